Context: an optimization exercise on an open-source flow, tuned for a short achievable clock period and few clock cycles. The choices shown serve that exercise and are no tape-out recipe.
RTL that was checked went through simulation tests only; none was proved equivalent to the original.
The runs stand in the order in which they began. Some may have run side by side, so a run need not build on the results above it, and the first need not be the original design.
Some runs may be left out. An edit can pass the tests and still lose a function that they never use.
The RTL of run 3 was laid out without a check of its function.
The clock cells of runs 4 and 6 to 11 come from the design's own scripts or RTL, not from TritonCTS.
The flow treats the clock pin as an ideal source. Dropping or thinning the clock tree relies on that and would not hold on a real chip.

### config.mk
export PLATFORM = sky130hd
export DESIGN_NAME = conv_accel_top
export DESIGN_NICKNAME = conv_accel_top
export VERILOG_FILES = /design/flow/design.v
export SDC_FILE = /design/flow/constraint.sdc
export NUM_CORES = 4
export LEC_CHECK = 0
export CAP_MARGIN = 20
export CORE_MARGIN = 2
export CORE_UTILIZATION = 40
export SLEW_MARGIN = 20
### run.sh
#!/bin/bash
# synth_recipe.tcl (not shown) runs the flow's synth.tcl, then flattens the netlist and writes it again
# the make line also repeats each setting of config.mk as NAME=value (left out here)
make -C /OpenROAD-flow-scripts/flow DESIGN_CONFIG=/design/flow/config.mk WORK_HOME=/design/flow/orfs CLKGATE_MAP_FILE= SYNTH_SCRIPT=/design/flow/synth_recipe.tcl finish
### design.v
package conv_accel_pkg;
  typedef logic signed [20-1:0] pixel_t;
  typedef logic [12-1:0] addr_t;
  typedef logic signed [44-1:0] acc_t;
  typedef logic [$clog2(9)-1:0] tap_idx_t;
  typedef enum logic [1:0] {
    IDLE,
    FETCH,
    DRAIN,
    DONE
  } scan_state_t;
  typedef struct packed {
    tap_idx_t tap_idx;
    logic     pad;     
    logic     first;
    logic     last;
    addr_t    addr;    
  } tap_t;
  typedef struct packed {
    pixel_t k0;
    pixel_t k1;
  } coeff_t;
  typedef struct packed {
    logic  valid;
    addr_t addr;
    acc_t  sum0;
    acc_t  sum1;
  } sum_pair_t;
endpackage
`timescale 1ns/1ps
module conv_scan (
  input  logic                  clk,
  input  logic                  reset,
  input  logic                  ready,
  input  logic                  last_written,
  output logic                  busy,
  output conv_accel_pkg::addr_t iaddr,
  output conv_accel_pkg::tap_t  tap,
  output logic                  tap_valid
);
  localparam int POS_W    = 12 / 2;
  localparam int LAST_POS = 64 - 1;
  localparam int K_DIM    = 3;
  localparam conv_accel_pkg::tap_idx_t LAST_TAP = conv_accel_pkg::tap_idx_t'(9 - 1);
  conv_accel_pkg::scan_state_t state_q;
  logic [POS_W-1:0]            row_q;
  logic [POS_W-1:0]            col_q;
  conv_accel_pkg::tap_idx_t    idx_q;
  logic [POS_W-1:0]            nxt_row;
  logic [POS_W-1:0]            nxt_col;
  conv_accel_pkg::tap_idx_t    nxt_idx;
  logic [1:0]                  d_row;
  logic [1:0]                  d_col;
  logic [POS_W+1:0]            nb_row;
  logic [POS_W+1:0]            nb_col;
  conv_accel_pkg::tap_t        nxt_tap;
  conv_accel_pkg::addr_t       nxt_iaddr;
  logic                        fetch_done;
  logic                        start;
  logic                        load;
  logic [POS_W-1:0]            row_off;
  logic [POS_W-1:0]            col_off;
  assign fetch_done = (state_q == conv_accel_pkg::FETCH) && (idx_q == LAST_TAP) &&
                      (row_q == LAST_POS) && (col_q == LAST_POS);
  assign start = ((state_q == conv_accel_pkg::IDLE) || (state_q == conv_accel_pkg::DONE)) && ready;
  assign load  = start || ((state_q == conv_accel_pkg::FETCH) && !fetch_done);
  assign tap_valid = (state_q == conv_accel_pkg::FETCH);
  always_comb begin
    nxt_row = '0;
    nxt_col = '0;
    nxt_idx = '0;
    if (state_q == conv_accel_pkg::FETCH) begin
      nxt_row = row_q;
      nxt_col = col_q;
      nxt_idx = idx_q + 1'b1;
      if (idx_q == LAST_TAP) begin
        nxt_idx = '0;
        nxt_col = col_q + 1'b1;
        if (col_q == LAST_POS) begin
          nxt_row = row_q + 1'b1;
        end
      end
    end
  end
  always_comb begin
    d_row  = 2'(nxt_idx / K_DIM);
    d_col  = 2'(nxt_idx % K_DIM);
    nb_row = {2'b00, nxt_row} + {{POS_W{1'b0}}, d_row} - 1'b1;
    nb_col = {2'b00, nxt_col} + {{POS_W{1'b0}}, d_col} - 1'b1;
    nxt_tap.tap_idx = nxt_idx;
    nxt_tap.pad     = (nb_row > LAST_POS) || (nb_col > LAST_POS);
    nxt_tap.first   = (nxt_idx == '0);
    nxt_tap.last    = (nxt_idx == LAST_TAP);
    nxt_tap.addr    = {nxt_row, nxt_col};
    nxt_iaddr = nxt_tap.pad ? nxt_tap.addr : {nb_row[POS_W-1:0], nb_col[POS_W-1:0]};
  end
  always_ff @(posedge clk or posedge reset) begin
    if (reset) begin
      state_q <= conv_accel_pkg::IDLE;
      busy    <= 1'b0;
    end else begin
      case (state_q)
        conv_accel_pkg::IDLE,
        conv_accel_pkg::DONE: begin
          if (ready) begin
            state_q <= conv_accel_pkg::FETCH;
            busy    <= 1'b1;
          end else begin
            state_q <= conv_accel_pkg::IDLE;
          end
        end
        conv_accel_pkg::FETCH: begin
          if (fetch_done) begin
            state_q <= conv_accel_pkg::DRAIN;
          end
        end
        conv_accel_pkg::DRAIN: begin
          if (last_written) begin
            state_q <= conv_accel_pkg::DONE;
            busy    <= 1'b0;
          end
        end
        default: state_q <= conv_accel_pkg::IDLE;
      endcase
    end
  end
  always_ff @(posedge clk or posedge reset) begin
    if (reset) begin
      row_q <= '0;
      col_q <= '0;
      idx_q <= '0;
      tap   <= '0;
      iaddr <= '0;
    end else if (load) begin
      row_q <= nxt_row;
      col_q <= nxt_col;
      idx_q <= nxt_idx;
      tap   <= nxt_tap;
      iaddr <= nxt_iaddr;
    end
  end
  assign row_off = iaddr[12-1:POS_W] - tap.addr[12-1:POS_W] + 1'b1;
  assign col_off = iaddr[POS_W-1:0] - tap.addr[POS_W-1:0] + 1'b1;
endmodule
`timescale 1ns/1ps
module conv_coeff_bank (
  input  conv_accel_pkg::tap_idx_t tap_idx,
  output conv_accel_pkg::coeff_t   coeff,
  output conv_accel_pkg::pixel_t   bias0,
  output conv_accel_pkg::pixel_t   bias1
);
  always_comb begin
    case (tap_idx)
      4'd0: begin
        coeff.k0 = 20'h0A89E;
        coeff.k1 = 20'hFDB55;
      end
      4'd1: begin
        coeff.k0 = 20'h092D5;
        coeff.k1 = 20'h02992;
      end
      4'd2: begin
        coeff.k0 = 20'h06D43;
        coeff.k1 = 20'hFC994;
      end
      4'd3: begin
        coeff.k0 = 20'h01004;
        coeff.k1 = 20'h050FD;
      end
      4'd4: begin
        coeff.k0 = 20'hF8F71;
        coeff.k1 = 20'h02F20;
      end
      4'd5: begin
        coeff.k0 = 20'hF6E54;
        coeff.k1 = 20'h0202D;
      end
      4'd6: begin
        coeff.k0 = 20'hFA6D7;
        coeff.k1 = 20'h03BD7;
      end
      4'd7: begin
        coeff.k0 = 20'hFC834;
        coeff.k1 = 20'hFD369;
      end
      4'd8: begin
        coeff.k0 = 20'hFAC19;
        coeff.k1 = 20'h05E68;
      end
      default: begin
        coeff = '0;
      end
    endcase
  end
  assign bias0 = 20'h01310;
  assign bias1 = 20'hF7295;
endmodule
`timescale 1ns/1ps
module conv_mac (
  input  logic                      clk,
  input  logic                      reset,
  input  conv_accel_pkg::tap_t      tap,
  input  logic                      tap_valid,
  input  conv_accel_pkg::pixel_t    idata,
  input  conv_accel_pkg::coeff_t    coeff,
  input  conv_accel_pkg::pixel_t    bias0,
  input  conv_accel_pkg::pixel_t    bias1,
  output conv_accel_pkg::sum_pair_t sums
);
  conv_accel_pkg::pixel_t          sample;
  logic                            p_vld_q;
  logic                            p_first_q;
  logic                            p_last_q;
  conv_accel_pkg::addr_t           p_addr_q;
  logic signed [40-1:0]  prod0_q;
  logic signed [40-1:0]  prod1_q;
  conv_accel_pkg::acc_t            bias0_ext;
  conv_accel_pkg::acc_t            bias1_ext;
  logic                            a_vld_q;
  conv_accel_pkg::addr_t           a_addr_q;
  conv_accel_pkg::acc_t            acc0_q;
  conv_accel_pkg::acc_t            acc1_q;
  logic                            s_vld_q;
  conv_accel_pkg::addr_t           s_addr_q;
  conv_accel_pkg::acc_t            s_sum0_q;
  conv_accel_pkg::acc_t            s_sum1_q;
  assign sample = tap.pad ? '0 : idata;
  assign bias0_ext = conv_accel_pkg::acc_t'(bias0) <<< 16;
  assign bias1_ext = conv_accel_pkg::acc_t'(bias1) <<< 16;
  always_ff @(posedge clk or posedge reset) begin
    if (reset) begin
      p_vld_q   <= 1'b0;
      p_first_q <= 1'b0;
      p_last_q  <= 1'b0;
    end else begin
      p_vld_q   <= tap_valid;
      p_first_q <= tap.first;
      p_last_q  <= tap.last;
    end
  end
  always_ff @(posedge clk) begin
    prod0_q  <= sample * coeff.k0;
    prod1_q  <= sample * coeff.k1;
    p_addr_q <= tap.addr;
  end
  always_ff @(posedge clk or posedge reset) begin
    if (reset) begin
      a_vld_q <= 1'b0;
    end else begin
      a_vld_q <= p_vld_q && p_last_q;
    end
  end
  always_ff @(posedge clk) begin
    if (p_vld_q) begin
      acc0_q <= (p_first_q ? conv_accel_pkg::acc_t'(0) : acc0_q) +
                conv_accel_pkg::acc_t'(prod0_q) + (p_last_q ? bias0_ext : '0);
      acc1_q <= (p_first_q ? conv_accel_pkg::acc_t'(0) : acc1_q) +
                conv_accel_pkg::acc_t'(prod1_q) + (p_last_q ? bias1_ext : '0);
      if (p_last_q) begin
        a_addr_q <= p_addr_q;
      end
    end
  end
  always_ff @(posedge clk or posedge reset) begin
    if (reset) begin
      s_vld_q <= 1'b0;
    end else begin
      s_vld_q <= a_vld_q;
    end
  end
  always_ff @(posedge clk) begin
    if (a_vld_q) begin
      s_addr_q <= a_addr_q;
      s_sum0_q <= acc0_q;
      s_sum1_q <= acc1_q;
    end
  end
  assign sums.valid = s_vld_q;
  assign sums.addr  = s_addr_q;
  assign sums.sum0  = s_sum0_q;
  assign sums.sum1  = s_sum1_q;
endmodule
`timescale 1ns/1ps
module conv_writeback (
  input  logic                      clk,
  input  logic                      reset,
  input  conv_accel_pkg::sum_pair_t sums,
  output logic                      cwr,
  output logic [2:0]                csel,
  output conv_accel_pkg::addr_t     caddr_wr,
  output conv_accel_pkg::pixel_t    cdata_wr,
  output logic                      last_written
);
  localparam logic [2:0] CSEL_IDLE = 3'b000;
  localparam logic [2:0] CSEL_K0   = 3'b001;
  localparam logic [2:0] CSEL_K1   = 3'b010;
  localparam conv_accel_pkg::addr_t LAST_ADDR =
    conv_accel_pkg::addr_t'(64 * 64 - 1);
  conv_accel_pkg::pixel_t relu0;
  conv_accel_pkg::pixel_t relu1;
  conv_accel_pkg::pixel_t k1_data_q;
  logic                   k1_pend_q;
  function automatic conv_accel_pkg::pixel_t round_relu(input conv_accel_pkg::acc_t acc);
    logic [44-15-1:0] rounded;
    rounded = acc[44-1:15] + 1'b1;
    if (acc > 0) begin
      round_relu = rounded[20:1];
    end else begin
      round_relu = '0;
    end
  endfunction
  assign relu0 = round_relu(sums.sum0);
  assign relu1 = round_relu(sums.sum1);
  always_ff @(posedge clk or posedge reset) begin
    if (reset) begin
      cwr          <= 1'b0;
      csel         <= CSEL_IDLE;
      caddr_wr     <= '0;
      cdata_wr     <= '0;
      last_written <= 1'b0;
      k1_pend_q    <= 1'b0;
    end else begin
      last_written <= 1'b0;
      if (sums.valid) begin
        cwr       <= 1'b1;
        csel      <= CSEL_K0;
        caddr_wr  <= sums.addr;
        cdata_wr  <= relu0;
        k1_pend_q <= 1'b1;
      end else if (k1_pend_q) begin
        cwr          <= 1'b1;
        csel         <= CSEL_K1;
        cdata_wr     <= k1_data_q;
        k1_pend_q    <= 1'b0;
        last_written <= (caddr_wr == LAST_ADDR);
      end else begin
        cwr  <= 1'b0;
        csel <= CSEL_IDLE;
      end
    end
  end
  always_ff @(posedge clk) begin
    if (sums.valid) begin
      k1_data_q <= relu1;
    end
  end
endmodule
`timescale 1ns/1ps
module conv_accel_top (
  input  logic                   clk,
  input  logic                   reset,
  input  logic                   ready,
  input  conv_accel_pkg::pixel_t idata,
  output logic                   busy,
  output conv_accel_pkg::addr_t  iaddr,
  output logic                   cwr,
  output logic [2:0]             csel,
  output conv_accel_pkg::addr_t  caddr_wr,
  output conv_accel_pkg::pixel_t cdata_wr
);
  conv_accel_pkg::tap_t      tap;
  logic                      tap_valid;
  conv_accel_pkg::coeff_t    coeff;
  conv_accel_pkg::pixel_t    bias0;
  conv_accel_pkg::pixel_t    bias1;
  conv_accel_pkg::sum_pair_t sums;
  logic                      last_written;
  conv_scan conv_scan_i (
    .clk          (clk),
    .reset        (reset),
    .ready        (ready),
    .last_written (last_written),
    .busy         (busy),
    .iaddr        (iaddr),
    .tap          (tap),
    .tap_valid    (tap_valid)
  );
  conv_coeff_bank conv_coeff_bank_i (
    .tap_idx (tap.tap_idx),
    .coeff   (coeff),
    .bias0   (bias0),
    .bias1   (bias1)
  );
  conv_mac conv_mac_i (
    .clk       (clk),
    .reset     (reset),
    .tap       (tap),
    .tap_valid (tap_valid),
    .idata     (idata),
    .coeff     (coeff),
    .bias0     (bias0),
    .bias1     (bias1),
    .sums      (sums)
  );
  conv_writeback conv_writeback_i (
    .clk          (clk),
    .reset        (reset),
    .sums         (sums),
    .cwr          (cwr),
    .csel         (csel),
    .caddr_wr     (caddr_wr),
    .cdata_wr     (cdata_wr),
    .last_written (last_written)
  );
endmodule
### constraint.sdc
create_clock -name core_clock -period 10.0 [get_ports {clk}]
set_input_delay 2.0000 -clock core_clock [delete_from_list [all_inputs] [get_ports {clk}]]
set_output_delay 2.0000 -clock core_clock [all_outputs]
set_load 0.01 [all_outputs]
==> impl_metrics.yaml, run 1 <==
detailed_routing:
  antenna_left: 0
  wl_per_cell_um: 19.9
  vias: 34354
  drt_iter0_drc: 2246
  viasPerCell: 5.15
  dr.pass1.iters: 6
  totalWireLength_mm: 132
  drc_errors: 0
synthesis:
  yosys_warnings: 4
  synth_top_flop_cell: "edfxtp_1"
  synth-edff-count: 220
  synth_comb_area_leader: "adder cells"
  async_flop_share_pct: 19.4
  ys_ff_latch: 387
  yosysSeqAreaShare_pct: 21.1
  synth-simple-area-share_pct: 12.5
  synth_compound_area_share_pct: 7.60
  synth_xor_area_share_pct: 4.00
  synthAdderAreaFrac_pct: 45.1
  postSynthCellCount: 4917
  syn-num-nets: 6183
  synth_mux_area_share_pct: 0.928
  synth_cell_types: 101
  synth_area_per_cell_um2: 9.93
  syn_area_um2: 48800
critical_path:
  crit_family: "adder cells"
  max_stage_delay_ns: 0.55
  crit_top_cell: "fa_1"
  criticalPathCategory: "input pin to flop"
  endpoint_kind: "flop"
  setup.worst_path.start_class: "input pin"
  path_buf_inv: 6
  cp_max_fo: 8
  cpMaxStageDelayCell: "clkdlybuf4s50_1"
  worstPathArrival_ns: 9.79
  required_ns: 10.51
grt:
  grt_max_degree: 76
  grt_pass1_wl_mm: 209
  overflow: 0
  grt_pass1_vias: 36120
  grt.total_usage_pct: 21.7
  antenna_found_initial: 14
sta:
  max_freq_mhz: 108
  final-hold-violation-count: 0
  tns_ns: 0
  max-slew-margin-rel_pct: 25.3
  worst_pin_slew_ns: 1.11
  fin_crit_ns: 9.28
  hold_ws_ns: 0.387
  clock_skew_ns: 0.0212
  slew_violations: 0
  rsz0062_at_grt: "false"
  finalSetupViolCount: 0
  fin_crit_sh_pct: 92.8
  fin_ws_ns: 0.718
cts:
  htreeDepth: 2
  clock_latency_ns: 0.60
  clk_pin_slew_ns: 0.06
  cts_root_buf: "clkbuf_16"
  cts_tree: "built"
  clockBufferDepth: 3
  hold_buffers: 0
  cts_sinks: 387
  cts_buffers: 45
  ctsResizeCount: 0
  cts_setup_buffers: 0
layout:
  drive_above_1_share_pct: 6.20
  final_cell_mix: "952 x inv_1, 862 x fa_1, 508 x nand2_1"
  final_common_cell: "inv_1"
  fin_nets: 6276
  final_core_util_pct: 44.3
  fill_cells: 11716
  syn_to_final_growth_pct: 10.2
placed_design:
  dp_hpwl_mm: 110
  place_ws_ns: 0.163
  place.gp.congestion: 0.937
  numPortBuffers: 70
floorplan:
  pin_count: 72
  die-area_um2: 125000
  start_util_pct: 40.2
  core_area_um2: 121000
  die_w_um: 353
  num_rows: 128
  die_y_um: 353
flow_run:
  drv_cap: 0
run_status:
  outcome: "no timing/DRC/antenna violations"
worst_hold_path:
  hp-class: "flop to flop"
## routing by layer
| layer | wire (µm) | track usage (%) |
|---|---|---|
| met2 | 61900 | 35.2 |
| met1 | 57300 | 29.9 |
| met5 | 67 | 0 |
| met3 | 9070 | 3.40 |
| met4 | 4180 | 6.63 |
## cells in the mapped netlist, types with 5 or more instances
cell type | number | area share (%)
a211o_1 | 8 | 0.14
a211oi_1 | 23 | 0.35
a21o_1 | 80 | 1.2
a21oi_1 | 162 | 1.7
a221o_1 | 7 | 0.14
a221oi_1 | 5 | 0.090
a22oi_1 | 5 | 0.077
a31oi_1 | 18 | 0.23
and2_1 | 27 | 0.35
and3_1 | 24 | 0.31
and4_1 | 10 | 0.18
buf_1 | 7 | 0.054
clkbuf_1 | 168 | 1.3
dfrtp_1 | 75 | 3.8
dfxtp_1 | 92 | 3.8
edfxtp_1 | 220 | 14
fa_1 | 862 | 35
ha_1 | 381 | 9.8
inv_1 | 953 | 7.3
mux2_2 | 19 | 0.44
mux2i_1 | 21 | 0.43
nand2_1 | 508 | 3.9
nand2b_1 | 37 | 0.47
nand3_1 | 65 | 0.67
nand3b_1 | 5 | 0.077
nand4_1 | 28 | 0.36
nor2_1 | 372 | 2.9
nor2b_1 | 143 | 1.8
nor3_1 | 30 | 0.31
nor3b_1 | 6 | 0.092
nor4_1 | 33 | 0.42
o211ai_1 | 7 | 0.11
o21a_1 | 31 | 0.48
o21ai_0 | 82 | 0.84
o21ai_1 | 6 | 0.061
o21bai_1 | 23 | 0.35
o22ai_1 | 25 | 0.32
o31ai_1 | 9 | 0.14
or2_2 | 10 | 0.13
or3_1 | 12 | 0.15
xnor2_1 | 139 | 2.5
xor2_1 | 82 | 1.5
## layout make-up
cell class | instances | area (µm²) | share of cell area (%)
antenna | 2 | 5.00 | 0.00930
clock buffer | 50 | 1150 | 2.15
clock inverter | 33 | 387 | 0.719
inverter | 954 | 3580 | 6.66
multi-input combinational | 3396 | 34300 | 63.8
sequential | 387 | 10300 | 19.2
tap | 1625 | 2030 | 3.78
timing repair buffer | 226 | 1980 | 3.69
## state kept, by name, indices dropped and copies added, names as in the netlist, 2 cells and up
name and cells:
conv_mac_i.a_addr_q 12, conv_mac_i.acc0_q 44, conv_mac_i.acc1_q 44, conv_mac_i.p_addr_q 12, conv_mac_i.prod0_q 40, conv_mac_i.prod1_q 40, conv_mac_i.s_addr_q 12, conv_mac_i.s_sum0_q 44
conv_mac_i.s_sum1_q 44, conv_scan_i.iaddr 12, conv_scan_i.idx_q 4, conv_scan_i.row_q 5, conv_scan_i.state_q 2, conv_scan_i.tap 10, conv_writeback_i.caddr_wr 12, conv_writeback_i.cdata_wr 20
conv_writeback_i.csel 2, conv_writeback_i.k1_data_q 20
## logic make-up (layout without fill, tap and decap cells)
| kind of cell | after synthesis | in the layout |
|---|---|---|
| fa+ha+maj | 1243 | 1243 |
| flops | 387 | 387 |
| mux | 42 | 42 |
| simple gates | 1329 | 1329 |
| other cells | 1 | 3 |
| compound gates | 559 | 559 |
| xor+xnor | 222 | 222 |
| buf+inv | 1134 | 1263 |
## stage by stage
step	std cells	instance area, µm²
floorplan	4917	48800
global placement	6588	52200
detailed placement	6588	52200
CTS	6671	53800
global route	6672	53800
finish	6673	53800
## worst register-to-register path, delay by kind of cell, from the launching register on
kind,cells,cell delay [ns]
DFF,1,0.37
AOI/OAI and AO/OA,10,2.47
buffers and inverters,8,1.14
xor gates and xnor gates,1,0.15
adders and majority gates,9,4.72
and+or+nand+nor,2,0.34
## worst paths after layout
path | startpoint | to | cells after the start | slack, ns
max | idata[6] | conv_mac_i.prod1_q[37]$_DFF_P_ | 25 | 0.72
min | conv_scan_i.tap[12]$_DFFE_PP0P_ | conv_mac_i.p_last_q$_DFF_PP0_ | 0 | 0.39
max reg2reg | conv_scan_i.idx_q[1]$_DFFE_PP0P_ | conv_mac_i.prod1_q[37]$_DFF_P_ | 30 | 0.73
min reg2reg | conv_scan_i.tap[12]$_DFFE_PP0P_ | conv_mac_i.p_last_q$_DFF_PP0_ | 0 | 0.39
max in group asynchronous | reset | conv_mac_i.a_vld_q$_DFF_PP0_ | 3 | 7.13
min in group asynchronous | reset | conv_mac_i.s_vld_q$_DFF_PP0_ | 2 | 1.72
Testbench counts, summed over its fixed seeds: cycles 663,660.
Power of run 1 is not shown: the default activity estimate is doubtful for this run.
--- run 2: outline of the changes from run 1 ---
design.v: 405 -> 11888 lines; modules unchanged: 0
  conv_scan: edited, 114 -> 62 lines
  conv_ksum0: new, 5831 lines, shown in part
  conv_ksum1: new, 5717 lines, not shown
  conv_mac: edited, 84 -> 124 lines
  conv_writeback: edited, 64 -> 72 lines
  conv_accel_top: edited, 57 -> 73 lines
  removed: conv_coeff_bank
  code outside the modules changed too, not shown
==> module conv_scan as of run 2 <==
module conv_scan (
  input  logic                  clk,
  input  logic                  reset,
  input  logic                  start,
  output conv_accel_pkg::addr_t iaddr,
  output logic                  rd_vld,     
  output logic                  rd_pad,     
  output logic [1:0]            rd_row,     
  output logic                  rd_col0,    
  output logic                  rd_col1,    
  output logic                  rd_first    
);
  logic [5:0] s_q;
  logic [5:0] c_q;
  logic [1:0] i_q;
  logic [5:0] s_n;
  logic [5:0] c_n;
  logic [1:0] i_n;
  logic [5:0] row_n;
  logic       last;
  assign last = (s_q == 6'd32) && (i_q == 2'd3);
  always_comb begin
    s_n = s_q;
    c_n = c_q;
    i_n = i_q + 2'd1;
    if (i_q == 2'd3) begin
      c_n = c_q + 6'd1;
      if (c_q == 6'd63) begin
        s_n = s_q + 6'd1;
      end
    end
    if (start) begin
      s_n = '0;
      c_n = '0;
      i_n = '0;
    end
  end
  assign row_n = {s_n[4:0], 1'b0} + {4'd0, i_n} - 6'd1;
  always_ff @(posedge clk or posedge reset) begin
    if (reset) begin
      rd_vld <= 1'b0;
    end else if (start) begin
      rd_vld <= 1'b1;
    end else if (rd_vld && last) begin
      rd_vld <= 1'b0;
    end
  end
  always_ff @(posedge clk) begin
    if (start || rd_vld) begin
      s_q      <= s_n;
      c_q      <= c_n;
      i_q      <= i_n;
      iaddr    <= {row_n, c_n};
      rd_pad   <= ((s_n == 6'd0) && (i_n == 2'd0)) || ((s_n == 6'd31) && (i_n == 2'd3)) ||
                  s_n[5];
      rd_row   <= i_n;
      rd_col0  <= (c_n == 6'd0);
      rd_col1  <= (c_n == 6'd1);
      rd_first <= (s_n == 6'd0) && (c_n == 6'd0);
    end
  end
endmodule
==> module conv_ksum0 as of run 2, first 126 of 5831 lines <==
module conv_ksum0 (
  input  logic        clk,
  input  logic [19:0] x0,
  input  logic [19:0] x1,
  input  logic [19:0] x2,
  input  logic [19:0] x3,
  input  logic [19:0] x4,
  input  logic [19:0] x5,
  input  logic [19:0] x6,
  input  logic [19:0] x7,
  input  logic [19:0] x8,
  output logic [37:0] sa,
  output logic [37:0] sb
);
  logic n1;
  logic n2;
  logic n3;
  logic n4;
  logic n5;
  logic n6;
  logic n7;
  logic n8;
  logic n9;
  logic n10;
  logic n11;
  logic n12;
  logic n13;
  logic n14;
  logic n15;
  logic n16;
  logic n17;
  logic n18;
  logic n19;
  logic n20;
  logic n21;
  logic n22;
  logic n23;
  logic n24;
  logic n25;
  logic n26;
  logic n27;
  logic n28;
  logic n29;
  logic n30;
  logic n31;
  logic n32;
  logic n33;
  logic n34;
  logic n35;
  logic n36;
  logic n37;
  logic n38;
  logic n39;
  logic n40;
  logic n41;
  logic n42;
  logic n43;
  logic n44;
  logic n45;
  logic n46;
  logic n47;
  logic n48;
  logic n49;
  logic n50;
  logic n51;
  logic n52;
  logic n53;
  logic n54;
  logic n55;
  logic n56;
  logic n57;
  logic n58;
  logic n59;
  logic n60;
  logic n61;
  logic n62;
  logic n63;
  logic n64;
  logic n65;
  logic n66;
  logic n67;
  logic n68;
  logic n69;
  logic n70;
  logic n71;
  logic n72;
  logic n73;
  logic n74;
  logic n75;
  logic n76;
  logic n77;
  logic n78;
  logic n79;
  logic n80;
  logic n81;
  logic n82;
  logic n83;
  logic n84;
  logic n85;
  logic n86;
  logic n87;
  logic n88;
  logic n89;
  logic n90;
  logic n91;
  logic n92;
  logic n93;
  logic n94;
  logic n95;
  logic n96;
  logic n97;
  logic n98;
  logic n99;
  logic n100;
  logic n101;
  logic n102;
  logic n103;
  logic n104;
  logic n105;
  logic n106;
  logic n107;
  logic n108;
  logic n109;
  logic n110;
  logic n111;
  logic n112;
==> module conv_mac as of run 2 <==
module conv_mac (
  input  logic                   clk,
  input  logic                   reset,
  input  conv_accel_pkg::pixel_t idata,
  input  logic                   rd_vld,
  input  logic                   rd_pad,
  input  logic [1:0]             rd_row,
  input  logic                   rd_col0,
  input  logic                   rd_col1,
  input  logic                   rd_first,
  output logic                   sum_vld,
  output logic [37:0]            sum0,
  output logic [37:0]            sum1
);
  localparam int LAT = 3;
  logic [19:0] px_q;
  logic        px_vld;
  logic [1:0]  px_row;
  logic        px_col0;
  logic        px_col1;
  logic        px_first;
  logic [19:0] col_q [0:2];
  logic [19:0] new_col [0:3];
  logic [19:0] win_q [0:3][0:2];
  logic [19:0] hold_q [0:3];
  logic [19:0] x_q [0:2][0:2];
  logic        job_q;
  logic        job_d1;
  logic        job_d2;
  logic        op_vld;
  logic        col_done;
  logic [LAT:0] vld_pipe;
  logic [37:0] sa0;
  logic [37:0] sb0;
  logic [37:0] sa1;
  logic [37:0] sb1;
  always_ff @(posedge clk or posedge reset) begin
    if (reset) begin
      px_vld <= 1'b0;
    end else begin
      px_vld <= rd_vld;
    end
  end
  always_ff @(posedge clk) begin
    px_q     <= rd_pad ? '0 : idata;
    px_row   <= rd_row;
    px_col0  <= rd_col0;
    px_col1  <= rd_col1;
    px_first <= rd_first;
  end
  assign col_done = px_vld && (px_row == 2'd3);
  assign new_col[0] = col_q[2];
  assign new_col[1] = col_q[1];
  assign new_col[2] = col_q[0];
  assign new_col[3] = px_q;
  always_ff @(posedge clk) begin
    if (px_vld) begin
      col_q[0] <= px_q;
      col_q[1] <= col_q[0];
      col_q[2] <= col_q[1];
    end
    if (col_done) begin
      for (int r = 0; r < 4; r++) begin
        if (px_col0) begin
          win_q[r][0] <= win_q[r][1];
          win_q[r][1] <= win_q[r][2];
          win_q[r][2] <= '0;
          hold_q[r]   <= new_col[r];
        end else if (px_col1) begin
          win_q[r][0] <= '0;
          win_q[r][1] <= hold_q[r];
          win_q[r][2] <= new_col[r];
        end else begin
          win_q[r][0] <= win_q[r][1];
          win_q[r][1] <= win_q[r][2];
          win_q[r][2] <= new_col[r];
        end
      end
    end
  end
  always_ff @(posedge clk or posedge reset) begin
    if (reset) begin
      job_q    <= 1'b0;
      job_d1   <= 1'b0;
      job_d2   <= 1'b0;
      op_vld   <= 1'b0;
      vld_pipe <= '0;
    end else begin
      job_q    <= col_done && !px_first;
      job_d1   <= job_q;
      job_d2   <= job_d1;
      op_vld   <= job_q || job_d2;
      vld_pipe <= {vld_pipe[LAT-1:0], op_vld};
    end
  end
  always_ff @(posedge clk) begin
    for (int r = 0; r < 3; r++) begin
      for (int c = 0; c < 3; c++) begin
        x_q[r][c] <= job_d2 ? win_q[r+1][c] : win_q[r][c];
      end
    end
  end
  conv_ksum0 conv_ksum0_i (
    .clk (clk),
    .x0  (x_q[0][0]), .x1 (x_q[0][1]), .x2 (x_q[0][2]),
    .x3  (x_q[1][0]), .x4 (x_q[1][1]), .x5 (x_q[1][2]),
    .x6  (x_q[2][0]), .x7 (x_q[2][1]), .x8 (x_q[2][2]),
    .sa  (sa0),
    .sb  (sb0)
  );
  conv_ksum1 conv_ksum1_i (
    .clk (clk),
    .x0  (x_q[0][0]), .x1 (x_q[0][1]), .x2 (x_q[0][2]),
    .x3  (x_q[1][0]), .x4 (x_q[1][1]), .x5 (x_q[1][2]),
    .x6  (x_q[2][0]), .x7 (x_q[2][1]), .x8 (x_q[2][2]),
    .sa  (sa1),
    .sb  (sb1)
  );
  assign sum_vld = vld_pipe[LAT];
  always_ff @(posedge clk) begin
    sum0 <= sa0 + sb0;
    sum1 <= sa1 + sb1;
  end
endmodule
==> module conv_writeback as of run 2 <==
module conv_writeback (
  input  logic                   clk,
  input  logic                   reset,
  input  logic                   start,
  input  logic                   sum_vld,
  input  logic [37:0]            sum0,
  input  logic [37:0]            sum1,
  output logic                   cwr,
  output logic [2:0]             csel,
  output conv_accel_pkg::addr_t  caddr_wr,
  output conv_accel_pkg::pixel_t cdata_wr,
  output logic                   last_written
);
  localparam logic [2:0] CSEL_IDLE = 3'b000;
  localparam logic [2:0] CSEL_K0   = 3'b001;
  localparam logic [2:0] CSEL_K1   = 3'b010;
  conv_accel_pkg::pixel_t relu0;
  conv_accel_pkg::pixel_t relu1;
  conv_accel_pkg::pixel_t k1_data_q;
  logic                   k1_pend_q;
  logic [4:0]             wr_s;
  logic                   wr_a;
  logic [5:0]             wr_c;
  function automatic conv_accel_pkg::pixel_t round_relu(input logic [37:0] s);
    logic pos;
    pos = !s[37] && ((|s[36:16]) || (s[15] && (|s[14:0])));
    round_relu = pos ? s[35:16] : '0;
  endfunction
  assign relu0 = round_relu(sum0);
  assign relu1 = round_relu(sum1);
  assign {wr_s, wr_a, wr_c} = caddr_wr;
  assign last_written = cwr && csel[1] && (&caddr_wr);
  always_ff @(posedge clk or posedge reset) begin
    if (reset) begin
      cwr       <= 1'b0;
      csel      <= CSEL_IDLE;
      k1_pend_q <= 1'b0;
    end else begin
      if (sum_vld) begin
        cwr       <= 1'b1;
        csel      <= CSEL_K0;
        k1_pend_q <= 1'b1;
      end else if (k1_pend_q) begin
        cwr       <= 1'b1;
        csel      <= CSEL_K1;
        k1_pend_q <= 1'b0;
      end else begin
        cwr       <= 1'b0;
        csel      <= CSEL_IDLE;
      end
    end
  end
  always_ff @(posedge clk) begin
    if (sum_vld) begin
      cdata_wr  <= relu0;
      k1_data_q <= relu1;
    end else if (k1_pend_q) begin
      cdata_wr  <= k1_data_q;
    end
    if (start) begin
      caddr_wr <= '0;
    end else if (cwr && csel[1]) begin
      if (!wr_a) begin
        caddr_wr <= {wr_s, 1'b1, wr_c};
      end else if (wr_c == 6'd63) begin
        caddr_wr <= {wr_s + 5'd1, 1'b0, 6'd0};
      end else begin
        caddr_wr <= {wr_s, 1'b0, wr_c + 6'd1};
      end
    end
  end
endmodule
==> module conv_accel_top as of run 2 <==
module conv_accel_top (
  input  logic                   clk,
  input  logic                   reset,
  input  logic                   ready,
  input  conv_accel_pkg::pixel_t idata,
  output logic                   busy,
  output conv_accel_pkg::addr_t  iaddr,
  output logic                   cwr,
  output logic [2:0]             csel,
  output conv_accel_pkg::addr_t  caddr_wr,
  output conv_accel_pkg::pixel_t cdata_wr
);
  logic        start;
  logic        rd_vld;
  logic        rd_pad;
  logic [1:0]  rd_row;
  logic        rd_col0;
  logic        rd_col1;
  logic        rd_first;
  logic        sum_vld;
  logic [37:0] sum0;
  logic [37:0] sum1;
  logic        last_written;
  assign start = ready && !busy;
  always_ff @(posedge clk or posedge reset) begin
    if (reset) begin
      busy <= 1'b0;
    end else if (start) begin
      busy <= 1'b1;
    end else if (last_written) begin
      busy <= 1'b0;
    end
  end
  conv_scan conv_scan_i (
    .clk      (clk),
    .reset    (reset),
    .start    (start),
    .iaddr    (iaddr),
    .rd_vld   (rd_vld),
    .rd_pad   (rd_pad),
    .rd_row   (rd_row),
    .rd_col0  (rd_col0),
    .rd_col1  (rd_col1),
    .rd_first (rd_first)
  );
  conv_mac conv_mac_i (
    .clk      (clk),
    .reset    (reset),
    .idata    (idata),
    .rd_vld   (rd_vld),
    .rd_pad   (rd_pad),
    .rd_row   (rd_row),
    .rd_col0  (rd_col0),
    .rd_col1  (rd_col1),
    .rd_first (rd_first),
    .sum_vld  (sum_vld),
    .sum0     (sum0),
    .sum1     (sum1)
  );
  conv_writeback conv_writeback_i (
    .clk          (clk),
    .reset        (reset),
    .start        (start),
    .sum_vld      (sum_vld),
    .sum0         (sum0),
    .sum1         (sum1),
    .cwr          (cwr),
    .csel         (csel),
    .caddr_wr     (caddr_wr),
    .cdata_wr     (cdata_wr),
    .last_written (last_written)
  );
endmodule
==> run 2 against run 1 <==
Effect of this change:
- still clean
- final cell count increased by 86%
- first-iteration DRC count increased to 2.8 times the previous value
- sequential share of layout area grew 22 points
- global-route usage increased by 6.6 points
- synthesized area is 120% higher
- worst hold slack lost 0.056 ns
- non-clock buffer count grew 20
- final area is 130% higher
- largest cell class is now registers
- highest routed layer unchanged
==> impl_metrics.yaml, run 2 <==
run_status:
  outcome: "no timing/DRC/antenna violations"
layout:
  largest-register: "conv_mac_i.win_q"
  syn_to_final_growth_pct: 14.0
  largest_register_ffs: 240
  final_common_cell: "inv_1"
  final_cell_mix: "2,427 x inv_1, 1,889 x fa_1, 1,853 x dfxtp_1"
  drive_above_1_share_pct: 9.25
  fin_nets: 10717
  reg_top3: "conv_mac_i.win_q x240, conv_mac_i.x_q x180, conv_mac_i.hold_q x80"
  stdcell_area_um2: 124000
cts:
  clock_latency_ns: 0.88
  htreeDepth: 5
  cts_buffers: 267
  clockBufferDepth: 4
  clk_pin_slew_ns: 0.06
  cts_setup_buffers: 0
  cts_sinks: 2335
  hold_buffers: 0
  ctsResizeCount: 0
  cts_tree: "built"
  cts_root_buf: "clkbuf_16"
grt:
  grt_pass1_wl_mm: 525
  overflow: 0
  grt.total_usage_pct: 28.3
  grt_max_degree: 180
  antenna_found_initial: 43
  grt_pass1_vias: 63327
placed_design:
  post_dp_cell_area_um2: 115000
  place.gp.congestion: 1.04
  numPortBuffers: 70
  dp_hpwl_mm: 308
synthesis:
  yosys_warnings: 16
  netlist.area_leader.share_pct: 34.7
  synth_top_flop_cell: "dfxtp_1"
  postSynthCellCount: 8173
  syn-num-nets: 10284
  yosysSeqAreaShare_pct: 47.0
  synth_cell_types: 68
  syn_area_um2: 109000
  synth_area_leader_cell: "fa_1"
  async_flop_share_pct: 0.600
  synth.most_common_cell: "inv_1"
  ys_ff_latch: 2335
  synth-edff-count: 444
  synth.top_cells.by_area: "fa_1 35%, dfxtp_1 34%, edfxtp_1 12%, inv_1 8.4%, ha_1 2.3%"
  synth_commonest_cells: "2,431 x inv_1, 1,889 x fa_1, 1,877 x dfxtp_1, 444 x edfxtp_1, 304 x nand2_1"
  synth_area_per_cell_um2: 13.3
critical_path:
  cpMaxStageDelayCell: "clkdlybuf4s50_1"
  crit_family: "buffers and inverters"
  crit_path_cell_trace: "clkdlybuf4s50_1"
  cp.depth: 1
  criticalPathCategory: "flop to output port"
  worstPathArrival_ns: 1.93
  cp_max_fo: 5
  endpoint_kind: "output port"
  required_ns: 8.00
  reg2reg_depth: 10
  setup.worst_path.start_class: "flop"
  path_buf_inv: 1
  max_stage_delay_ns: 0.62
floorplan:
  core_area_um2: 271000
  pin_count: 72
  die-area_um2: 277000
  die_y_um: 526
  die_w_um: 526
  start_util_pct: 40.2
  num_rows: 191
sta:
  hold_ws_ns: 0.330
  worst_pin_slew_ns: 1.25
  clock_skew_ns: 0.0545
  final-hold-violation-count: 0
  max-slew-margin-rel_pct: 16.4
  max_freq_mhz: 255
  fin_crit_sh_pct: 39.3
  slew_violations: 0
  fin_crit_ns: 3.93
  tns_ns: 0
  finalSetupViolCount: 0
  rsz0062_at_grt: "false"
detailed_routing:
  vias: 58837
  dr.pass1.iters: 6
  antenna_left: 0
  viasPerCell: 4.74
  drt_iter0_drc: 6370
  drc_errors: 0
  wl_per_cell_um: 31.1
  totalWireLength_mm: 385
worst_hold_path:
  hp-class: "flop to flop"
  worstHoldPathCells: 0
flow_run:
  drv_cap: 0
run 2: cell types whose count changed after synthesis, moves of 161 or more:
cell	change
dfxtp_1	+1785
edfxtp_1	+224
fa_1	+1027
ha_1	-182
inv_1	+1478
mux2_2	+161
nand2_1	-204
nor2_1	-324
run 2: cell type report:
type	instances	area, µm²
fill	24231	147000
sequential	2335	51300
multi-input combinational	3324	48300
inverter	2432	9130
clock buffer	388	7840
tap	3570	4470
timing repair buffer	246	2070
clock inverter	82	1040
antenna	25	62.6
run 2: cells by family after synthesis:
| group | count (synthesis) | synth area share [%] |
|---|---|---|
| flip-flops | 2335 | 47.0 |
| adder cells (fa/ha/maj) | 2088 | 37.0 |
| multiplexers | 184 | 1.90 |
| AND/OR/NAND/NOR | 704 | 3.22 |
| XOR/XNOR | 94 | 0.755 |
| AO/OA/AOI/OAI | 253 | 1.47 |
| buffers and inverters | 2514 | 8.67 |
| other | 1 | 0.00344 |
run 2: worst paths after layout:
kind,slack (ns),startpoint,to
max,6.07,conv_scan_i.c_q[3]$_DFFE_PP_,iaddr[3]
min,0.33,conv_mac_i.conv_ksum1_i.s1_c34_0$_DFF_P_,conv_mac_i.conv_ksum1_i.s2_c34_0$_DFF_P_
max reg2reg,6.16,conv_mac_i.conv_ksum1_i.s3_c6_0$_DFF_P_,conv_mac_i.sum1[35]$_DFF_P_
min reg2reg,0.33,conv_mac_i.conv_ksum1_i.s1_c34_0$_DFF_P_,conv_mac_i.conv_ksum1_i.s2_c34_0$_DFF_P_
max in group asynchronous,8.05,reset,conv_mac_i.job_d2$_DFF_PP0_
min in group asynchronous,1.51,reset,conv_mac_i.px_vld$_DFF_PP0_
run 2: worst reg2reg max path: stages, from the launching register on:
cell and delay, ns:
dfxtp_1 0.30, ha_1 0.35, a21o_1 0.19, or3_1 0.30, a21oi_1 0.25, nor3_1 0.11
o21ai_1 0.98, a31oi_1 0.36, a21oi_1 0.56, o31ai_1 0.15, xor2_1 0.16
run 2: through the flow:
stage / utilization [%] / cells / setup WS [ns]
2_1_floorplan: - / 8173 / 0.00417
3_5_place_dp: 42.5 / 11906 / 5.22
5_1_grt: 45.8 / 12380 / 5.97
4_1_cts: 45.8 / 12376 / 6.00
6_report: 45.8 / 12402 / 6.07
3_3_place_gp: 42.5 / 11906 / 4.98
run 2: per-layer routing:
metal	share of wire [%]	up-vias	GRT usage, %
met4	5.3	12	12.6
met1	42	30889	38.5
met3	11	663	9.16
met2	42	2798	41.0
met5	0.022	-	0
li1	-	24475	-
Testbench counts for the RTL of run 2, summed over its fixed seeds: cycles 147,744.
Power of run 2 is left out: the tool's default activity adds up to more than one toggle a clock period on the data nets, which glitch-free logic cannot reach.
==> inputs of run 3 (changes only) <==
--- a/design.v
+++ b/design.v
@@ -34,7 +34,7 @@
         s_n = s_q + 6'd1;
       end
     end
-    if (start) begin
+    if (!rd_vld) begin
       s_n = '0;
       c_n = '0;
       i_n = '0;
@@ -50,8 +50,18 @@
       rd_vld <= 1'b0;
     end
   end
-  always_ff @(posedge clk) begin
-    if (start || rd_vld) begin
+  always_ff @(posedge clk or posedge reset) begin
+    if (reset) begin
+      s_q      <= '0;
+      c_q      <= '0;
+      i_q      <= '0;
+      iaddr    <= {6'd63, 6'd0};
+      rd_pad   <= 1'b1;
+      rd_row   <= '0;
+      rd_col0  <= 1'b1;
+      rd_col1  <= 1'b0;
+      rd_first <= 1'b1;
+    end else begin
       s_q      <= s_n;
       c_q      <= c_n;
       i_q      <= i_n;
@@ -11646,11 +11656,17 @@
   logic        job_d2;
   logic        op_vld;
   logic        col_done;
-  logic [LAT:0] vld_pipe;
+  logic [LAT+1:0] vld_pipe;
   logic [37:0] sa0;
   logic [37:0] sb0;
   logic [37:0] sa1;
   logic [37:0] sb1;
+  logic [19:0] lo0_q;
+  logic [19:0] lo1_q;
+  logic [18:0] ha0_q;
+  logic [18:0] hb0_q;
+  logic [18:0] ha1_q;
+  logic [18:0] hb1_q;
   always_ff @(posedge clk or posedge reset) begin
     if (reset) begin
       px_vld <= 1'b0;
@@ -11707,7 +11723,7 @@
       job_d1   <= job_q;
       job_d2   <= job_d1;
       op_vld   <= job_q || job_d2;
-      vld_pipe <= {vld_pipe[LAT-1:0], op_vld};
+      vld_pipe <= {vld_pipe[LAT:0], op_vld};
     end
   end
   always_ff @(posedge clk) begin
@@ -11733,17 +11749,23 @@
     .sa  (sa1),
     .sb  (sb1)
   );
-  assign sum_vld = vld_pipe[LAT];
+  assign sum_vld = vld_pipe[LAT+1];
   always_ff @(posedge clk) begin
-    sum0 <= sa0 + sb0;
-    sum1 <= sa1 + sb1;
+    lo0_q <= {1'b0, sa0[18:0]} + {1'b0, sb0[18:0]};
+    lo1_q <= {1'b0, sa1[18:0]} + {1'b0, sb1[18:0]};
+    ha0_q <= sa0[37:19];
+    hb0_q <= sb0[37:19];
+    ha1_q <= sa1[37:19];
+    hb1_q <= sb1[37:19];
+    sum0  <= {ha0_q + hb0_q + {18'd0, lo0_q[19]}, lo0_q[18:0]};
+    sum1  <= {ha1_q + hb1_q + {18'd0, lo1_q[19]}, lo1_q[18:0]};
   end
 endmodule
 `timescale 1ns/1ps
 module conv_writeback (
   input  logic                   clk,
   input  logic                   reset,
-  input  logic                   start,
+  input  logic                   busy,
   input  logic                   sum_vld,
   input  logic [37:0]            sum0,
   input  logic [37:0]            sum1,
@@ -11799,7 +11821,11 @@
     end else if (k1_pend_q) begin
       cdata_wr  <= k1_data_q;
     end
-    if (start) begin
+  end
+  always_ff @(posedge clk or posedge reset) begin
+    if (reset) begin
+      caddr_wr <= '0;
+    end else if (!busy) begin
       caddr_wr <= '0;
     end else if (cwr && csel[1]) begin
       if (!wr_a) begin
@@ -11875,7 +11901,7 @@
   conv_writeback conv_writeback_i (
     .clk          (clk),
     .reset        (reset),
-    .start        (start),
+    .busy         (busy),
     .sum_vld      (sum_vld),
     .sum0         (sum0),
     .sum1         (sum1),
--- a/config.mk
+++ b/config.mk
@@ -5,6 +5,7 @@
 export SDC_FILE = /design/flow/constraint.sdc
 export NUM_CORES = 4
 export LEC_CHECK = 0
+export ABC_CLOCK_PERIOD_IN_PS = 2500
 export CAP_MARGIN = 20
 export CORE_MARGIN = 2
 export CORE_UTILIZATION = 40
==> run 3 against run 2 <==
Effect of this change:
- critical endpoint is now busy
- non-clock buffer count shrank 21
- largest cell class unchanged
- still clean
- global-route usage is 1.1 points higher
- worst hold slack lost 0.023 ns
==> impl_metrics.yaml, run 3 <==
layout:
  fin_nets: 10785
  ff_latch_area_um2: 53600
  multi_input_area_um2: 48000
  final_cell_mix: "2,438 x inv_1, 1,959 x dfxtp_1, 1,893 x fa_1"
  largest_register_ffs: 240
  drive_above_1_share_pct: 9.53
  fill_cells: 24774
  final_core_util_pct: 45.9
  reg_top3: "conv_mac_i.win_q x240, conv_mac_i.x_q x180, conv_mac_i.hold_q x80"
  final_common_cell: "inv_1"
  syn_to_final_growth_pct: 14.3
  largest-register: "conv_mac_i.win_q"
cts:
  htreeDepth: 5
  hold_buffers: 0
  cts_sinks: 2450
  cts_buffers: 279
  cts_root_buf: "clkbuf_16"
  cts_setup_buffers: 0
  clockBufferDepth: 4
  clk_pin_slew_ns: 0.06
  ctsResizeCount: 0
  clock_latency_ns: 0.89
  cts_tree: "built"
synthesis:
  synth.top_cells.by_area: "dfxtp_1 36%, fa_1 34%, edfxtp_1 11%, inv_1 8.3%, ha_1 2.2%"
  synth_area_per_cell_um2: 13.5
  yosysSeqAreaShare_pct: 48.2
  ys_ff_latch: 2450
  syn-num-nets: 10352
  syn_area_um2: 111000
  synth_top_flop_cell: "dfxtp_1"
  synth-edff-count: 420
  synth_cell_types: 66
  synth.most_common_cell: "inv_1"
  synth_area_leader_cell: "dfxtp_1"
  yosys_warnings: 16
  netlist.area_leader.share_pct: 35.7
  postSynthCellCount: 8239
  async_flop_share_pct: 2.08
  synth_commonest_cells: "2,441 x inv_1, 1,979 x dfxtp_1, 1,893 x fa_1, 420 x edfxtp_1, 304 x nand2_1"
worst_hold_path:
  worstHoldPathCells: 0
  hp-class: "flop to flop"
critical_path:
  criticalPathCategory: "flop to output port"
  r2r_start: "conv_mac_i.x_q[1][14]$_DFF_P_"
  setup.worst_path.start_class: "flop"
  crit_path_cell_trace: "clkdlybuf4s50_1"
  endpoint_kind: "output port"
  cp.depth: 1
  path_buf_inv: 1
  cpMaxStageDelayCell: "clkdlybuf4s50_1"
  crit_path_start: "busy$_DFFE_PP0P_"
  max_stage_delay_ns: 0.62
  required_ns: 8.00
  reg2reg_to: "conv_mac_i.conv_ksum0_i.s1_c23_14$_DFF_P_"
  critPathCapture: "busy"
  cp_max_fo: 17
  worstPathArrival_ns: 2.12
  reg2reg_slack_ns: 6.36
  reg2reg_depth: 5
  crit_family: "buffers and inverters"
sta:
  rsz0062_at_grt: "false"
  slew_violations: 0
  fin_crit_sh_pct: 41.2
  finalSetupViolCount: 0
  tns_ns: 0
  max-slew-margin-rel_pct: 18.0
  final-hold-violation-count: 0
  worst_pin_slew_ns: 1.23
  fin_crit_ns: 4.12
  clock_skew_ns: 0.0557
  max_freq_mhz: 243
detailed_routing:
  drt_iter0_drc: 6427
  totalWireLength_mm: 406
  dr.pass1.iters: 6
  viasPerCell: 4.68
  antenna_left: 0
  drc_errors: 0
  vias: 58965
  wl_per_cell_um: 32.2
grt:
  grt_pass1_vias: 63272
  overflow: 0
  antenna_found_initial: 48
  grt_pass1_wl_mm: 544
  grt.total_usage_pct: 29.4
  grt_max_degree: 105
floorplan:
  die_y_um: 531
  num_rows: 193
  die_w_um: 531
  pin_count: 72
  start_util_pct: 40.2
  core_area_um2: 276000
  die-area_um2: 282000
run_status:
  outcome: "no timing/DRC/antenna violations"
flow_run:
  drv_cap: 0
placed_design:
  place.gp.congestion: 1.01
  dp_hpwl_mm: 333
  numPortBuffers: 70
## run 3: kinds of logic after synthesis
group / after synthesis / synth area share (%)
xor gates and xnor gates: 81 / 0.639
AOI/OAI and AO/OA: 225 / 1.29
buffers and inverters: 2514 / 8.52
and+or+nand+nor: 693 / 3.10
adders and majority gates: 2090 / 36.4
other: 1 / 0.00338
muxes: 185 / 1.87
DFF: 2450 / 48.2
## run 3: metal layers
layer  global-route usage [%]  vias to the layer above  routed length, µm
met4                     8.61                       10              13300
met1                     42.2                    31233             181000
met2                     41.9                     2563             169000
li1                         -                    24590                  -
met5                        0                        -                 69
met3                     9.90                      569              42600
## run 3: worst register-to-register path, stage by stage (launching register included)
cell and delay, ns:
dfxtp_1 0.89, inv_1 0.63, fa_1 0.89, inv_1 0.17
fa_1 0.46, fa_1 0.47
## run 3: worst min path at each step
stage | endpoint | slack (ns) | from
2_1_floorplan | conv_mac_i.conv_ksum0_i.s2_c0_1$_DFF_P_ | 0.31 | conv_mac_i.conv_ksum0_i.s1_c0_1$_DFF_P_
3_3_place_gp | conv_mac_i.sum1[1]$_DFF_P_ | 0.31 | conv_mac_i.lo1_q[1]$_DFF_P_
3_5_place_dp | conv_mac_i.conv_ksum1_i.s2_c34_0$_DFF_P_ | 0.31 | conv_mac_i.conv_ksum1_i.s1_c34_0$_DFF_P_
4_1_cts | conv_mac_i.hb1_q[16]$_DFF_P_ | 0.30 | conv_mac_i.conv_ksum1_i.s3_c35_1$_DFF_P_
5_1_grt | conv_mac_i.hb1_q[16]$_DFF_P_ | 0.31 | conv_mac_i.conv_ksum1_i.s3_c35_1$_DFF_P_
6_report | conv_mac_i.hb1_q[16]$_DFF_P_ | 0.31 | conv_mac_i.conv_ksum1_i.s3_c35_1$_DFF_P_
## run 3: final cells by class
class / count / area share (%)
Antenna cell: 16 / 0.0316
Clock buffer: 379 / 6.43
Clock inverter: 117 / 1.10
Inverter: 2441 / 7.22
Multi-Input combinational cell: 3275 / 37.9
Sequential cell: 2450 / 42.2
Tap cell: 3705 / 3.65
Timing Repair Buffer: 225 / 1.47
## run 3: metrics by stage
stage / instance area (µm²) / hold slack [ns] / worst slack (ns) / cells
floorplan: 111000 / 0.310 / 0.00417 / 8239
global placement: 117000 / 0.310 / 6.40 / 12096
detailed placement: 117000 / 0.312 / 6.31 / 12096
CTS: 127000 / 0.303 / 5.79 / 12592
global route: 127000 / 0.312 / 5.77 / 12597
finish: 127000 / 0.308 / 5.88 / 12608
Power of run 3 is not shown: the default activity estimate is doubtful for this run.
--- run 4: outline of the changes from run 3 ---
design.v: 11914 -> 7230 lines; modules unchanged: 0
  conv_scan: edited, 72 -> 60 lines
  conv_ksum: new, 6905 lines, shown in part
  conv_mac: edited, 136 -> 129 lines
  conv_writeback: edited, 76 -> 57 lines
  conv_accel_top: edited, 73 -> 70 lines
  removed: conv_ksum0, conv_ksum1
==> module conv_scan as of run 4 <==
module conv_scan (
  input  logic                  clk,
  input  logic                  reset,
  input  logic                  start,
  output conv_accel_pkg::addr_t iaddr,
  output logic                  rd_vld,     
  output logic                  rd_pad,     
  output logic [1:0]            rd_row,     
  output logic                  rd_col0,    
  output logic                  rd_col1,    
  output logic                  rd_first    
);
  logic [5:0] s_q;
  logic [5:0] c_q;
  logic [1:0] i_q;
  logic [5:0] s_n;
  logic [5:0] c_n;
  logic [1:0] i_n;
  logic [5:0] row_n;
  logic       last;
  assign last = (s_q == 6'd32) && (i_q == 2'd3);
  always_comb begin
    s_n = s_q;
    c_n = c_q;
    i_n = i_q + 2'd1;
    if (i_q == 2'd3) begin
      c_n = c_q + 6'd1;
      if (c_q == 6'd63) begin
        s_n = s_q + 6'd1;
      end
    end
    if (!rd_vld) begin
      s_n = '0;
      c_n = '0;
      i_n = '0;
    end
  end
  assign row_n = {s_n[4:0], 1'b0} + {4'd0, i_n} - 6'd1;
  always_ff @(posedge clk or posedge reset) begin
    if (reset) begin
      rd_vld <= 1'b0;
    end else if (start) begin
      rd_vld <= 1'b1;
    end else if (rd_vld && last) begin
      rd_vld <= 1'b0;
    end
  end
  always_ff @(posedge clk) begin
    s_q      <= s_n;
    c_q      <= c_n;
    i_q      <= i_n;
    iaddr    <= {row_n, c_n};
    rd_pad   <= ((s_n == 6'd0) && (i_n == 2'd0)) || ((s_n == 6'd31) && (i_n == 2'd3)) ||
                s_n[5];
    rd_row   <= i_n;
    rd_col0  <= (c_n == 6'd0);
    rd_col1  <= (c_n == 6'd1);
    rd_first <= (s_n == 6'd0) && (c_n == 6'd0);
  end
endmodule
==> module conv_ksum as of run 4, first 117 of 6905 lines <==
module conv_ksum (
  input  logic        clk,
  input  logic [19:0] x0,
  input  logic [19:0] x1,
  input  logic [19:0] x2,
  input  logic [19:0] x3,
  input  logic [19:0] x4,
  input  logic [19:0] x5,
  input  logic [19:0] x6,
  input  logic [19:0] x7,
  input  logic [19:0] x8,
  input  logic        k0,
  input  logic        k1,
  input  logic        k2,
  input  logic        k3,
  input  logic        k4,
  input  logic        k5,
  input  logic        k6,
  input  logic        k7,
  input  logic        k8,
  input  logic        kc,
  output logic [37:0] sa,
  output logic [37:0] sb
);
  logic n1;
  logic n2;
  logic n3;
  logic n4;
  logic n5;
  logic n6;
  logic n7;
  logic n8;
  logic n9;
  logic n10;
  logic n11;
  logic n12;
  logic n13;
  logic n14;
  logic n15;
  logic n16;
  logic n17;
  logic n18;
  logic n19;
  logic n20;
  logic n21;
  logic n22;
  logic n23;
  logic n24;
  logic n25;
  logic n26;
  logic n27;
  logic n28;
  logic n29;
  logic n30;
  logic n31;
  logic n32;
  logic n33;
  logic n34;
  logic n35;
  logic n36;
  logic n37;
  logic n38;
  logic n39;
  logic n40;
  logic n41;
  logic n42;
  logic n43;
  logic n44;
  logic n45;
  logic n46;
  logic n47;
  logic n48;
  logic n49;
  logic n50;
  logic n51;
  logic n52;
  logic n53;
  logic n54;
  logic n55;
  logic n56;
  logic n57;
  logic n58;
  logic n59;
  logic n60;
  logic n61;
  logic n62;
  logic n63;
  logic n64;
  logic n65;
  logic n66;
  logic n67;
  logic n68;
  logic n69;
  logic n70;
  logic n71;
  logic n72;
  logic n73;
  logic n74;
  logic n75;
  logic n76;
  logic n77;
  logic n78;
  logic n79;
  logic n80;
  logic n81;
  logic n82;
  logic n83;
  logic n84;
  logic n85;
  logic n86;
  logic n87;
  logic n88;
  logic n89;
  logic n90;
  logic n91;
  logic n92;
  logic n93;
==> module conv_mac as of run 4 <==
module conv_mac (
  input  logic                   clk,
  input  logic                   reset,
  input  conv_accel_pkg::pixel_t idata,
  input  logic                   rd_vld,
  input  logic                   rd_pad,
  input  logic [1:0]             rd_row,
  input  logic                   rd_col0,
  input  logic                   rd_col1,
  input  logic                   rd_first,
  output logic                   sum_vld,
  output logic [37:0]            sum
);
  localparam int LAT = 3;
  logic [19:0] px_q;
  logic        px_vld;
  logic [1:0]  px_row;
  logic        px_col0;
  logic        px_col1;
  logic        px_first;
  logic [19:0] col_q [0:2];
  logic [19:0] new_col [0:3];
  logic [19:0] win_q [0:3][0:2];
  logic [19:0] hold_q [0:3];
  logic [19:0] x_q [0:2][0:2];
  logic        job_q;
  logic        job_d1;
  logic        job_d2;
  logic        job_d3;
  logic        op_vld;
  logic        col_done;
  logic [9:0]  k_q;
  logic [LAT+1:0] vld_pipe;
  logic [37:0] sa;
  logic [37:0] sb;
  logic [19:0] lo_q;
  logic [18:0] ha_q;
  logic [18:0] hb_q;
  always_ff @(posedge clk or posedge reset) begin
    if (reset) begin
      px_vld <= 1'b0;
    end else begin
      px_vld <= rd_vld;
    end
  end
  always_ff @(posedge clk) begin
    px_q     <= rd_pad ? '0 : idata;
    px_row   <= rd_row;
    px_col0  <= rd_col0;
    px_col1  <= rd_col1;
    px_first <= rd_first;
  end
  assign col_done = px_vld && (px_row == 2'd3);
  assign new_col[0] = col_q[2];
  assign new_col[1] = col_q[1];
  assign new_col[2] = col_q[0];
  assign new_col[3] = px_q;
  always_ff @(posedge clk) begin
    if (px_vld) begin
      col_q[0] <= px_q;
      col_q[1] <= col_q[0];
      col_q[2] <= col_q[1];
    end
    if (col_done) begin
      for (int r = 0; r < 4; r++) begin
        if (px_col0) begin
          win_q[r][0] <= win_q[r][1];
          win_q[r][1] <= win_q[r][2];
          win_q[r][2] <= '0;
          hold_q[r]   <= new_col[r];
        end else if (px_col1) begin
          win_q[r][0] <= '0;
          win_q[r][1] <= hold_q[r];
          win_q[r][2] <= new_col[r];
        end else begin
          win_q[r][0] <= win_q[r][1];
          win_q[r][1] <= win_q[r][2];
          win_q[r][2] <= new_col[r];
        end
      end
    end
  end
  always_ff @(posedge clk or posedge reset) begin
    if (reset) begin
      job_q    <= 1'b0;
      job_d1   <= 1'b0;
      job_d2   <= 1'b0;
      job_d3   <= 1'b0;
      op_vld   <= 1'b0;
      vld_pipe <= '0;
    end else begin
      job_q    <= col_done && !px_first;
      job_d1   <= job_q;
      job_d2   <= job_d1;
      job_d3   <= job_d2;
      op_vld   <= job_q || job_d1 || job_d2 || job_d3;
      vld_pipe <= {vld_pipe[LAT:0], op_vld};
    end
  end
  always_ff @(posedge clk) begin
    for (int r = 0; r < 3; r++) begin
      for (int c = 0; c < 3; c++) begin
        if (job_q || job_d2) begin
          x_q[r][c] <= job_d2 ? win_q[r+1][c] : win_q[r][c];
        end
      end
    end
    for (int t = 0; t < 10; t++) begin
      k_q[t] <= !job_q && !k_q[t];
    end
  end
  conv_ksum conv_ksum_i (
    .clk (clk),
    .x0  (x_q[0][0]), .x1 (x_q[0][1]), .x2 (x_q[0][2]),
    .x3  (x_q[1][0]), .x4 (x_q[1][1]), .x5 (x_q[1][2]),
    .x6  (x_q[2][0]), .x7 (x_q[2][1]), .x8 (x_q[2][2]),
    .k0  (k_q[0]), .k1 (k_q[1]), .k2 (k_q[2]), .k3 (k_q[3]), .k4 (k_q[4]),
    .k5  (k_q[5]), .k6 (k_q[6]), .k7 (k_q[7]), .k8 (k_q[8]), .kc (k_q[9]),
    .sa  (sa),
    .sb  (sb)
  );
  assign sum_vld = vld_pipe[LAT+1];
  always_ff @(posedge clk) begin
    lo_q <= {1'b0, sa[18:0]} + {1'b0, sb[18:0]};
    ha_q <= sa[37:19];
    hb_q <= sb[37:19];
    sum  <= {ha_q + hb_q + {18'd0, lo_q[19]}, lo_q[18:0]};
  end
endmodule
==> module conv_writeback as of run 4 <==
module conv_writeback (
  input  logic                   clk,
  input  logic                   reset,
  input  logic                   busy,
  input  logic                   sum_vld,
  input  logic [37:0]            sum,
  output logic                   cwr,
  output logic [2:0]             csel,
  output conv_accel_pkg::addr_t  caddr_wr,
  output conv_accel_pkg::pixel_t cdata_wr,
  output logic                   last_written
);
  localparam logic [2:0] CSEL_IDLE = 3'b000;
  localparam logic [2:0] CSEL_K0   = 3'b001;
  localparam logic [2:0] CSEL_K1   = 3'b010;
  logic       wr_k;
  logic [4:0] wr_s;
  logic       wr_a;
  logic [5:0] wr_c;
  function automatic conv_accel_pkg::pixel_t round_relu(input logic [37:0] s);
    logic pos;
    pos = !s[37] && ((|s[36:16]) || (s[15] && (|s[14:0])));
    round_relu = pos ? s[35:16] : '0;
  endfunction
  assign {wr_s, wr_a, wr_c} = caddr_wr;
  assign last_written = cwr && csel[1] && (&caddr_wr);
  always_ff @(posedge clk or posedge reset) begin
    if (reset) begin
      cwr  <= 1'b0;
      wr_k <= 1'b0;
    end else begin
      cwr  <= sum_vld;
      if (!busy) begin
        wr_k <= 1'b0;
      end else if (sum_vld) begin
        wr_k <= !wr_k;
      end
    end
  end
  always_ff @(posedge clk) begin
    csel     <= sum_vld ? (wr_k ? CSEL_K1 : CSEL_K0) : CSEL_IDLE;
    cdata_wr <= round_relu(sum);
  end
  always_ff @(posedge clk) begin
    if (!busy) begin
      caddr_wr <= '0;
    end else if (cwr && csel[1]) begin
      if (!wr_a) begin
        caddr_wr <= {wr_s, 1'b1, wr_c};
      end else if (wr_c == 6'd63) begin
        caddr_wr <= {wr_s + 5'd1, 1'b0, 6'd0};
      end else begin
        caddr_wr <= {wr_s, 1'b0, wr_c + 6'd1};
      end
    end
  end
endmodule
==> module conv_accel_top, changes in run 4 <==
@@ -18,8 +18,7 @@
   logic        rd_col1;
   logic        rd_first;
   logic        sum_vld;
-  logic [37:0] sum0;
-  logic [37:0] sum1;
+  logic [37:0] sum;
   logic        last_written;
   assign start = ready && !busy;
   always_ff @(posedge clk or posedge reset) begin
@@ -54,16 +53,14 @@
     .rd_col1  (rd_col1),
     .rd_first (rd_first),
     .sum_vld  (sum_vld),
-    .sum0     (sum0),
-    .sum1     (sum1)
+    .sum      (sum)
   );
   conv_writeback conv_writeback_i (
     .clk          (clk),
     .reset        (reset),
     .busy         (busy),
     .sum_vld      (sum_vld),
-    .sum0         (sum0),
-    .sum1         (sum1),
+    .sum          (sum),
     .cwr          (cwr),
     .csel         (csel),
     .caddr_wr     (caddr_wr),
removed: run.sh
==> flow/run.sh (new file) <==
#!/bin/bash
set -e
export SETUP_SLACK_MARGIN=7.5
export PRE_CTS_TCL=$PWD/flow/pre_cts.tcl
bash standard.sh > standard_flow.log 2>&1
==> flow/clock_tree.tcl (new file) <==
# Two-level clock tree for net clk, built in place of TritonCTS:
#   clk port -> NROOT root clkbuf_16 (one per group of leaves)
#            -> NLEAF leaf clkbuf_16, each at the centroid of a k-means cluster of flip-flops
#            -> flip-flop clock pins
# All sinks see two buffers; clusters are compact and of similar size, so the tree is balanced.
proc ct_centroid {pts} {
  set sx 0.0; set sy 0.0
  foreach p $pts { set sx [expr {$sx + [lindex $p 1]}]; set sy [expr {$sy + [lindex $p 2]}] }
  set n [llength $pts]
  return [list [expr {$sx / $n}] [expr {$sy / $n}]]
}

proc build_clock_tree {nleaf nroot {capf 1.15} {iters 20} {cell sky130_fd_sc_hd__clkbuf_16}} {
  set block [ord::get_db_block]
  set db [ord::get_db]
  set clk [$block findNet clk]
  set sinks {}
  foreach it [$clk getITerms] {
    set bb [[$it getInst] getBBox]
    lappend sinks [list $it [expr {([$bb xMin] + [$bb xMax]) / 2.0}] [expr {([$bb yMin] + [$bb yMax]) / 2.0}]]
  }
  set n [llength $sinks]
  # initial centres: a grid of strips in x, split in y
  set ncol [expr {int(sqrt($nleaf))}]
  set byx [lsort -real -index 1 $sinks]
  set cents {}
  set k 0
  for {set c 0} {$c < $ncol} {incr c} {
    set nr [expr {($nleaf - $k) / ($ncol - $c)}]
    set lo [expr {$c * $n / $ncol}]
    set hi [expr {($c + 1) * $n / $ncol - 1}]
    set col [lsort -real -index 2 [lrange $byx $lo $hi]]
    set m [llength $col]
    for {set r 0} {$r < $nr} {incr r} {
      lappend cents [ct_centroid [lrange $col [expr {$r * $m / $nr}] [expr {($r + 1) * $m / $nr - 1}]]]
      incr k
    }
  }
  # k-means with a size cap, so that no leaf buffer drives too many pins
  set cap [expr {int($capf * $n / $nleaf) + 1}]
  for {set iter 0} {$iter < $iters} {incr iter} {
    set members [lrepeat $nleaf {}]
    set sizes [lrepeat $nleaf 0]
    # assign points in order of their distance to their best centre
    set order {}
    foreach s $sinks {
      set ds {}
      set j 0
      foreach ce $cents {
        set dx [expr {[lindex $s 1] - [lindex $ce 0]}]
        set dy [expr {[lindex $s 2] - [lindex $ce 1]}]
        lappend ds [list $j [expr {$dx * $dx + $dy * $dy}]]
        incr j
      }
      set ds [lsort -real -index 1 $ds]
      lappend order [list $s [lrange $ds 0 5] [lindex $ds 0 1]]
    }
    foreach o [lsort -real -index 2 $order] {
      set placed 0
      foreach d [lindex $o 1] {
        set j [lindex $d 0]
        if {[lindex $sizes $j] < $cap} {
          lset members $j [concat [lindex $members $j] [list [lindex $o 0]]]
          lset sizes $j [expr {[lindex $sizes $j] + 1}]
          set placed 1
          break
        }
      }
      if {!$placed} {
        set j [lindex $o 1 0 0]
        lset members $j [concat [lindex $members $j] [list [lindex $o 0]]]
        lset sizes $j [expr {[lindex $sizes $j] + 1}]
      }
    }
    set nc {}
    for {set j 0} {$j < $nleaf} {incr j} {
      if {[lindex $sizes $j] > 0} {
        lappend nc [ct_centroid [lindex $members $j]]
      } else {
        lappend nc [lindex $cents $j]
      }
    }
    set cents $nc
  }
  # group leaves for the roots: split by x, then by y
  set leaves {}
  for {set j 0} {$j < $nleaf} {incr j} {
    if {[lindex $sizes $j] > 0} { lappend leaves [list $j {*}[lindex $cents $j]] }
  }
  set nl [llength $leaves]
  set rx [expr {$nroot >= 2 ? 2 : 1}]
  set ry [expr {$nroot / $rx}]
  set byx [lsort -real -index 1 $leaves]
  set groups {}
  for {set a 0} {$a < $rx} {incr a} {
    set part [lsort -real -index 2 [lrange $byx [expr {$a * $nl / $rx}] [expr {($a + 1) * $nl / $rx - 1}]]]
    set m [llength $part]
    for {set b 0} {$b < $ry} {incr b} {
      lappend groups [lrange $part [expr {$b * $m / $ry}] [expr {($b + 1) * $m / $ry - 1}]]
    }
  }
  set master [$db findMaster $cell]
  set r 0
  set maxsz 0
  foreach g $groups {
    set sx 0.0; set sy 0.0; set w 0
    foreach l $g {
      set sz [lindex $sizes [lindex $l 0]]
      set sx [expr {$sx + [lindex $l 1] * $sz}]; set sy [expr {$sy + [lindex $l 2] * $sz}]
      incr w $sz
    }
    set root [odb::dbInst_create $block $master clkroot_buf_$r]
    $root setLocation [expr {int($sx / $w)}] [expr {int($sy / $w)}]
    $root setPlacementStatus PLACED
    set rnet [odb::dbNet_create $block clknet_root_$r]
    $rnet setSigType CLOCK
    [$root findITerm A] connect $clk
    [$root findITerm X] connect $rnet
    foreach l $g {
      set j [lindex $l 0]
      set lb [odb::dbInst_create $block $master clkleaf_buf_$j]
      $lb setLocation [expr {int([lindex $l 1])}] [expr {int([lindex $l 2])}]
      $lb setPlacementStatus PLACED
      set lnet [odb::dbNet_create $block clknet_leaf_$j]
      $lnet setSigType CLOCK
      [$lb findITerm A] connect $rnet
      [$lb findITerm X] connect $lnet
      foreach s [lindex $members $j] {
        set it [lindex $s 0]
        $it disconnect
        $it connect $lnet
      }
      if {[lindex $sizes $j] > $maxsz} { set maxsz [lindex $sizes $j] }
    }
    incr r
  }
  puts "clock tree: $n sinks, $nl leaves (at most $maxsz sinks each), $r roots"
}
==> flow/pre_cts.tcl (new file) <==
# PRE_CTS_TCL hook of ORFS's cts.tcl: builds the clock tree with flow/clock_tree.tcl
# (four root buffers on the clock port, 64 leaf buffers over k-means clusters of
# flip-flops) and turns the following clock_tree_synthesis call into a no-op.
source [file join [file dirname [info script]] clock_tree.tcl]
build_clock_tree 64 4
set_propagated_clock [all_clocks]
rename clock_tree_synthesis my_unused_clock_tree_synthesis
proc clock_tree_synthesis {args} {
  puts "clock_tree_synthesis $args: skipped, the clock tree was built by flow/pre_cts.tcl"
}
==> standard.sh (new file) <==
#!/bin/bash
# synth_recipe.tcl (not shown) runs the flow's synth.tcl, then flattens the netlist and writes it again
# the make line also repeats each setting of config.mk as NAME=value (left out here)
make -C /OpenROAD-flow-scripts/flow DESIGN_CONFIG=/design/flow/config.mk WORK_HOME=/design/flow/orfs CLKGATE_MAP_FILE= SYNTH_SCRIPT=/design/flow/synth_recipe.tcl "${@:-finish}"
--- a/config.mk
+++ b/config.mk
@@ -8,5 +8,5 @@
 export ABC_CLOCK_PERIOD_IN_PS = 2500
 export CAP_MARGIN = 20
 export CORE_MARGIN = 2
-export CORE_UTILIZATION = 40
+export CORE_UTILIZATION = 65
 export SLEW_MARGIN = 20
==> run 4 against run 3 <==
Effect of this change:
- still clean on timing, DRC and antenna
- critical path depth did not move
- synthesized cell count fell by 18%
- first-iteration DRC count fell by 0.23%
- setup slack improved by 1.0 ns
- register-to-register slack improved by 0.56 ns
- final area fell by 25%
- final cell count fell by 30%
- sequential cell count fell by 780
- maximum frequency rose by 33%
- die area fell by 54%
- utilization rose by 30 points
- largest cell class is now multi-input gates
==> impl_metrics.yaml, run 4 <==
critical_path:
  endpoint_kind: "output port"
  crit_path_start: "busy$_DFFE_PP0P_"
  required_ns: 8.00
  cp_max_fo: 2
  cpMaxStageDelayCell: "dfrtp_2"
  setup.worst_path.start_class: "flop"
  worstPathArrival_ns: 1.09
  max_stage_delay_ns: 0.43
  criticalPathCategory: "flop to output port"
  reg2reg_to: "conv_mac_i.conv_ksum_i.s1_c23_18$_DFF_P_"
  r2r_start: "conv_mac_i.k_q[2]$_DFF_P_"
  crit_path_cell_trace: "buf_6"
  reg2reg_depth: 11
  reg2reg_slack_ns: 6.92
  crit_family: "flip-flops"
  path_buf_inv: 1
worst_hold_path:
  min_from: "conv_mac_i.conv_ksum_i.s3_c28_1$_DFF_P_"
  min_to: "conv_mac_i.hb_q[9]$_DFF_P_"
  hp-class: "flop to flop"
  worstHoldPathCells: 0
layout:
  largest_register_ffs: 240
  final_core_util_pct: 75.7
  drive_above_1_share_pct: 23.7
  largest-register: "conv_mac_i.win_q"
  final_common_cell: "inv_1"
  fin_nets: 8501
  syn_to_final_growth_pct: 15.5
  final_cell_mix: "1,373 x inv_1, 1,057 x dfxtp_1, 951 x fa_1"
  reg_top3: "conv_mac_i.win_q x240, conv_mac_i.x_q x180, conv_mac_i.hold_q x80"
synthesis:
  syn-num-nets: 8067
  synth.most_common_cell: "inv_1"
  synth_commonest_cells: "1,596 x inv_1, 1,214 x fa_1, 1,095 x dfxtp_1, 696 x nand2_1, 560 x edfxtp_1"
  yosys_warnings: 15
  ys_ff_latch: 1670
  async_flop_share_pct: 0.898
  synth.top_cells.by_area: "fa_1 29%, dfxtp_1 27%, edfxtp_1 20%, inv_1 7.3%, nand2_1 3.2%"
  yosysSeqAreaShare_pct: 47.5
  syn_area_um2: 82400
  synth-edff-count: 560
  synth_cell_types: 63
  synth_area_leader_cell: "fa_1"
  synth_top_flop_cell: "dfxtp_1"
  netlist.area_leader.share_pct: 29.5
  synth_area_per_cell_um2: 12.2
  postSynthCellCount: 6739
detailed_routing:
  wl_met1_mm: 96.6
  drc_errors: 0
  wl_per_cell_um: 30.1
  drt_iter0_drc: 6412
  totalWireLength_mm: 266
  antenna_left: 0
  highest_layer: "met5"
  dr_wl_met3_mm: 39.0
  wl_met2_mm: 108
  viasPerCell: 5.70
  vias: 50329
  dr.pass1.iters: 8
grt:
  grt.total_usage_pct: 41.3
  overflow: 0
  grt_max_degree: 177
  grt_pass1_vias: 52681
  grt_pass1_wl_mm: 371
  antenna_found_initial: 9
sta:
  max_freq_mhz: 323
  rsz0062_at_grt: "true"
  worst_pin_slew_ns: 1.11
  fin_crit_sh_pct: 30.9
  finalSetupViolCount: 0
  final-hold-violation-count: 0
  slew_violations: 0
  tns_ns: 0
  clock_skew_ns: 0.0751
  max-slew-margin-rel_pct: 25.9
  fin_crit_ns: 3.09
floorplan:
  die_y_um: 360
  pin_count: 72
  die-area_um2: 130000
  start_util_pct: 65.6
  core_area_um2: 126000
  num_rows: 130
  die_w_um: 360
flow_run:
  drv_cap: 0
placed_design:
  dp_hpwl_mm: 204
  place.gp.congestion: 1.14
  numPortBuffers: 70
cts:
  clock_latency_ns: 0.57
  clk_pin_slew_ns: 0.11
run_status:
  outcome: "no timing/DRC/antenna violations"
[run 4: changes by cell type after synthesis, sizes merged, moves of 55 or more]
| cell | before | now |
|---|---|---|
| a21oi | 63 | 198 |
| nand2 | 304 | 696 |
| edfxtp | 420 | 560 |
| nor2 | 51 | 161 |
| ha | 197 | 91 |
| fa | 1893 | 1214 |
| o21ai | 66 | 144 |
| inv | 2441 | 1596 |
| nor2b | 125 | 180 |
| clkbuf | 66 | 132 |
| dfxtp | 1979 | 1095 |
[run 4: repair_timing]
| item | CTS | global route |
|---|---|---|
| pin swaps | 247 | 169 |
| hold buffers | 0 | 0 |
| gates resized for setup | 1260 | 289 |
| gates cloned | 31 | 1 |
| endpoints found under the setup margin | 812 | 575 |
| setup buffers | 323 | 69 |
[run 4: metrics by stage]
stage	setup slack, ns	instance area [µm²]	hold slack [ns]	instances
after CTS	6.91	93600	0.334	8751
after detailed placement	6.30	85300	0.312	8329
final	6.91	95200	0.325	8828
after global routing	6.87	95100	0.341	8821
after global placement	6.35	85300	0.310	8329
after floorplan	5.55	83300	0.310	6739
[run 4: layout make-up]
class | count | area (µm²)
multi-input combinational | 3314 | 40100
sequential | 1670 | 39200
fill | 8034 | 30600
inverter | 1599 | 6200
timing repair buffer | 516 | 5750
tap | 1650 | 2060
buffer | 68 | 1700
timing repair inverter | 4 | 91.3
antenna | 7 | 17.5
[run 4: cell families (layout without fill, tap and decap cells)]
logic type | Yosys count | in the layout | share of synthesized area [%]
AOI/OAI and AO/OA | 447 | 447 | 3.11
xor gates and xnor gates | 61 | 61 | 0.648
adders and majority gates | 1305 | 1305 | 30.9
buffers and inverters | 1756 | 2187 | 8.02
DFF | 1670 | 1670 | 47.5
muxes | 185 | 185 | 2.52
other | 1 | 8 | 0.00455
and+or+nand+nor | 1314 | 1315 | 7.38
[run 4: how the worst max path moves through the flow]
stage               cells after the start                                        to
finish                                  1                                      busy
CTS                                     1                                      busy
floorplan                               2         conv_mac_i.hold_q[0][0]$_DFFE_PP_
global route                            1                                      busy
global placement                       10  conv_mac_i.conv_ksum_i.s1_c18_17$_DFF_P_
detailed placement                     10  conv_mac_i.conv_ksum_i.s1_c18_17$_DFF_P_
[run 4: per-layer routing]
layer | GRT usage, % | vias to the layer above
met1 | 54.1 | 25004
li1 | - | 20892
met5 | 0 | -
met3 | 17.6 | 1053
met4 | 24.9 | 12
met2 | 57.6 | 3368
Testbench counts for the RTL of run 4, summed over its fixed seeds: cycles 147,762.
Power of run 4 is left out: the tool's default activity adds up to more than one toggle a clock period on the data nets, which glitch-free logic cannot reach.
--- run 5: outline of the changes from run 4 ---
design.v: 7230 -> 7229 lines; modules unchanged: 1
  conv_ksum: edited, 6905 -> 6897 lines, shown in part
  conv_mac: edited, 129 -> 132 lines
  conv_writeback: edited, 57 -> 60 lines
  conv_accel_top: edited, 70 -> 71 lines
==> module conv_ksum as of run 5, first 124 of 6897 lines <==
module conv_ksum (
  input  logic        clk,
  input  logic [19:0] x0,
  input  logic [19:0] x1,
  input  logic [19:0] x2,
  input  logic [19:0] x3,
  input  logic [19:0] x4,
  input  logic [19:0] x5,
  input  logic [19:0] x6,
  input  logic [19:0] x7,
  input  logic [19:0] x8,
  input  logic [58:0] k,    
  input  logic [58:0] kn,   
  output logic [37:0] sa,
  output logic [37:0] sb
);
  logic n1;
  logic n2;
  logic n3;
  logic n4;
  logic n5;
  logic n6;
  logic n7;
  logic n8;
  logic n9;
  logic n10;
  logic n11;
  logic n12;
  logic n13;
  logic n14;
  logic n15;
  logic n16;
  logic n17;
  logic n18;
  logic n19;
  logic n20;
  logic n21;
  logic n22;
  logic n23;
  logic n24;
  logic n25;
  logic n26;
  logic n27;
  logic n28;
  logic n29;
  logic n30;
  logic n31;
  logic n32;
  logic n33;
  logic n34;
  logic n35;
  logic n36;
  logic n37;
  logic n38;
  logic n39;
  logic n40;
  logic n41;
  logic n42;
  logic n43;
  logic n44;
  logic n45;
  logic n46;
  logic n47;
  logic n48;
  logic n49;
  logic n50;
  logic n51;
  logic n52;
  logic n53;
  logic n54;
  logic n55;
  logic n56;
  logic n57;
  logic n58;
  logic n59;
  logic n60;
  logic n61;
  logic n62;
  logic n63;
  logic n64;
  logic n65;
  logic n66;
  logic n67;
  logic n68;
  logic n69;
  logic n70;
  logic n71;
  logic n72;
  logic n73;
  logic n74;
  logic n75;
  logic n76;
  logic n77;
  logic n78;
  logic n79;
  logic n80;
  logic n81;
  logic n82;
  logic n83;
  logic n84;
  logic n85;
  logic n86;
  logic n87;
  logic n88;
  logic n89;
  logic n90;
  logic n91;
  logic n92;
  logic n93;
  logic n94;
  logic n95;
  logic n96;
  logic n97;
  logic n98;
  logic n99;
  logic n100;
  logic n101;
  logic n102;
  logic n103;
  logic n104;
  logic n105;
  logic n106;
  logic n107;
  logic n108;
==> module conv_mac, changes in run 5 <==
@@ -11,7 +11,8 @@
   output logic                   sum_vld,
   output logic [37:0]            sum
 );
-  localparam int LAT = 3;
+  localparam int LAT  = 3;
+  localparam int NSEL = 59;
   logic [19:0] px_q;
   logic        px_vld;
   logic [1:0]  px_row;
@@ -29,7 +30,8 @@
   logic        job_d3;
   logic        op_vld;
   logic        col_done;
-  logic [9:0]  k_q;
+  logic [NSEL-1:0] k_q;
+  logic [NSEL-1:0] kn_q;
   logic [LAT+1:0] vld_pipe;
   logic [37:0] sa;
   logic [37:0] sb;
@@ -105,8 +107,9 @@
         end
       end
     end
-    for (int t = 0; t < 10; t++) begin
-      k_q[t] <= !job_q && !k_q[t];
+    for (int t = 0; t < NSEL; t++) begin
+      k_q[t]  <= !job_q && !k_q[t];
+      kn_q[t] <= job_q || !kn_q[t];
     end
   end
   conv_ksum conv_ksum_i (
@@ -114,8 +117,8 @@
     .x0  (x_q[0][0]), .x1 (x_q[0][1]), .x2 (x_q[0][2]),
     .x3  (x_q[1][0]), .x4 (x_q[1][1]), .x5 (x_q[1][2]),
     .x6  (x_q[2][0]), .x7 (x_q[2][1]), .x8 (x_q[2][2]),
-    .k0  (k_q[0]), .k1 (k_q[1]), .k2 (k_q[2]), .k3 (k_q[3]), .k4 (k_q[4]),
-    .k5  (k_q[5]), .k6 (k_q[6]), .k7 (k_q[7]), .k8 (k_q[8]), .kc (k_q[9]),
+    .k   (k_q),
+    .kn  (kn_q),
     .sa  (sa),
     .sb  (sb)
   );
==> module conv_writeback as of run 5 <==
module conv_writeback (
  input  logic                   clk,
  input  logic                   reset,
  input  logic                   busy,      
  input  logic                   sum_vld,
  input  logic [37:0]            sum,
  output logic                   cwr,
  output logic [2:0]             csel,
  output conv_accel_pkg::addr_t  caddr_wr,
  output conv_accel_pkg::pixel_t cdata_wr,
  output logic                   last_written
);
  localparam logic [2:0] CSEL_IDLE = 3'b000;
  localparam logic [2:0] CSEL_K0   = 3'b001;
  localparam logic [2:0] CSEL_K1   = 3'b010;
  logic       wr_k;
  logic       k1_q;
  logic [4:0] wr_s;
  logic       wr_a;
  logic [5:0] wr_c;
  function automatic conv_accel_pkg::pixel_t round_relu(input logic [37:0] s);
    logic pos;
    pos = !s[37] && ((|s[36:16]) || (s[15] && (|s[14:0])));
    round_relu = pos ? s[35:16] : '0;
  endfunction
  assign {wr_s, wr_a, wr_c} = caddr_wr;
  assign last_written = k1_q && (&caddr_wr);
  always_ff @(posedge clk or posedge reset) begin
    if (reset) begin
      cwr  <= 1'b0;
      k1_q <= 1'b0;
      wr_k <= 1'b0;
    end else begin
      cwr  <= sum_vld;
      k1_q <= sum_vld && wr_k;
      if (!busy) begin
        wr_k <= 1'b0;
      end else if (sum_vld) begin
        wr_k <= !wr_k;
      end
    end
  end
  always_ff @(posedge clk) begin
    csel     <= sum_vld ? (wr_k ? CSEL_K1 : CSEL_K0) : CSEL_IDLE;
    cdata_wr <= round_relu(sum);
  end
  always_ff @(posedge clk) begin
    if (!busy) begin
      caddr_wr <= '0;
    end else if (k1_q) begin
      if (!wr_a) begin
        caddr_wr <= {wr_s, 1'b1, wr_c};
      end else if (wr_c == 6'd63) begin
        caddr_wr <= {wr_s + 5'd1, 1'b0, 6'd0};
      end else begin
        caddr_wr <= {wr_s, 1'b0, wr_c + 6'd1};
      end
    end
  end
endmodule
==> module conv_accel_top, changes in run 5 <==
@@ -20,14 +20,15 @@
   logic        sum_vld;
   logic [37:0] sum;
   logic        last_written;
-  assign start = ready && !busy;
+  logic        busy_i;
+  assign start = ready && !busy_i;
   always_ff @(posedge clk or posedge reset) begin
     if (reset) begin
-      busy <= 1'b0;
-    end else if (start) begin
-      busy <= 1'b1;
-    end else if (last_written) begin
-      busy <= 1'b0;
+      busy   <= 1'b0;
+      busy_i <= 1'b0;
+    end else begin
+      busy   <= start || (busy && !last_written);
+      busy_i <= start || (busy_i && !last_written);
     end
   end
   conv_scan conv_scan_i (
@@ -58,7 +59,7 @@
   conv_writeback conv_writeback_i (
     .clk          (clk),
     .reset        (reset),
-    .busy         (busy),
+    .busy         (busy_i),
     .sum_vld      (sum_vld),
     .sum          (sum),
     .cwr          (cwr),
--- a/flow/clock_tree.tcl
+++ b/flow/clock_tree.tcl
@@ -20,6 +20,8 @@
     lappend sinks [list $it [expr {([$bb xMin] + [$bb xMax]) / 2.0}] [expr {([$bb yMin] + [$bb yMax]) / 2.0}]]
   }
   set n [llength $sinks]
+  # nleaf 0: one leaf buffer per 24 sinks or so
+  if {$nleaf < 1} { set nleaf [expr {($n + 23) / 24}] }
   # initial centres: a grid of strips in x, split in y
   set ncol [expr {int(sqrt($nleaf))}]
   set byx [lsort -real -index 1 $sinks]
==> flow/pre_cts.tcl (replaced) <==
# PRE_CTS_TCL hook of ORFS's cts.tcl: builds the clock tree with flow/clock_tree.tcl
# (four root buffers on the clock port, one leaf buffer per ~24 flip-flops, over k-means
# clusters) and turns the following clock_tree_synthesis call into a no-op.
source [file join [file dirname [info script]] clock_tree.tcl]
build_clock_tree 0 4
set_propagated_clock [all_clocks]
rename clock_tree_synthesis my_unused_clock_tree_synthesis
proc clock_tree_synthesis {args} {
  puts "clock_tree_synthesis $args: skipped, the clock tree was built by flow/pre_cts.tcl"
}
--- a/config.mk
+++ b/config.mk
@@ -8,5 +8,5 @@
 export ABC_CLOCK_PERIOD_IN_PS = 2500
 export CAP_MARGIN = 20
 export CORE_MARGIN = 2
-export CORE_UTILIZATION = 65
+export CORE_UTILIZATION = 75
 export SLEW_MARGIN = 20
==> run 5 against run 4 <==
Effect of this change:
- the flow now stops in 5_1_grt
- synthesized cell count increased by 11%
- synthesized area up 8.0%
==> impl_metrics.yaml, run 5 <==
run_status:
  outcome: "did not finish"
  haltStage: "5_1_grt"
  stop_error: "[ERROR GRT-0232] Routing congestion too high. Check the congestion heatmap in the GUI."
floorplan:
  start_util_pct: 75.5
  num_rows: 126
  die_w_um: 349
  pin_count: 72
  die_y_um: 349
placed_design:
  place.gp.congestion: 1.09
  dp_hpwl_mm: 245
  numPortBuffers: 70
synthesis:
  yosysSeqAreaShare_pct: 46.4
  synth-edff-count: 560
  synth.top_cells.by_area: "fa_1 27%, dfxtp_1 27%, edfxtp_1 19%, inv_1 5.9%, nand2_1 2.8%"
  synth_area_leader_cell: "fa_1"
  yosys_warnings: 15
  syn-num-nets: 8784
  synth.most_common_cell: "inv_1"
  ys_ff_latch: 1781
  netlist.area_leader.share_pct: 27.4
  synth_top_flop_cell: "dfxtp_1"
  async_flop_share_pct: 0.955
  postSynthCellCount: 7453
  synth_cell_types: 66
  syn_area_um2: 89100
  synth_commonest_cells: "1,409 x inv_1, 1,217 x fa_1, 1,204 x dfxtp_1, 666 x nand2_1, 560 x edfxtp_1"
  synth_area_per_cell_um2: 11.9
cts:
  hold_buffers: 0
grt:
  grt_max_degree: 175
==> run 5: cell types whose count changed after synthesis, sizes merged, moves of 74 or more <==
cell / before / now
a22o: 0 / 128
o21ai: 144 / 284
a22oi: 0 / 246
inv: 1596 / 1409
and2: 139 / 278
dfxtp: 1095 / 1204
o22ai: 0 / 74
a21oi: 198 / 37
clkbuf: 132 / 379
==> run 5: metrics by stage <==
stage / setup slack (ns) / instance area (µm²) / hold slack [ns] / utilization (%) / instances
3_3_place_gp: 6.47 / 90900 / 0.310 / 77.1 / 8756
3_5_place_dp: 6.34 / 90900 / 0.312 / 77.1 / 8756
4_1_cts: 6.91 / 99500 / 0.333 / 84.3 / 9350
2_1_floorplan: 5.55 / 89100 / 0.310 / - / 7453
==> run 5: logic make-up after synthesis <==
group	count (synthesis)	synth area share [%]
AOI/OAI and AO/OA	863	6.55
xor gates and xnor gates	57	0.561
adders and majority gates	1308	28.6
buffers and inverters	1801	7.61
DFF	1781	46.4
muxes	182	2.30
other	1	0.00421
and+or+nand+nor	1460	7.91
==> run 5: timing repair <==
item / CTS
cloned: 7
setup endpoints to repair: 768
pin swaps: 172
resized for setup: 882
setup buffers: 508
==> run 5: worst max path at each step <==
stage                                      startpoint                                end  slack (ns)  cells after the start
after floorplan           conv_mac_i.px_vld$_DFF_PP0_  conv_mac_i.hold_q[0][0]$_DFFE_PP_        5.55                      2
after global placement     conv_mac_i.job_q$_DFF_PP0_    conv_mac_i.x_q[0][18]$_DFFE_PP_        6.47                      3
after detailed placement   conv_mac_i.job_q$_DFF_PP0_    conv_mac_i.x_q[4][19]$_DFFE_PP_        6.34                      3
after CTS                              busy$_DFF_PP0_                               busy        6.91                      1
Testbench counts for the RTL of run 5, summed over its fixed seeds: cycles 147,762.
==> inputs of run 6 (changes only) <==
--- a/config.mk
+++ b/config.mk
@@ -8,5 +8,5 @@
 export ABC_CLOCK_PERIOD_IN_PS = 2500
 export CAP_MARGIN = 20
 export CORE_MARGIN = 2
-export CORE_UTILIZATION = 75
+export CORE_UTILIZATION = 65
 export SLEW_MARGIN = 20
==> run 6 against run 5 <==
Effect of this change:
- now clean on timing, DRC and antenna
- synthesized area stayed put
- synthesized cell count is the same
==> impl_metrics.yaml, run 6 <==
floorplan:
  die_y_um: 374
  pin_count: 72
  die-area_um2: 140000
  die_w_um: 374
  core_area_um2: 136000
  num_rows: 135
  start_util_pct: 65.6
layout:
  largest-register: "conv_mac_i.win_q"
  final_cell_mix: "1,246 x inv_1, 1,110 x dfxtp_1, 1,023 x fa_1"
  largest_register_ffs: 240
  layoutNonFillerInstCount: 9639
  fin_nets: 9179
  drive_above_1_share_pct: 20.3
  final_core_util_pct: 74.1
  final_common_cell: "inv_1"
  syn_to_final_growth_pct: 13.0
  reg_top3: "conv_mac_i.win_q x240, conv_mac_i.x_q x180, conv_mac_i.hold_q x80"
sta:
  final-hold-violation-count: 0
  finalSetupViolCount: 0
  tns_ns: 0
  fin_crit_ns: 3.06
  rsz0062_at_grt: "true"
  fin_crit_sh_pct: 30.6
  clock_skew_ns: 0.0706
  max-slew-margin-rel_pct: 21.7
  slew_violations: 0
  max_freq_mhz: 327
  worst_pin_slew_ns: 1.17
critical_path:
  cp_max_fo: 2
  max_stage_delay_ns: 0.39
  endpoint_kind: "output port"
  crit_path_cell_trace: "buf_2"
  path_buf_inv: 1
  cpMaxStageDelayCell: "dfrtp_1"
  crit_family: "flip-flops"
  reg2reg_slack_ns: 7.25
  worstPathArrival_ns: 1.06
  criticalPathCategory: "flop to output port"
  setup.worst_path.start_class: "flop"
  required_ns: 8.00
synthesis:
  syn-num-nets: 8784
  synth_compound_area_share_pct: 6.55
  synth_top_flop_cell: "dfxtp_1"
  yosysSeqAreaShare_pct: 46.4
  synth_cell_types: 66
  synth.top_cells.by_area: "fa_1 27%, dfxtp_1 27%, edfxtp_1 19%, inv_1 5.9%, nand2_1 2.8%"
  synth_area_leader_cell: "fa_1"
  syn_area_um2: 89100
  async_flop_share_pct: 0.955
  netlist.area_leader.share_pct: 27.4
  synth-simple-area-share_pct: 7.91
  synth_comb_area_leader: "adder cells"
  ys_ff_latch: 1781
  yosys_warnings: 15
  synth_commonest_cells: "1,409 x inv_1, 1,217 x fa_1, 1,204 x dfxtp_1, 666 x nand2_1, 560 x edfxtp_1"
  synth_mux_area_share_pct: 2.30
  postSynthCellCount: 7453
  synth.most_common_cell: "inv_1"
  synthAdderAreaFrac_pct: 28.6
  synth-edff-count: 560
  synth_area_per_cell_um2: 11.9
  synth_xor_area_share_pct: 0.561
detailed_routing:
  vias: 58412
  wl_per_cell_um: 31.2
  antenna_left: 0
  totalWireLength_mm: 301
  viasPerCell: 6.06
  dr.pass1.iters: 7
  drt_iter0_drc: 7693
  drc_errors: 0
placed_design:
  dp_hpwl_mm: 226
  place.gp.congestion: 1.05
  dp_cells: 8995
  numPortBuffers: 70
worst_hold_path:
  hp-class: "flop to flop"
grt:
  grt_pass1_vias: 59537
  grt_pass1_wl_mm: 422
  grt.total_usage_pct: 42.8
  overflow: 0
  antenna_found_initial: 22
  grt_max_degree: 170
flow_run:
  drv_cap: 0
cts:
  clock_latency_ns: 0.59
  hold_buffers: 0
  clk_pin_slew_ns: 0.10
run_status:
  outcome: "no timing/DRC/antenna violations"
[run 6: cells by family (layout without fill, tap and decap cells)]
group,count (synthesis),count (layout)
buf+inv,1801,2192
xor+xnor,57,57
other cells,1,13
simple gates,1460,1462
mux,182,182
fa+ha+maj,1308,1308
compound gates,863,863
flops,1781,1781
[run 6: per-stage QoR]
step / hold WS, ns / setup WS, ns / area (µm²)
after floorplan: 0.310 / 5.55 / 89100
after global placement: 0.310 / 6.61 / 91200
after detailed placement: 0.312 / 6.65 / 91200
after CTS: 0.327 / 6.92 / 98900
after global routing: 0.326 / 6.91 / 101000
final: 0.319 / 6.94 / 101000
[run 6: path summary, 6_finish.rpt]
| check | startpoint | to | cells past startpoint |
|---|---|---|---|
| max in group asynchronous | reset | conv_mac_i.px_vld$_DFF_PP0_ | 2 |
| setup reg to reg | conv_mac_i.x_q[0][7]$_DFFE_PP_ | conv_mac_i.conv_ksum_i.s1_c14_18$_DFF_P_ | 5 |
| hold / removal | conv_mac_i.lo_q[13]$_DFF_P_ | conv_mac_i.sum[13]$_DFF_P_ | 0 |
| hold reg to reg | conv_mac_i.lo_q[13]$_DFF_P_ | conv_mac_i.sum[13]$_DFF_P_ | 0 |
| min in group asynchronous | reset | conv_writeback_i.cwr$_DFF_PP0_ | 2 |
| setup / recovery | busy$_DFF_PP0_ | busy | 1 |
[run 6: per-layer routing]
metal	share of wire [%]	routed length (µm)	vias up	global-route usage, %
li1	-	-	23788	-
met1	35	106000	29181	55.0
met2	41	124000	4261	61.5
met3	16	48600	1168	19.9
met4	7.3	22000	14	20.7
met5	0.033	100	-	0
[run 6: timing repair]
item / CTS / global route
setup buffers: 471 / 79
endpoints found under the hold margin: 0 / 0
setup endpoints to repair: 744 / 414
gates cloned: 2 / 1
gates resized for setup: 820 / 357
pin swaps: 173 / 157
[run 6: final cells by class]
cell class / instances / area, µm²
timing repair buffer: 702 / 6870
buffer: 79 / 1980
sequential: 1781 / 41600
antenna: 12 / 30.0
multi-input combinational: 3873 / 42500
fill: 8900 / 35100
tap: 1781 / 2230
inverter: 1411 / 5490
Power of run 6 is not shown: the default activity estimate is doubtful for this run.
==> inputs of run 7 (changes only) <==
--- a/config.mk
+++ b/config.mk
@@ -8,5 +8,5 @@
 export ABC_CLOCK_PERIOD_IN_PS = 2500
 export CAP_MARGIN = 20
 export CORE_MARGIN = 2
-export CORE_UTILIZATION = 65
+export CORE_UTILIZATION = 70
 export SLEW_MARGIN = 20
==> run 7 against run 6 <==
Effect of this change:
- still clean
- die area down 7.1%
- maximum frequency down 0.73%
- clock skew down 0.018 ns
- via count up 1.6%
- synthesized area unchanged
- critical endpoint is now cwr
==> impl_metrics.yaml, run 7 <==
sta:
  finalSetupViolCount: 0
  rsz0062_at_grt: "true"
  fin_ws_ns: 6.92
  fin_crit_ns: 3.08
  fin_crit_sh_pct: 30.8
  tns_ns: 0
  worst_pin_slew_ns: 1.16
  slew_violations: 0
  final-hold-violation-count: 0
  clock_skew_ns: 0.0529
  max-slew-margin-rel_pct: 22.7
  max_freq_mhz: 324
worst_hold_path:
  hp-class: "flop to flop"
placed_design:
  place_ws_ns: 5.99
  place.gp.congestion: 1.06
  numPortBuffers: 70
  dp_hpwl_mm: 221
layout:
  final_common_cell: "inv_1"
  final_cell_mix: "1,255 x inv_1, 1,112 x dfxtp_1, 1,051 x fa_1"
  fill_cells: 7053
  largest-register: "conv_mac_i.win_q"
  ff_latch_area_um2: 41600
  largest_register_ffs: 240
  drive_above_1_share_pct: 19.2
  fin_nets: 9160
  multi_input_area_um2: 42200
  syn_to_final_growth_pct: 12.6
  reg_top3: "conv_mac_i.win_q x240, conv_mac_i.x_q x180, conv_mac_i.hold_q x80"
critical_path:
  r2r_start: "conv_mac_i.x_q[0][14]$_DFFE_PP_"
  criticalPathCategory: "flop to output port"
  reg2reg_slack_ns: 7.19
  setup.worst_path.start_class: "flop"
  endpoint_kind: "output port"
  path_buf_inv: 1
  critPathCapture: "cwr"
  crit_family: "flip-flops"
  crit_path_cell_trace: "buf_2"
  max_stage_delay_ns: 0.38
  reg2reg_depth: 8
  crit_path_start: "conv_writeback_i.cwr$_DFF_PP0_"
  reg2reg_to: "conv_mac_i.conv_ksum_i.s1_c18_17$_DFF_P_"
  cpMaxStageDelayCell: "dfrtp_1"
  required_ns: 8.00
  worstPathArrival_ns: 1.08
  cp.depth: 1
  cp_max_fo: 1
synthesis:
  yosysSeqAreaShare_pct: 46.4
  synth_mux_area_share_pct: 2.30
  synth-edff-count: 560
  netlist.area_leader.share_pct: 27.4
  synthAdderAreaFrac_pct: 28.6
  synth-simple-area-share_pct: 7.91
  ys_ff_latch: 1781
  synth_cell_types: 66
  async_flop_share_pct: 0.955
  synth_compound_area_share_pct: 6.55
  synth.top_cells.by_area: "fa_1 27%, dfxtp_1 27%, edfxtp_1 19%, inv_1 5.9%, nand2_1 2.8%"
  synth_top_flop_cell: "dfxtp_1"
  synth_comb_area_leader: "adder cells"
  syn-num-nets: 8784
  synth.most_common_cell: "inv_1"
  synth_area_per_cell_um2: 11.9
  synth_xor_area_share_pct: 0.561
  yosys_warnings: 15
  synth_commonest_cells: "1,409 x inv_1, 1,217 x fa_1, 1,204 x dfxtp_1, 666 x nand2_1, 560 x edfxtp_1"
  postSynthCellCount: 7453
  synth_area_leader_cell: "fa_1"
  syn_area_um2: 89100
floorplan:
  die_w_um: 361
  core_area_um2: 126000
  num_rows: 130
  pin_count: 72
  die-area_um2: 130000
  start_util_pct: 70.7
  die_y_um: 361
cts:
  clock_latency_ns: 0.60
  clk_pin_slew_ns: 0.10
detailed_routing:
  wl_per_cell_um: 31.6
  dr.pass1.iters: 12
  vias: 59321
  totalWireLength_mm: 300
  drt_iter0_drc: 9287
  antenna_left: 0
  viasPerCell: 6.25
  drc_errors: 0
grt:
  overflow: 0
  grt.total_usage_pct: 45.8
  grt_max_degree: 168
  grt_pass1_wl_mm: 420
  grt_pass1_vias: 61601
  antenna_found_initial: 13
flow_run:
  drv_cap: 0
run_status:
  outcome: "no timing/DRC/antenna violations"
==> run 7: cell families after synthesis <==
group | Yosys count
adders and majority gates | 1308
muxes | 182
buffers and inverters | 1801
AOI/OAI and AO/OA | 863
DFF | 1781
and+or+nand+nor | 1460
other | 1
xor gates and xnor gates | 57
==> run 7: metrics by stage <==
step,util [%],cell area (µm²),hold slack [ns],instances
after floorplan,-,89100,0.310,7453
after global placement,72.3,91000,0.310,8863
after detailed placement,72.3,91000,0.312,8863
after CTS,78.5,98900,0.326,9402
after global routing,79.6,100000,0.336,9477
final,79.6,100000,0.325,9485
==> run 7: layout make-up <==
cell class | count | share of cell area (%)
multi-input cells | 3872 | 42.1
flip-flops and latches | 1781 | 41.5
repair buffers | 684 | 6.88
inverters | 1411 | 5.50
well taps | 1650 | 2.06
plain buffers | 79 | 1.97
diodes | 8 | 0.0200
==> run 7: worst min-delay path by stage <==
stage / to / startpoint / slack (ns) / depth (start not counted)
2_1_floorplan: conv_mac_i.conv_ksum_i.s2_c0_0$_DFF_P_ / conv_mac_i.conv_ksum_i.s1_c0_7$_DFF_P_ / 0.31 / 0
3_3_place_gp: conv_mac_i.hb_q[9]$_DFF_P_ / conv_mac_i.conv_ksum_i.s3_c28_1$_DFF_P_ / 0.31 / 0
3_5_place_dp: conv_mac_i.px_first$_DFF_P_ / conv_scan_i.rd_first$_DFF_P_ / 0.31 / 0
4_1_cts: conv_mac_i.sum[13]$_DFF_P_ / conv_mac_i.lo_q[13]$_DFF_P_ / 0.33 / 0
5_1_grt: conv_mac_i.px_first$_DFF_P_ / conv_scan_i.rd_first$_DFF_P_ / 0.34 / 0
6_report: conv_mac_i.px_first$_DFF_P_ / conv_scan_i.rd_first$_DFF_P_ / 0.33 / 0
==> run 7: timing repair <==
item,4_1_cts,5_1_grt
hold buffers,0,0
endpoints found under the setup margin,695,556
pin swaps,176,146
cloned,3,2
setup buffers,457,73
resized for setup,817,265
==> run 7: per-layer routing <==
layer / vias to the layer above / part of all wire [%] / global-route usage [%] / routed length [µm]
li1: 23716 / - / - / -
met1: 29407 / 34 / 57.4 / 102000
met2: 4763 / 42 / 67.6 / 127000
met3: 1409 / 16 / 19.8 / 47100
met4: 26 / 7.6 / 23.8 / 22700
met5: - / 0.29 / 2.74 / 880
Power of run 7 is not shown: the default activity estimate is doubtful for this run.
==> inputs of run 8 (changes only) <==
--- a/flow/clock_tree.tcl
+++ b/flow/clock_tree.tcl
@@ -1,5 +1,5 @@
 # Two-level clock tree for net clk, built in place of TritonCTS:
-#   clk port -> NROOT root clkbuf_16 (one per group of leaves)
+#   clk port -> NROOT root buffers (one per group of leaves)
 #            -> NLEAF leaf clkbuf_16, each at the centroid of a k-means cluster of flip-flops
 #            -> flip-flop clock pins
 # All sinks see two buffers; clusters are compact and of similar size, so the tree is balanced.
@@ -10,7 +10,13 @@
   return [list [expr {$sx / $n}] [expr {$sy / $n}]]
 }
 
-proc build_clock_tree {nleaf nroot {capf 1.15} {iters 20} {cell sky130_fd_sc_hd__clkbuf_16}} {
+proc ct_out {master} {
+  foreach mt [$master getMTerms] {
+    if {[$mt getIoType] eq "OUTPUT"} { return [$mt getName] }
+  }
+}
+
+proc build_clock_tree {nleaf nroot {capf 1.15} {iters 20} {rootcell sky130_fd_sc_hd__clkbuf_16} {leafcell sky130_fd_sc_hd__clkbuf_16}} {
   set block [ord::get_db_block]
   set db [ord::get_db]
   set clk [$block findNet clk]
@@ -101,7 +107,8 @@
       lappend groups [lrange $part [expr {$b * $m / $ry}] [expr {($b + 1) * $m / $ry - 1}]]
     }
   }
-  set master [$db findMaster $cell]
+  set rmaster [$db findMaster $rootcell]
+  set lmaster [$db findMaster $leafcell]
   set r 0
   set maxsz 0
   foreach g $groups {
@@ -111,22 +118,22 @@
       set sx [expr {$sx + [lindex $l 1] * $sz}]; set sy [expr {$sy + [lindex $l 2] * $sz}]
       incr w $sz
     }
-    set root [odb::dbInst_create $block $master clkroot_buf_$r]
+    set root [odb::dbInst_create $block $rmaster clkroot_buf_$r]
     $root setLocation [expr {int($sx / $w)}] [expr {int($sy / $w)}]
     $root setPlacementStatus PLACED
     set rnet [odb::dbNet_create $block clknet_root_$r]
     $rnet setSigType CLOCK
     [$root findITerm A] connect $clk
-    [$root findITerm X] connect $rnet
+    [$root findITerm [ct_out $rmaster]] connect $rnet
     foreach l $g {
       set j [lindex $l 0]
-      set lb [odb::dbInst_create $block $master clkleaf_buf_$j]
+      set lb [odb::dbInst_create $block $lmaster clkleaf_buf_$j]
       $lb setLocation [expr {int([lindex $l 1])}] [expr {int([lindex $l 2])}]
       $lb setPlacementStatus PLACED
       set lnet [odb::dbNet_create $block clknet_leaf_$j]
       $lnet setSigType CLOCK
       [$lb findITerm A] connect $rnet
-      [$lb findITerm X] connect $lnet
+      [$lb findITerm [ct_out $lmaster]] connect $lnet
       foreach s [lindex $members $j] {
         set it [lindex $s 0]
         $it disconnect
==> flow/pre_cts.tcl (replaced) <==
# PRE_CTS_TCL hook of ORFS's cts.tcl: builds the clock tree with flow/clock_tree.tcl
# (four root buf_16 on the clock port, clkbuf_16 leaves, one leaf buffer per ~24 flip-flops, over k-means
# clusters) and turns the following clock_tree_synthesis call into a no-op.
source [file join [file dirname [info script]] clock_tree.tcl]
build_clock_tree 0 4 1.15 20 sky130_fd_sc_hd__buf_16 sky130_fd_sc_hd__clkbuf_16
set_propagated_clock [all_clocks]
rename clock_tree_synthesis my_unused_clock_tree_synthesis
proc clock_tree_synthesis {args} {
  puts "clock_tree_synthesis $args: skipped, the clock tree was built by flow/pre_cts.tcl"
}
--- a/config.mk
+++ b/config.mk
@@ -8,5 +8,5 @@
 export ABC_CLOCK_PERIOD_IN_PS = 2500
 export CAP_MARGIN = 20
 export CORE_MARGIN = 2
-export CORE_UTILIZATION = 70
+export CORE_UTILIZATION = 65
 export SLEW_MARGIN = 20
==> run 8 against run 7 <==
Effect of this change:
- highest routed layer unchanged
- die area up 7.6%
- synthesized cell count did not move
- global-route usage shrank 3.0 points
- sequential share of layout area down 0.10 points
- final area is 0.33% higher
- final cell count rose by 1.6%
==> impl_metrics.yaml, run 8 <==
run_status:
  outcome: "no timing/DRC/antenna violations"
sta:
  max-slew-margin-rel_pct: 18.4
  tns_ns: 0
  fin_crit_ns: 3.02
  clock_skew_ns: 0.0731
  worst_pin_slew_ns: 1.22
  slew_violations: 0
  max_freq_mhz: 331
  rsz0062_at_grt: "true"
  final-hold-violation-count: 0
  fin_crit_sh_pct: 30.2
  finalSetupViolCount: 0
synthesis:
  synth.most_common_cell: "inv_1"
  netlist.area_leader.share_pct: 27.4
  synth_commonest_cells: "1,409 x inv_1, 1,217 x fa_1, 1,204 x dfxtp_1, 666 x nand2_1, 560 x edfxtp_1"
  synth_top_flop_cell: "dfxtp_1"
  synth_area_leader_cell: "fa_1"
  synth_area_per_cell_um2: 11.9
  syn-num-nets: 8784
  async_flop_share_pct: 0.955
  yosysSeqAreaShare_pct: 46.4
  ys_ff_latch: 1781
  synth.top_cells.by_area: "fa_1 27%, dfxtp_1 27%, edfxtp_1 19%, inv_1 5.9%, nand2_1 2.8%"
  syn_area_um2: 89100
  synth_cell_types: 66
  synth-edff-count: 560
  postSynthCellCount: 7453
  yosys_warnings: 15
floorplan:
  pin_count: 72
  die_w_um: 374
  die_y_um: 374
  die-area_um2: 140000
  start_util_pct: 65.6
  num_rows: 135
  core_area_um2: 136000
layout:
  fill_cells: 8869
  layoutNonFillerInstCount: 9634
  reg_top3: "conv_mac_i.win_q x240, conv_mac_i.x_q x180, conv_mac_i.hold_q x80"
  final_cell_mix: "1,246 x inv_1, 1,106 x dfxtp_1, 1,030 x fa_1"
  drive_above_1_share_pct: 20.3
  syn_to_final_growth_pct: 13.0
  fin_nets: 9179
  largest-register: "conv_mac_i.win_q"
  final_common_cell: "inv_1"
  largest_register_ffs: 240
critical_path:
  crit_path_cell_trace: "buf_2"
  endpoint_kind: "output port"
  worstPathArrival_ns: 1.02
  r2r_start: "conv_mac_i.x_q[0][7]$_DFFE_PP_"
  crit_path_start: "busy$_DFF_PP0_"
  required_ns: 8.00
  path_buf_inv: 1
  reg2reg_to: "conv_mac_i.conv_ksum_i.s1_c14_18$_DFF_P_"
  reg2reg_slack_ns: 7.24
  setup.worst_path.start_class: "flop"
  cpMaxStageDelayCell: "dfrtp_1"
  criticalPathCategory: "flop to output port"
  crit_family: "flip-flops"
  cp_max_fo: 2
  max_stage_delay_ns: 0.38
  reg2reg_depth: 5
worst_hold_path:
  hp-class: "flop to flop"
  min_from: "conv_mac_i.lo_q[13]$_DFF_P_"
  min_to: "conv_mac_i.sum[13]$_DFF_P_"
  worstHoldPathCells: 0
placed_design:
  numPortBuffers: 70
  place.gp.congestion: 1.05
  dp_cells: 8995
  dp_hpwl_mm: 226
detailed_routing:
  drt_iter0_drc: 7819
  drc_errors: 0
  viasPerCell: 6.07
  wl_per_cell_um: 31.1
  vias: 58523
  antenna_left: 0
  dr.pass1.iters: 8
  totalWireLength_mm: 300
grt:
  overflow: 0
  grt_pass1_vias: 59699
  grt_max_degree: 170
  grt.total_usage_pct: 42.8
  antenna_found_initial: 15
  grt_pass1_wl_mm: 422
cts:
  clk_pin_slew_ns: 0.10
  clock_latency_ns: 0.56
  hold_buffers: 0
flow_run:
  drv_cap: 0
## run 8: final cells by class
type	count	area (µm²)	area share, %
Antenna cell	7	17.5	0.0174
Tap cell	1781	2230	2.21
Buffer	79	1990	1.97
Multi-Input combinational cell	3873	42400	42.2
Timing Repair Buffer	702	6820	6.78
Sequential cell	1781	41600	41.4
Inverter	1411	5490	5.45
## run 8: worst max path at each step
| stage | to | slack, ns | depth (start not counted) |
|---|---|---|---|
| after global placement | conv_mac_i.conv_ksum_i.s1_c19_18$_DFF_P_ | 6.61 | 7 |
| after global routing | busy | 6.93 | 1 |
| final | busy | 6.98 | 1 |
| after floorplan | conv_mac_i.hold_q[0][0]$_DFFE_PP_ | 5.55 | 2 |
| after CTS | busy | 6.95 | 1 |
| after detailed placement | conv_mac_i.x_q[5][14]$_DFFE_PP_ | 6.65 | 3 |
## run 8: kinds of logic after synthesis
kind of cell | share of synthesized area (%)
compound gates | 6.55
flops | 46.4
simple gates | 7.91
mux | 2.30
fa+ha+maj | 28.6
other cells | 0.00421
xor+xnor | 0.561
buf+inv | 7.61
## run 8: per-stage QoR
step | hold WS (ns) | area [µm²] | utilization, % | setup slack [ns]
global placement | 0.310 | 91200 | 67.1 | 6.61
floorplan | 0.310 | 89100 | - | 5.55
CTS | 0.327 | 98900 | 72.8 | 6.95
finish | 0.319 | 101000 | 74.1 | 6.98
detailed placement | 0.312 | 91200 | 67.1 | 6.65
global route | 0.326 | 101000 | 74.1 | 6.93
## run 8: metal layers
metal / share of wire, % / GRT usage (%) / up-vias
li1: - / - / 23789
met1: 36 / 55.5 / 29250
met2: 41 / 61.2 / 4315
met3: 16 / 19.5 / 1155
met4: 7.1 / 20.7 / 14
met5: 0.049 / 0 / -
## run 8: what timing repair did
action | in CTS | in global routing
setup buffers | 473 | 77
endpoints found under the setup margin | 752 | 420
resized for setup | 814 | 350
pin swaps | 181 | 154
gates cloned | 2 | 1
Power of run 8 is not shown: the default activity estimate is doubtful for this run.
==> inputs of run 9 (changes only) <==
==> flow/run.sh (replaced) <==
#!/bin/bash
set -e
export SETUP_SLACK_MARGIN=8
export PRE_CTS_TCL=$PWD/flow/pre_cts.tcl
bash standard.sh > standard_flow.log 2>&1
==> flow/clock_tree.tcl: back to that of run 5 <==
==> flow/pre_cts.tcl (replaced) <==
# PRE_CTS_TCL hook of ORFS's cts.tcl: builds the clock tree with flow/clock_tree.tcl
# (four root buffers on the clock port, one leaf buffer per ~24 flip-flops, over k-means
# clusters) and turns the following clock_tree_synthesis call into a no-op.
source [file join [file dirname [info script]] clock_tree.tcl]
build_clock_tree 0 4
set_propagated_clock [all_clocks]
rename clock_tree_synthesis my_unused_clock_tree_synthesis
proc clock_tree_synthesis {args} {
  puts "clock_tree_synthesis $args: skipped, the clock tree was built by flow/pre_cts.tcl"
}
==> run 9 against run 8 <==
Effect of this change:
- setup slack got worse by 0.089 ns
- maximum frequency decreased by 2.9%
- synthesized area unchanged
- highest routed layer unchanged
- via count increased by 3.0%
- critical path type unchanged
- routed wire length increased by 5.1%
- global-route usage increased by 1.3 points
- critical endpoint unchanged
- clock skew increased by 0.0064 ns
- critical path depth unchanged
- largest cell class unchanged
- sequential share of layout area decreased by 2.3 points
- worst hold slack improved by 0.013 ns
- first-iteration DRC count increased by 1.3%
- still clean
==> impl_metrics.yaml, run 9 <==
critical_path:
  max_stage_delay_ns: 0.42
  reg2reg_to: "conv_mac_i.conv_ksum_i.s1_c21_17$_DFF_P_"
  path_buf_inv: 1
  crit_path_cell_trace: "buf_6"
  cpMaxStageDelayCell: "dfrtp_1"
  cp_max_fo: 2
  reg2reg_depth: 8
  r2r_start: "conv_mac_i.x_q[0][8]$_DFFE_PP_"
  endpoint_kind: "output port"
  crit_family: "flip-flops"
  required_ns: 8.00
  worstPathArrival_ns: 1.11
  criticalPathCategory: "flop to output port"
  setup.worst_path.start_class: "flop"
  reg2reg_slack_ns: 7.26
synthesis:
  yosys_warnings: 15
  ys_ff_latch: 1781
  async_flop_share_pct: 0.955
  synth_area_per_cell_um2: 11.9
  netlist.area_leader.share_pct: 27.4
  synth_mux_area_share_pct: 2.30
  synth_comb_area_leader: "adder cells"
  synth_area_leader_cell: "fa_1"
  yosysSeqAreaShare_pct: 46.4
  synth.top_cells.by_area: "fa_1 27%, dfxtp_1 27%, edfxtp_1 19%, inv_1 5.9%, nand2_1 2.8%"
  synth_cell_types: 66
  postSynthCellCount: 7453
  synth_xor_area_share_pct: 0.561
  syn_area_um2: 89100
  synthAdderAreaFrac_pct: 28.6
  synth-simple-area-share_pct: 7.91
  synth_commonest_cells: "1,409 x inv_1, 1,217 x fa_1, 1,204 x dfxtp_1, 666 x nand2_1, 560 x edfxtp_1"
  synth-edff-count: 560
  synth_top_flop_cell: "dfxtp_1"
  syn-num-nets: 8784
  synth_compound_area_share_pct: 6.55
  synth.most_common_cell: "inv_1"
floorplan:
  die_w_um: 374
  pin_count: 72
  num_rows: 135
  die-area_um2: 140000
  die_y_um: 374
  core_area_um2: 136000
  start_util_pct: 65.6
grt:
  overflow: 0
  grt_pass1_wl_mm: 433
  grt.total_usage_pct: 44.0
  antenna_found_initial: 16
  grt_pass1_vias: 60949
  grt_max_degree: 89
layout:
  largest-register: "conv_mac_i.win_q"
  syn_to_final_growth_pct: 20.8
  reg_top3: "conv_mac_i.win_q x240, conv_mac_i.x_q x180, conv_mac_i.hold_q x80"
  final_cell_mix: "958 x inv_1, 890 x dfxtp_1, 647 x fa_1"
  largest_register_ffs: 240
  fill_cells: 7725
  fin_nets: 9375
  drive_above_1_share_pct: 37.5
  final_common_cell: "inv_1"
detailed_routing:
  drc_errors: 0
  totalWireLength_mm: 315
  dr.pass1.iters: 9
  drt_iter0_drc: 7923
  viasPerCell: 6.13
  wl_per_cell_um: 32.1
  vias: 60264
  antenna_left: 0
flow_run:
  drv_cap: 0
worst_hold_path:
  min_from: "conv_mac_i.conv_ksum_i.s3_c19_1$_DFF_P_"
  worstHoldPathCells: 0
  hp-class: "flop to flop"
  min_to: "conv_mac_i.hb_q[0]$_DFF_P_"
sta:
  tns_ns: 0
  clock_skew_ns: 0.0795
  finalSetupViolCount: 0
  fin_crit_ns: 3.11
  max-slew-margin-rel_pct: 35.6
  worst_pin_slew_ns: 0.965
  slew_violations: 0
  max_freq_mhz: 322
  rsz0062_at_grt: "true"
  fin_crit_sh_pct: 31.1
  final-hold-violation-count: 0
placed_design:
  place.gp.congestion: 1.09
  numPortBuffers: 70
  dp_hpwl_mm: 223
cts:
  clk_pin_slew_ns: 0.10
  clock_latency_ns: 0.61
  hold_buffers: 0
run_status:
  outcome: "no timing/DRC/antenna violations"
==> run 9: cell counts after synthesis <==
Identical to the previous run, type by type.
==> run 9: stage by stage <==
step / util [%] / cells / hold WS, ns / worst slack [ns] / area [µm²]
2_1_floorplan: - / 7453 / 0.310 / 5.55 / 92100
3_3_place_gp: 68.4 / 8997 / 0.310 / 6.45 / 92800
3_5_place_dp: 68.4 / 8997 / 0.312 / 6.38 / 92800
4_1_cts: 77.1 / 9690 / 0.333 / 6.92 / 105000
5_1_grt: 79.2 / 9823 / 0.336 / 6.86 / 108000
6_report: 79.2 / 9838 / 0.332 / 6.89 / 108000
==> run 9: routing by layer <==
metal / wire length (µm) / vias to the layer above / GRT usage [%]
li1: - / 24205 / -
met1: 110000 / 30067 / 56.1
met2: 131000 / 4602 / 63.7
met3: 48300 / 1374 / 18.8
met4: 25300 / 16 / 24.2
met5: 287 / - / 1.10
==> run 9: logic make-up (layout without fill, tap and decap cells) <==
family,after synthesis,after routing
AO/OA/AOI/OAI,863,863
flip-flops,1781,1781
XOR/XNOR,57,57
AND/OR/NAND/NOR,1460,1467
other,1,16
buffers and inverters,1801,2383
multiplexers,182,182
adder cells (fa/ha/maj),1308,1308
==> run 9: worst max path at each step <==
stage,start,end,slack (ns),cells after the start
2_1_floorplan,conv_mac_i.px_vld$_DFF_PP0_,conv_mac_i.hold_q[0][0]$_DFFE_PP_,5.55,2
3_3_place_gp,conv_mac_i.px_vld$_DFF_PP0_,conv_mac_i.hold_q[0][19]$_DFFE_PP_,6.45,3
3_5_place_dp,conv_mac_i.px_vld$_DFF_PP0_,conv_mac_i.hold_q[0][19]$_DFFE_PP_,6.38,3
4_1_cts,busy$_DFF_PP0_,busy,6.92,1
5_1_grt,busy$_DFF_PP0_,busy,6.86,1
6_report,busy$_DFF_PP0_,busy,6.89,1
==> run 9: cell type report <==
type	count	area, µm²	area share [%]
flip-flops and latches	1781	42000	39.0
plain buffers	79	1980	1.84
well taps	1781	2230	2.07
multi-input cells	3878	45600	42.3
diodes	15	37.5	0.0349
inverters	1411	5690	5.28
repair buffers	893	10100	9.40
==> run 9: timing repair <==
action | 4_1_cts | 5_1_grt
gates resized for setup | 1692 | 644
setup endpoints to repair | 1350 | 780
cloned | 11 | 5
pin swaps | 498 | 361
setup buffers | 603 | 128
Power of run 9 is not shown: the default activity estimate is doubtful for this run.
==> inputs of run 10 (changes only) <==
==> flow/clock_tree.tcl: back to that of run 8 <==
==> flow/pre_cts.tcl (replaced) <==
# PRE_CTS_TCL hook of ORFS's cts.tcl: builds the clock tree with flow/clock_tree.tcl
# (four root buf_16 on the clock port, clkbuf_16 leaves, one leaf buffer per ~24 flip-flops, over k-means
# clusters) and turns the following clock_tree_synthesis call into a no-op.
source [file join [file dirname [info script]] clock_tree.tcl]
build_clock_tree 0 4 1.15 20 sky130_fd_sc_hd__buf_16 sky130_fd_sc_hd__clkbuf_16
set_propagated_clock [all_clocks]
rename clock_tree_synthesis my_unused_clock_tree_synthesis
proc clock_tree_synthesis {args} {
  puts "clock_tree_synthesis $args: skipped, the clock tree was built by flow/pre_cts.tcl"
}
==> run 10 against run 9 <==
Effect of this change:
- via count shrank 0.85%
- register-to-register slack lost 0.02 ns
- sequential share of layout area grew 0.050 points
- synthesized cell count is the same
- largest cell class unchanged
- clock skew shrank 0.023 ns
- critical path depth is the same
- die area is the same
- first-iteration DRC count shrank 4.1%
- sequential cell count is the same
==> impl_metrics.yaml, run 10 <==
run_status:
  outcome: "no timing/DRC/antenna violations"
detailed_routing:
  vias: 59753
  wl_per_cell_um: 31.9
  viasPerCell: 6.09
  drt_iter0_drc: 7596
  antenna_left: 0
  drc_errors: 0
  totalWireLength_mm: 313
  dr.pass1.iters: 6
sta:
  worst_pin_slew_ns: 0.968
  final-hold-violation-count: 0
  fin_ws_ns: 6.90
  fin_crit_sh_pct: 31.0
  fin_crit_ns: 3.10
  max-slew-margin-rel_pct: 35.4
  finalSetupViolCount: 0
  rsz0062_at_grt: "true"
  clock_skew_ns: 0.0561
  tns_ns: 0
  slew_violations: 0
  max_freq_mhz: 323
synthesis:
  netlist.area_leader.share_pct: 27.4
  postSynthCellCount: 7453
  syn-num-nets: 8784
  synth_area_leader_cell: "fa_1"
  yosys_warnings: 15
  synth_commonest_cells: "1,409 x inv_1, 1,217 x fa_1, 1,204 x dfxtp_1, 666 x nand2_1, 560 x edfxtp_1"
  synth_area_per_cell_um2: 11.9
  syn_area_um2: 89100
  ys_ff_latch: 1781
  synth_top_flop_cell: "dfxtp_1"
  synth-edff-count: 560
  synth.top_cells.by_area: "fa_1 27%, dfxtp_1 27%, edfxtp_1 19%, inv_1 5.9%, nand2_1 2.8%"
  async_flop_share_pct: 0.955
  yosysSeqAreaShare_pct: 46.4
  synth.most_common_cell: "inv_1"
  synth_cell_types: 66
layout:
  final_common_cell: "inv_1"
  final_core_util_pct: 79.1
  largest-register: "conv_mac_i.win_q"
  largest_register_ffs: 240
  syn_to_final_growth_pct: 20.7
  drive_above_1_share_pct: 37.5
  reg_top3: "conv_mac_i.win_q x240, conv_mac_i.x_q x180, conv_mac_i.hold_q x80"
  final_cell_mix: "950 x inv_1, 891 x dfxtp_1, 640 x fa_1"
  layoutNonFillerInstCount: 9817
  fin_nets: 9360
critical_path:
  path_buf_inv: 1
  max_stage_delay_ns: 0.42
  setup.worst_path.start_class: "flop"
  cp_max_fo: 2
  cpMaxStageDelayCell: "dfrtp_1"
  crit_path_cell_trace: "buf_6"
  required_ns: 8.00
  crit_family: "flip-flops"
  endpoint_kind: "output port"
  reg2reg_slack_ns: 7.24
  criticalPathCategory: "flop to output port"
  worstPathArrival_ns: 1.10
grt:
  grt_max_degree: 89
  grt_pass1_vias: 61009
  antenna_found_initial: 22
  overflow: 0
  grt_pass1_wl_mm: 433
  grt.total_usage_pct: 44.0
cts:
  clock_latency_ns: 0.55
  hold_buffers: 0
  clk_pin_slew_ns: 0.12
placed_design:
  place_ws_ns: 6.38
  numPortBuffers: 70
  place.gp.congestion: 1.09
  dp_cells: 8997
  dp_hpwl_mm: 223
floorplan:
  start_util_pct: 65.6
  core_area_um2: 136000
  pin_count: 72
  die_w_um: 374
  die_y_um: 374
  num_rows: 135
  die-area_um2: 140000
flow_run:
  drv_cap: 0
worst_hold_path:
  hp-class: "flop to flop"
-- run 10: changes by cell type in the layout (fill, tap and decap cells not counted), sizes merged --
cell	change
inv	+1
buf	-11
clkbuf	-4
clkinv	-1
diode	-6
clkdlybuf4s50	-1
dlymetal6s2s	+1
-- run 10: cell type report --
type | instances | area [µm²]
antenna | 9 | 22.5
buffer | 79 | 1990
fill | 7777 | 28300
inverter | 1411 | 5680
multi-input combinational | 3878 | 45500
sequential | 1781 | 42000
tap | 1781 | 2230
timing repair buffer | 878 | 10000
-- run 10: repair_timing --
action	in CTS	in global routing
resized for setup	1668	675
endpoints found under the setup margin	1348	840
pin swaps	487	376
gates cloned	13	4
endpoints found under the hold margin	0	0
setup buffers	597	118
-- run 10: metrics by stage --
stage,instance area (µm²),hold WS (ns)
2_1_floorplan,92100,0.310
3_3_place_gp,92800,0.310
3_5_place_dp,92800,0.312
4_1_cts,105000,0.333
5_1_grt,107000,0.335
6_report,107000,0.331
-- run 10: cell families (layout without fill, tap and decap cells) --
group,after synthesis,in the layout,share of synthesized area (%)
buffers and inverters,1801,2368,7.61
flip-flops,1781,1781,46.4
AND/OR/NAND/NOR,1460,1467,7.91
adder cells (fa/ha/maj),1308,1308,28.6
AO/OA/AOI/OAI,863,863,6.55
multiplexers,182,182,2.30
XOR/XNOR,57,57,0.561
other,1,10,0.00421
-- run 10: final timing paths --
kind	end	cells past startpoint	start
min	conv_mac_i.hb_q[9]$_DFF_P_	0	conv_mac_i.conv_ksum_i.s3_c28_1$_DFF_P_
max reg2reg	conv_mac_i.conv_ksum_i.s1_c18_18$_DFF_P_	6	conv_mac_i.x_q[4][4]$_DFFE_PP_
min reg2reg	conv_mac_i.hb_q[9]$_DFF_P_	0	conv_mac_i.conv_ksum_i.s3_c28_1$_DFF_P_
max in group asynchronous	conv_mac_i.job_q$_DFF_PP0_	3	reset
min in group asynchronous	busy$_DFF_PP0_	3	reset
max	busy	1	busy$_DFF_PP0_
-- run 10: layer usage --
| layer | share of wire (%) | global-route usage, % | up-vias | wire [µm] |
|---|---|---|---|---|
| li1 | - | - | 24174 | - |
| met1 | 35 | 55.7 | 29773 | 109000 |
| met2 | 42 | 63.8 | 4469 | 131000 |
| met3 | 15 | 19.4 | 1309 | 48000 |
| met4 | 7.8 | 23.7 | 28 | 24500 |
| met5 | 0.25 | 1.99 | - | 779 |
Power of run 10 is not shown: the default activity estimate is doubtful for this run.
==> inputs of run 11 (changes only) <==
==> flow/run.sh (replaced) <==
#!/bin/bash
set -e
export SETUP_SLACK_MARGIN=7
export PRE_CTS_TCL=$PWD/flow/pre_cts.tcl
bash standard.sh > standard_flow.log 2>&1
==> run 11 against run 10 <==
Effect of this change:
- final area is 12% lower
- clock skew is 0.013 ns higher
- first-iteration DRC count is 1.5% lower
- die area stayed put
- synthesized cell count stayed put
- worst hold slack worse by 0.0079 ns
- synthesized area stayed put
- sequential cell count stayed put
- routed wire length is 10% lower
- global-route usage is 3.7 points lower
==> impl_metrics.yaml, run 11 <==
critical_path:
  criticalPathCategory: "flop to flop"
  crit_path_start: "conv_mac_i.x_q[6][13]$_DFFE_PP_"
  worstPathArrival_ns: 3.57
  reg2reg_slack_ns: 6.84
  required_ns: 10.42
  r2r_start: "conv_mac_i.x_q[6][13]$_DFFE_PP_"
  setup.worst_path.start_class: "flop"
  cp_max_fo: 6
  endpoint_kind: "flop"
synthesis:
  yosys_warnings: 15
  syn-num-nets: 8784
  synth_commonest_cells: "1,409 x inv_1, 1,217 x fa_1, 1,204 x dfxtp_1, 666 x nand2_1, 560 x edfxtp_1"
  ys_ff_latch: 1781
  synth_cell_types: 66
  synth_area_leader_cell: "fa_1"
  synth-edff-count: 560
  postSynthCellCount: 7453
  syn_area_um2: 89100
  yosysSeqAreaShare_pct: 46.4
  async_flop_share_pct: 0.955
  synth.most_common_cell: "inv_1"
  netlist.area_leader.share_pct: 27.4
  synth_top_flop_cell: "dfxtp_1"
  synth_area_per_cell_um2: 11.9
  synth.top_cells.by_area: "fa_1 27%, dfxtp_1 27%, edfxtp_1 19%, inv_1 5.9%, nand2_1 2.8%"
layout:
  fill_cells: 9723
  largest_register_ffs: 240
  final_common_cell: "inv_1"
  fin_nets: 8774
  syn_to_final_growth_pct: 6.34
  ff_latch_area_um2: 41400
  drive_above_1_share_pct: 8.57
  largest-register: "conv_mac_i.win_q"
  final_cell_mix: "1,392 x inv_1, 1,217 x fa_1, 1,145 x dfxtp_1"
  reg_top3: "conv_mac_i.win_q x240, conv_mac_i.x_q x180, conv_mac_i.hold_q x80"
  layoutNonFillerInstCount: 9224
  multi_input_area_um2: 41000
floorplan:
  core_area_um2: 136000
  start_util_pct: 65.6
  num_rows: 135
  die_y_um: 374
  pin_count: 72
  die_w_um: 374
  die-area_um2: 140000
sta:
  final-hold-violation-count: 0
  max_freq_mhz: 317
  clock_skew_ns: 0.0686
  worst_pin_slew_ns: 1.31
  slew_violations: 0
  fin_crit_ns: 3.16
  fin_crit_sh_pct: 31.6
  hold_ws_ns: 0.323
  rsz0062_at_grt: "true"
  tns_ns: 0
  finalSetupViolCount: 0
  max-slew-margin-rel_pct: 12.7
placed_design:
  dp_hpwl_mm: 223
  dp_cells: 8993
  place.gp.congestion: 1.08
  numPortBuffers: 70
worst_hold_path:
  min_from: "conv_scan_i.rd_col0$_DFF_P_"
  hp-class: "flop to flop"
grt:
  met2_usage_pct: 56.7
  overflow: 0
  grt_pass1_vias: 56902
  grt_max_degree: 167
  grt.total_usage_pct: 40.3
  grt_pass1_wl_mm: 400
  use_met1_pct: 53.5
  antenna_found_initial: 12
  use_met3_pct: 18.9
  global_route.peak_usage_layer: "met2"
cts:
  clk_pin_slew_ns: 0.10
  clock_latency_ns: 0.57
detailed_routing:
  viasPerCell: 5.99
  drt_iter0_drc: 7481
  antenna_left: 0
  drc_errors: 0
  totalWireLength_mm: 280
  vias: 55260
  dr.pass1.iters: 7
  wl_per_cell_um: 30.4
flow_run:
  drv_cap: 0
run_status:
  outcome: "no timing/DRC/antenna violations"
==> run 11: changes by cell type in the layout (fill, tap and decap cells not counted), moves of 99 or more <==
cell	delta
buf_12	-107
buf_4	-199
a22oi_1	+154
dfxtp_1	+254
buf_6	-235
fa_1	+577
o21ai_0	+160
dfxtp_4	-99
fa_2	-577
a22oi_2	-154
inv_2	-363
dfxtp_2	-155
inv_1	+442
==> run 11: cell type report <==
type / count / area share, %
Buffer: 79 / 2.10
Antenna cell: 2 / 0.00528
Multi-Input combinational cell: 3871 / 43.3
Sequential cell: 1781 / 43.8
Inverter: 1411 / 5.66
Tap cell: 1781 / 2.35
Timing Repair Buffer: 299 / 2.86
==> run 11: path summary, 6_finish.rpt <==
kind	end	cells after the start
min in group asynchronous	conv_mac_i.job_q$_DFF_PP0_	2
worst max register to register	conv_mac_i.conv_ksum_i.s1_c21_18$_DFF_P_	6
max in group asynchronous	conv_mac_i.job_d2$_DFF_PP0_	2
worst min-delay path	conv_mac_i.px_col0$_DFF_P_	0
worst min register to register	conv_mac_i.px_col0$_DFF_P_	0
worst max-delay path	conv_mac_i.conv_ksum_i.s1_c21_18$_DFF_P_	6
==> run 11: cells by family (layout without fill, tap and decap cells) <==
logic type | Yosys count | count (layout) | synth area share [%]
and+or+nand+nor | 1460 | 1460 | 7.91
other | 1 | 3 | 0.00421
adders and majority gates | 1308 | 1308 | 28.6
muxes | 182 | 182 | 2.30
xor gates and xnor gates | 57 | 57 | 0.561
AOI/OAI and AO/OA | 863 | 863 | 6.55
DFF | 1781 | 1781 | 46.4
buffers and inverters | 1801 | 1789 | 7.61
==> run 11: per-layer routing <==
metal	vias up	share of wire, %
met3	982	16
li1	22929	-
met1	27489	37
met5	-	0.12
met4	18	6.2
met2	3842	41
==> run 11: critical path: stages, from the launching register on <==
cell and delay, ns:
edfxtp_1 0.81, clkinvlp_4 0.49, a22oi_1 0.30, fa_1 0.46
inv_1 0.10, fa_1 0.43, fa_1 0.45
==> run 11: metrics by stage <==
step | setup WS [ns] | util (%) | cell area, µm²
2_1_floorplan | 5.55 | - | 89100
6_report | 6.84 | 69.7 | 94700
4_1_cts | 6.82 | 68.9 | 93500
3_3_place_gp | 6.85 | 67.1 | 91200
3_5_place_dp | 6.79 | 67.1 | 91200
5_1_grt | 6.90 | 69.7 | 94700
==> run 11: what timing repair did <==
action	in CTS	in global routing
pin swaps	0	0
gates cloned	0	0
setup buffers	52	98
setup endpoints to repair	156	164
resized for setup	247	49
hold buffers	0	0
Power of run 11 is not shown: the default activity estimate is doubtful for this run.

[port drivers added, routing unchanged]
No port has a modelled driver above. Below, the same layouts with a new extraction and two added sets of constraints. Step 1 sets driving cells, clkbuf_16 on the clock port and buf_2 on the other inputs (assumed; they add their load-dependent delay and slew). Step 2, shift: input delay + t, output delay - t, t = (earliest + latest rising clock arrival at the registers) / 2. This alone moves slack from input paths to output paths. Three values: ideal ports, drivers, drivers and shift; two values: the first two.
| run | t (ns) | slack for setup (ns) | worst slew at a driven data input, ns |
|---|---|---|---|
| run 1 | 0.650 | 0.718 / 0.730 / 0.108 | 0.17 |
| run 2 | 0.949 | 6.074 / 5.978 / 5.281 | 0.03 |
| run 3 | 0.970 | 5.877 / 5.772 / 6.363 | 0.07 |
| run 4 | 0.719 | 6.909 / 6.727 / 6.915 | 0.04 |
| run 6 | 0.754 | 6.939 / 6.744 / 7.120 | 0.04 |
| run 7 | 0.768 | 6.917 / 6.726 / 7.164 | 0.04 |
| run 8 | 0.746 | 6.981 / 6.761 / 7.208 | 0.04 |
| run 9 | 0.773 | 6.892 / 6.684 / 7.257 | 0.04 |
| run 10 | 0.735 | 6.905 / 6.697 / 7.244 | 0.04 |
| run 11 | 0.749 | 6.844 / 6.735 / 6.844 | 0.05 |
After both steps setup and hold are still met in every run listed. For run 2, which loses most, drivers alone change the setup slack by -0.096 ns; drivers and shift together by -0.793 ns. The worst setup slack also covers recovery checks on asynchronous resets.
